Source: an optimization exercise on an open RTL-to-GDS flow (aim: a short achievable clock period and few clock cycles per item). Production flows keep margins and buffers that such runs may drop. The RTL was checked by simulation tests, not by an equivalence proof against the original design. The runs stand in the order in which they began. Some may have run side by side, so a run need not build on the results above it, and the first need not be the original design. Some runs may be left out. An edit can pass the tests and still lose a function that they never use. Power figures rest on the tool's default switching activity, not on a simulated workload.

### flow/design.v
package core_v4_pkg;
  typedef enum logic [3:0] {
    ALU_ADD  = 4'b0000,
    ALU_SLL  = 4'b0001,
    ALU_SLT  = 4'b0010,
    ALU_SLTU = 4'b0011,
    ALU_XOR  = 4'b0100,
    ALU_SRL  = 4'b0101,
    ALU_OR   = 4'b0110,
    ALU_AND  = 4'b0111,
    ALU_SUB  = 4'b1000,
    ALU_SRA  = 4'b1101
  } alu_op_t;
  typedef logic [2:0] fsm_state_t;
  localparam fsm_state_t S_IDLE   = 3'd0;
  localparam fsm_state_t S_FETCH  = 3'd1;
  localparam fsm_state_t S_DECODE = 3'd2;
  localparam fsm_state_t S_EXEC   = 3'd3;
  localparam fsm_state_t S_WB     = 3'd4;
  localparam fsm_state_t S_HALT   = 3'd5;
  localparam logic [6:0] OPC_OP    = 7'h33;
  localparam logic [6:0] OPC_OPIMM = 7'h13;
  localparam logic [6:0] F7_BASE   = 7'h00;
  localparam logic [6:0] F7_ALT    = 7'h20;
  localparam logic [2:0] F3_ADD    = 3'b000;
  localparam logic [2:0] F3_SLL    = 3'b001;
  localparam logic [2:0] F3_SR     = 3'b101;
  localparam int ALU_SEL_ADD  = 0;
  localparam int ALU_SEL_SUB  = 1;
  localparam int ALU_SEL_SLL  = 2;
  localparam int ALU_SEL_SLT  = 3;
  localparam int ALU_SEL_SLTU = 4;
  localparam int ALU_SEL_XOR  = 5;
  localparam int ALU_SEL_SR   = 6;
  localparam int ALU_SEL_OR   = 7;
  localparam int ALU_SEL_AND  = 8;
  localparam logic [31:0] ECALL_WORD = 32'h0000_0073;
endpackage
import core_v4_pkg::*;
module ks_add_v4
#(
  parameter int W   = 32,
  parameter bit CIN = 1'b0
) (
  input  logic [W-1:0] a_i,
  input  logic [W-1:0] b_i,
  output logic [W-1:0] s_o,
  output logic         c_o
);
  localparam int L = $clog2(W);
  logic [W-1:0] p0;
  logic [W-1:0] g [L+1];
  logic [W-1:0] p [L+1];
  assign p0   = a_i ^ b_i;
  assign p[0] = p0;
  always_comb begin
    g[0] = a_i & b_i;
    if (CIN) g[0][0] = a_i[0] | b_i[0];
  end
  for (genvar l = 0; l < L; l++) begin : g_lvl
    localparam int D = 1 << l;
    for (genvar i = 0; i < W; i++) begin : g_bit
      if (i >= D) begin : g_op
        assign g[l+1][i] = g[l][i] | (p[l][i] & g[l][i-D]);
        assign p[l+1][i] = p[l][i] & p[l][i-D];
      end else begin : g_pass
        assign g[l+1][i] = g[l][i];
        assign p[l+1][i] = p[l][i];
      end
    end
  end
  assign s_o = p0 ^ {g[L][W-2:0], CIN};
  assign c_o = g[L][W-1];
endmodule
module alu_v4
#(
  parameter int XLEN = 32
) (
  input  logic [XLEN-1:0] a_i,
  input  logic [XLEN-1:0] b_i,
  input  logic [8:0]      sel_i,    
  input  logic            sra_i,    
  output logic [XLEN-1:0] y_o
);
  localparam int SW = $clog2(XLEN);
  logic [SW-1:0]   sh;
  logic [XLEN-1:0] sum, dif, sll, srl;
  logic            sum_c, dif_c;
  logic            lt_s;
  logic            lt_u;
  ks_add_v4 #(.W(XLEN), .CIN(1'b0)) u_add (
    .a_i (a_i), .b_i (b_i), .s_o (sum), .c_o (sum_c)
  );
  ks_add_v4 #(.W(XLEN), .CIN(1'b1)) u_sub (
    .a_i (a_i), .b_i (~b_i), .s_o (dif), .c_o (dif_c)
  );
  assign sh   = b_i[SW-1:0];
  assign lt_u = !dif_c;
  assign lt_s = (a_i[XLEN-1] ^ b_i[XLEN-1]) ? a_i[XLEN-1] : dif[XLEN-1];
  assign sll  = a_i << sh;
  assign srl  = $unsigned($signed({sra_i & a_i[XLEN-1], a_i}) >>> sh);
  assign y_o = ({XLEN{sel_i[ALU_SEL_ADD]}}  & sum)
             | ({XLEN{sel_i[ALU_SEL_SUB]}}  & dif)
             | ({XLEN{sel_i[ALU_SEL_SLL]}}  & sll)
             | ({XLEN{sel_i[ALU_SEL_SLT]}}  & {{(XLEN-1){1'b0}}, lt_s})
             | ({XLEN{sel_i[ALU_SEL_SLTU]}} & {{(XLEN-1){1'b0}}, lt_u})
             | ({XLEN{sel_i[ALU_SEL_XOR]}}  & (a_i ^ b_i))
             | ({XLEN{sel_i[ALU_SEL_SR]}}   & srl)
             | ({XLEN{sel_i[ALU_SEL_OR]}}   & (a_i | b_i))
             | ({XLEN{sel_i[ALU_SEL_AND]}}  & (a_i & b_i));
endmodule
import core_v4_pkg::*;
module core_seq_v4
#(
  parameter int XLEN       = 32,
  parameter int IMEM_DEPTH = 64,
  parameter int CNT_W      = 32
) (
  input  logic                          clk,
  input  logic                          reset_n,
  input  logic                          store_en,
  input  logic [$clog2(IMEM_DEPTH)-1:0] store_address,
  input  logic [31:0]                   store_data,
  input  logic                          start,
  output logic                          busy,
  output logic                          halted,
  output logic                          illegal,
  output logic [3:0]                    opcode,
  output logic [XLEN-1:0]               alu_data_out,
  output logic                          wb_valid,
  output logic [4:0]                    wb_rd,
  output logic [CNT_W-1:0]              retired_cnt,
  input  logic [4:0]                    dbg_rd_addr,
  output logic [XLEN-1:0]               dbg_rd_data
);
  localparam int AW = $clog2(IMEM_DEPTH);
  logic [26:0]     imem [IMEM_DEPTH];    
  logic [XLEN-1:0] regs_q [32];
  logic [XLEN-1:0] dregs_n_q [32];
  logic            busy_q, busy_d;
  logic            halted_q, halted_d;
  logic            ill_q, ill_d;
  logic [AW:0]     cnt_q, cnt_d;
  logic            wbv_q, wbv_d;
  logic            irok_q, irok_d;    
  logic [AW:0]     pc_q, pc_d;        
  logic [26:0]     rw_q, rw_d;
  logic            rend_q, rend_d;    
  logic            xend_q, xend_d;    
  logic            xlegal_q;
  logic            xecall_q;
  logic [4:0]      xrd_q;
  logic [3:0]      xop_q;
  logic [8:0]      xsel_q;
  logic            xsra_q;
  logic [XLEN-1:0] op1_q, op2_q;
  logic            f1_q, f2_q;
  logic [XLEN-1:0] res_q;
  logic [XLEN-1:0] resf_q;            
  logic [4:0]      rd_q;
  logic [3:0]      op_q;
  localparam int PW = 27;
  logic [6:0]      s_op;
  logic [2:0]      s_f3;
  logic [6:0]      s_f7;
  logic            s_is_op;
  logic            s_op_legal;
  logic            s_imm_legal;
  logic            s_legal;
  logic [PW-1:0]   s_pw;
  assign s_op    = store_data[6:0];
  assign s_f3    = store_data[14:12];
  assign s_f7    = store_data[31:25];
  assign s_is_op = s_op == OPC_OP;
  assign s_op_legal = s_is_op &&
    ((s_f7 == F7_BASE) ||
     ((s_f7 == F7_ALT) && ((s_f3 == F3_ADD) || (s_f3 == F3_SR))));
  assign s_imm_legal = (s_op == OPC_OPIMM) &&
    ((s_f3 == F3_SLL) ? (s_f7 == 7'h00) :
     (s_f3 == F3_SR)  ? ((s_f7 == 7'h00) || (s_f7 == 7'h20)) :
     1'b1);
  assign s_legal = s_op_legal || s_imm_legal;
  assign s_pw    = {s_legal, s_legal ? s_is_op : (store_data == ECALL_WORD),
                    store_data[31:7]};
  logic [PW-1:0]   sw;                
  logic [2:0]      f3;
  logic            is_op;
  logic [4:0]      rs1, rs2;
  logic            alt;
  logic [8:0]      sel;
  logic [XLEN-1:0] rs1_val, rs2_val;
  assign f3    = sw[14-7:12-7];
  assign rs1   = sw[19-7:15-7];
  assign rs2   = sw[24-7:20-7];
  assign is_op = sw[25];
  assign alt   = (is_op || (f3 == F3_SR)) & sw[30-7];
  always_comb begin
    sel = '0;
    case (f3)
      3'd0: sel[alt ? ALU_SEL_SUB : ALU_SEL_ADD] = 1'b1;
      3'd1: sel[ALU_SEL_SLL]  = 1'b1;
      3'd2: sel[ALU_SEL_SLT]  = 1'b1;
      3'd3: sel[ALU_SEL_SLTU] = 1'b1;
      3'd4: sel[ALU_SEL_XOR]  = 1'b1;
      3'd5: sel[ALU_SEL_SR]   = 1'b1;
      3'd6: sel[ALU_SEL_OR]   = 1'b1;
      default: sel[ALU_SEL_AND] = 1'b1;
    endcase
  end
  assign rs1_val = (rs1 == 5'd0) ? '0 :
                   (wbv_q && (rd_q == rs1)) ? res_q : regs_q[rs1];
  assign rs2_val = (rs2 == 5'd0) ? '0 :
                   (wbv_q && (rd_q == rs2)) ? res_q : regs_q[rs2];
  logic [XLEN-1:0] opa, opb, alu_y;
  logic            xstop, exec;
  assign opa = f1_q ? resf_q : op1_q;
  assign opb = f2_q ? resf_q : op2_q;
  alu_v4 #(.XLEN(XLEN)) u_alu (
    .a_i  (opa),
    .b_i  (opb),
    .sel_i(xsel_q),
    .sra_i(xsra_q),
    .y_o  (alu_y)
  );
  assign xstop = xend_q || !xlegal_q;
  logic st0, st1, st2, go;
  logic [PW-1:0] w0, w1, w2;
  assign st0 = store_en && (store_address == AW'(0));
  assign st1 = store_en && (store_address == AW'(1));
  assign st2 = store_en && (store_address == AW'(2));
  assign w0  = (st0 && !busy_q) ? s_pw : imem[0];
  assign w1  = (st1 && !busy_q) ? s_pw : imem[1];
  assign w2  = (st2 && !busy_q) ? s_pw : imem[2];
  assign go  = !busy_q && start && irok_q && !st0;
  always_comb begin
    busy_d   = busy_q;
    halted_d = halted_q;
    ill_d    = ill_q;
    cnt_d    = cnt_q;
    wbv_d    = 1'b0;
    irok_d   = irok_q;
    pc_d     = pc_q;
    rw_d     = rw_q;
    rend_d   = rend_q;
    xend_d   = 1'b0;
    sw       = w0;
    exec     = 1'b0;
    if (busy_q) begin
      if (xstop) begin
        busy_d   = 1'b0;
        halted_d = 1'b1;
        ill_d    = xend_q ? ill_q : !xecall_q;
        irok_d   = 1'b1;
      end else begin
        exec   = 1'b1;
        wbv_d  = 1'b1;
        cnt_d  = cnt_q + 1'b1;
        sw     = rw_q;
        xend_d = rend_q;
        rw_d   = imem[pc_q[AW-1:0]];
        rend_d = pc_q[AW];
        pc_d   = pc_q + 1'b1;
      end
    end else begin
      irok_d = 1'b1;
      if (start) begin
        busy_d   = 1'b1;
        halted_d = 1'b0;
        ill_d    = 1'b0;
        cnt_d    = '0;
        rend_d   = 1'b0;
        if (go) begin
          if (xlegal_q) begin
            exec  = 1'b1;
            wbv_d = 1'b1;
            cnt_d = (AW+1)'(1);
            sw    = w1;
            rw_d  = w2;
            pc_d  = (AW+1)'(3);
          end else begin
            ill_d  = !xecall_q;
            xend_d = 1'b1;
          end
        end else begin
          rw_d = w1;
          pc_d = (AW+1)'(2);
        end
      end
    end
  end
  always_ff @(posedge clk or negedge reset_n) begin
    if (!reset_n) begin
      busy_q   <= 1'b0;
      halted_q <= 1'b0;
      ill_q    <= 1'b0;
      cnt_q    <= '0;
      wbv_q    <= 1'b0;
      irok_q   <= 1'b0;
      pc_q     <= '0;
      rend_q   <= 1'b0;
      xend_q   <= 1'b0;
    end else begin
      busy_q   <= busy_d;
      halted_q <= halted_d;
      ill_q    <= ill_d;
      cnt_q    <= cnt_d;
      wbv_q    <= wbv_d;
      irok_q   <= irok_d;
      pc_q     <= pc_d;
      rend_q   <= rend_d;
      xend_q   <= xend_d;
    end
  end
  always_ff @(posedge clk) begin
    rw_q     <= rw_d;
    xlegal_q <= sw[26];
    xecall_q <= sw[25];
    xrd_q    <= sw[11-7:7-7];
    xop_q    <= {alt, f3};
    xsel_q   <= sel;
    xsra_q   <= alt;
    op1_q    <= rs1_val;
    op2_q    <= is_op ? rs2_val : {{(XLEN-12){sw[31-7]}}, sw[31-7:20-7]};
    f1_q     <= exec && (xrd_q != 5'd0) && (rs1 == xrd_q);
    f2_q     <= exec && (xrd_q != 5'd0) && (rs2 == xrd_q) && is_op;
    resf_q   <= alu_y;
    res_q    <= exec ? alu_y : '0;
    rd_q     <= xrd_q;
    op_q     <= xop_q;
  end
  always_ff @(posedge clk or negedge reset_n) begin
    if (!reset_n) begin
      for (int i = 0; i < 32; i++) regs_q[i] <= '0;
    end else if (wbv_q && (rd_q != 5'd0)) begin
      regs_q[rd_q] <= res_q;
    end
  end
  always_ff @(posedge clk or negedge reset_n) begin
    if (!reset_n) begin
      for (int i = 0; i < 32; i++) dregs_n_q[i] <= '1;
    end else if (wbv_q && (rd_q != 5'd0)) begin
      dregs_n_q[rd_q] <= ~res_q;
    end
  end
  always_ff @(posedge clk) begin
    if (store_en && !busy_q) imem[store_address] <= s_pw;
  end
  assign busy         = busy_q;
  assign halted       = halted_q;
  assign illegal      = ill_q;
  assign opcode       = op_q;
  assign alu_data_out = res_q;
  assign wb_valid     = wbv_q;
  assign wb_rd        = rd_q;
  assign retired_cnt  = CNT_W'(cnt_q);
  assign dbg_rd_data  = (dbg_rd_addr == 5'd0) ? '0 : ~dregs_n_q[dbg_rd_addr];
endmodule
### flow/run.sh
#!/bin/bash
# synth_recipe.tcl (not shown) runs the flow's synth.tcl, then flattens the netlist and writes it again
# the make line also repeats each setting of config.mk as NAME=value (left out here)
make -C /OpenROAD-flow-scripts/flow DESIGN_CONFIG=/design/flow/config.mk WORK_HOME=/design/flow/orfs CLKGATE_MAP_FILE= SYNTH_SCRIPT=/design/flow/synth_recipe.tcl finish
### flow/config.mk
export PLATFORM = sky130hd
export DESIGN_NAME = core_seq_v4
export DESIGN_NICKNAME = core_seq_v4
export VERILOG_FILES = /design/flow/design.v
export SDC_FILE = /design/flow/constraint.sdc
export NUM_CORES = 4
export LEC_CHECK = 0
export CAP_MARGIN = 20
export CORE_MARGIN = 2
export CORE_UTILIZATION = 45
export PLACE_DENSITY = 0.6
export SETUP_SLACK_MARGIN = 2.5
export SLEW_MARGIN = 20
export TNS_END_PERCENT = 100
### flow/constraint.sdc
create_clock -name core_clock -period 7.0 [get_ports {clk}]
set_input_delay 1.4000 -clock core_clock [delete_from_list [all_inputs] [get_ports {clk}]]
set_output_delay 1.4000 -clock core_clock [all_outputs]
set_load 0.01 [all_outputs]
==> impl_results.md, run 1 <==
* Fin Hold WS at 0.275 ns
* Worst R2R Start: f2_q
* Max Clk Rate at 208 MHz
* Status: finished with violations
* CP Launch Type: input pin
* CP required at 5.60 ns
* Worst-path cell chain: buf_12 -> or3b_4 -> buf_6 -> buf_12 -> nor2_4 -> buf_4 -> buf_4 -> a22oi_1 -> nand4_1 -> nor3_4 -> buf_2
* IO Port Bufs at 130
* Initial antenna violation count at 62
* Post-layout net count at 15.3k
* Finished Layout Cells at 20.6k
* Clock Skews at 0.0784 ns
* Worst Path Max Fanout at 8
* Combinational share of power at 32.2%
* Cell Rows at 228
* Die Y-Extent at 625 um
* Crit path launch: dbg_rd_addr[3]
* Netlist Area Pre-Place at 174000 um^2
* CP Capture Point: dbg_rd_data[28]
* Part of the power in the clock network at 26.7%
* Critical Path Slowest Stage Cell: nor3_4
* Relative slew slack at -3.49%
* Number of DRC markers in iteration 0 at 23.3k
* Htree depth at 5
* RD Place Congestion at 1.08
* Via count at 140k
* Final hold vios at 0
* Synthesized netlist cell count at 14.8k
* Layout area overhead at 18.0%
* Share of layout cells above drive strength 1 at 25.8%
* Crit Path Category: input pin to output port
* Global-route wire length before repair at 1080000 um
* Delay-heaviest family, CP: simple AND/OR/NAND/NOR gates
* Slew @ Worst Pin at 1.55 ns
* Post-CTS Hold Buffers at 0
* Clk latency of the worst-skew pair at 1.07 ns
* Ratio of final minimum period to clock period at 68.6%
* VDD IR max at 0.000389 V
* Post-synth top area share at 30.3%
* NetSw at 31.8 mW
* Sequential area share after synthesis at 61.7%
* Worst r2r path cells at 21
* Cts bufs inserted at 414
* Ys async rst share at 51.2%
* YS warnings at 329
* Fin crit period at 4.80 ns
* Num ports at 156
* Cell Pwr Density at 414 nW/um^2
* Part of the power in registers at 41.1%
* Drt wl/cell at 38.6 um
* Max cap viols at 0
* CP arrival at 3.40 ns
* Max Root-Sink Buffers at 4
* # clock sinks at 3919
* Reg2Reg Setup Slack at 2.46 ns
* Critical R2R Capture: resf_q[31]
* Core area at 385000 um^2
* Largest net degree at the start of global routing at 184
* Initial core utilization at 45.1%
* First-pass DRT Iterations at 10
* CTS tree: done
* RSZ-0062 raised after global routing: yes
* Main synth FF type: edfxtp_1
* Layout Check Failures: slew limit
* Crit path capture type: output port
* Placed cell count at 19.4k
* DIE WIDTH at 625 um
* Syn Area/Cell at 11.7 um^2
* GRT Util Overall at 39.8%
* Total power draw at 84.8 mW
* Total Wirelength at 794000 um
* Yosys top cell by area: edfxtp_1
* P_int at 53.0 mW
* # fillers at 32.5k
* Slew Viols, Final at 28
* Post-DP HPWL at 470000 um
* Worst hold path type: input pin to async pin
* CP bufs+invs at 6
* Synth cell types at 103
* Root Driver: clkbuf_16
* Clock-pin slew of the registers on the worst-case setup and hold paths at 0.06 ns
* Design Area, Final at 205000 um^2
* Post-DP Area at 184000 um^2
* Vias in the first global route at 131k
* Sw frac at 37.5%
* Slowest Stage Delay on Critical Path at 0.38 ns
* Die area at 391000 um^2
* GR Overflow Total at 0
* Vias per cell at 6.79
* Leak Pwr at 79.8 nW
* Final antenna-violating net count at 0
* Ranking of synthesized cells by area: edfxtp_1 (30%), dfstp_2 (15%), dfrtp_1 (15%), mux4_2 (7.2%), nand2_1 (6.6%)
* Number of setup violations in the final report at 0
* EDFF count, synth at 1755
* Post-route DRC at 0
* #FFs+latches synth at 3919
* Crit path depth at 11
[cell usage in the layout, fill, tap and decap left out, types with 191 or more instances in the layout]
cell type,synthesis,routed
nand2_1,3065,3036
edfxtp_1,1755,1755
a21oi_1,1210,1198
nor2_1,1273,1140
dfrtp_1,1013,1007
dfstp_2,992,992
buf_4,39,734
a22oi_1,596,590
mux4_2,555,555
clkbuf_16,0,425
o21ai_0,389,380
a22o_1,349,347
a221oi_1,376,260
nand4_1,231,231
buf_12,0,191
[worst min-delay path by stage]
stage	startpoint	cells after the start	to	slack (ns)
after floorplan	xop_q[0]	0	op_q[0]	0.31
after global placement	xop_q[2]	0	op_q[2]	0.32
after detailed placement	xop_q[1]	0	op_q[1]	0.31
after CTS	xop_q[0]	0	op_q[0]	0.33
after global routing	xop_q[2]	0	op_q[2]	0.34
final	reset_n	1	regs_q[2][3]	0.27
[synthesized netlist by cell type, types with 193 or more instances]
cell type,number
a21oi_1,1210
a221oi_1,376
a22o_1,349
a22oi_1,596
clkbuf_1,966
dfrtp_1,1013
dfstp_2,992
edfxtp_1,1755
mux2i_1,193
mux4_2,555
nand2_1,3065
nand4_1,231
nor2_1,1273
o21ai_0,389
[stage by stage]
step	TNS (ns)	setup WS (ns)	util, %
after floorplan	0	2.36	-
after global placement	-0.234	-0.209	47.8
after detailed placement	-0.143	-0.143	47.8
after CTS	0	2.21	52.8
after global routing	0	2.17	53.2
final	0	2.20	53.3
[flip-flops by register name (all words and copies together) (netlist names), 4 cells and up]
signal	cells
imem	1728
dregs_n_q	992
op1_q	32
rw_q	27
op_q	4
cnt_q	7
res_q	32
resf_q	32
xrd_q	5
pc_q	7
rd_q	5
op2_q	32
regs_q	992
xsel_q	9
xop_q	4
[metal layers]
metal / track usage (%) / wire, um / part of all wire (%) / vias to the layer above
met5: 0.444 / 616 / 0.078 / -
met4: 24.7 / 62900 / 7.9 / 58
met3: 12.9 / 102000 / 13 / 3104
met2: 57.5 / 337000 / 42 / 11000
met1: 51.9 / 292000 / 37 / 70500
li1: - / - / - / 55100
[power by group through the flow]
stage	Combinational (mW)	Sequential [mW]	Clock [mW]
finish	27.3	34.9	22.6
global route	28.2	35.1	23.6
detailed placement	24.6	34.7	0
global placement	24.3	34.7	0
floorplan	15.1	32.4	0
CTS	25.8	34.5	22.7
[cell families after synthesis]
kind of cell	after synthesis	synth area share, %
XOR/XNOR	36	0.181
AND/OR/NAND/NOR	5132	12.2
flip-flops	3919	61.7
other	1	0.00216
AO/OA/AOI/OAI	3431	13.3
buffers and inverters	1407	3.26
multiplexers	785	8.54
adder cells (fa/ha/maj)	102	0.747
[cell type report]
cell class                 instances  area, um^2  area share (%)
sequential                      3919      107000            52.4
multi-input combinational       9516       65100            31.7
inverter                         126         487           0.237
clock buffer                     565       11600            5.66
tap                             5060        6330            3.09
timing repair buffer            1157       12000            5.83
clock inverter                   204        2140            1.05
antenna                           43         108          0.0525
[what timing repair did]
| item | 4_1_cts | 5_1_grt |
|---|---|---|
| pin swaps | 185 | 173 |
| cloned | 16 | 4 |
| setup buffers | 255 | 109 |
| endpoints found under the setup margin | 141 | 103 |
| resized for setup | 678 | 200 |
Testbench counts, summed over its fixed seeds: cycles 23,498, instructions 22,285.
==> run 2, diff against run 1 <==
--- a/flow/design.v
+++ b/flow/design.v
@@ -154,9 +154,7 @@
   logic [8:0]      xsel_q;
   logic            xsra_q;
   logic [XLEN-1:0] op1_q, op2_q;
-  logic            f1_q, f2_q;
   logic [XLEN-1:0] res_q;
-  logic [XLEN-1:0] resf_q;            
   logic [4:0]      rd_q;
   logic [3:0]      op_q;
   localparam int PW = 27;
@@ -211,18 +209,19 @@
                    (wbv_q && (rd_q == rs1)) ? res_q : regs_q[rs1];
   assign rs2_val = (rs2 == 5'd0) ? '0 :
                    (wbv_q && (rd_q == rs2)) ? res_q : regs_q[rs2];
-  logic [XLEN-1:0] opa, opb, alu_y;
+  logic [XLEN-1:0] alu_y;
+  logic            f1, f2;
   logic            xstop, exec;
-  assign opa = f1_q ? resf_q : op1_q;
-  assign opb = f2_q ? resf_q : op2_q;
   alu_v4 #(.XLEN(XLEN)) u_alu (
-    .a_i  (opa),
-    .b_i  (opb),
+    .a_i  (op1_q),
+    .b_i  (op2_q),
     .sel_i(xsel_q),
     .sra_i(xsra_q),
     .y_o  (alu_y)
   );
   assign xstop = xend_q || !xlegal_q;
+  assign f1    = exec && (xrd_q != 5'd0) && (rs1 == xrd_q);
+  assign f2    = exec && (xrd_q != 5'd0) && (rs2 == xrd_q) && is_op;
   logic st0, st1, st2, go;
   logic [PW-1:0] w0, w1, w2;
   assign st0 = store_en && (store_address == AW'(0));
@@ -319,11 +318,9 @@
     xop_q    <= {alt, f3};
     xsel_q   <= sel;
     xsra_q   <= alt;
-    op1_q    <= rs1_val;
-    op2_q    <= is_op ? rs2_val : {{(XLEN-12){sw[31-7]}}, sw[31-7:20-7]};
-    f1_q     <= exec && (xrd_q != 5'd0) && (rs1 == xrd_q);
-    f2_q     <= exec && (xrd_q != 5'd0) && (rs2 == xrd_q) && is_op;
-    resf_q   <= alu_y;
+    op1_q    <= f1 ? alu_y : rs1_val;
+    op2_q    <= f2 ? alu_y :
+                is_op ? rs2_val : {{(XLEN-12){sw[31-7]}}, sw[31-7:20-7]};
     res_q    <= exec ? alu_y : '0;
     rd_q     <= xrd_q;
     op_q     <= xop_q;
--- a/flow/config.mk
+++ b/flow/config.mk
@@ -5,10 +5,10 @@
 export SDC_FILE = /design/flow/constraint.sdc
 export NUM_CORES = 4
 export LEC_CHECK = 0
-export CAP_MARGIN = 20
+export CAP_MARGIN = 30
 export CORE_MARGIN = 2
 export CORE_UTILIZATION = 45
 export PLACE_DENSITY = 0.6
 export SETUP_SLACK_MARGIN = 2.5
-export SLEW_MARGIN = 20
+export SLEW_MARGIN = 30
 export TNS_END_PERCENT = 100
==> impl_results.md, run 2 <==
* Slew @ Worst Pin at 1.39 ns
* Max Root-Sink Buffers at 4
* Post-route DRC at 0
* Netlist Area Pre-Place at 174000 um^2
* Post-synth top area share at 30.3%
* Commonest non-fill, non-tap cell in the layout: nand2_1
* Worst r2r path cells at 22
* Worst-path cell chain: buf_12 -> or3b_4 -> buf_4 -> buf_12 -> nor2_4 -> buf_6 -> buf_12 -> a22oi_2 -> nand4_1 -> or4_4 -> a21oi_2 -> buf_2
* Crit Path Category: input pin to output port
* Hold Crit Depth at 0
* Slowest Stage Delay on Critical Path at 0.64 ns
* Post-layout net count at 15.4k
* Total Wirelength at 808000 um
* Leak Pwr at 80.2 nW
* Largest regs: imem x1728, dregs_n_q x992, regs_q x992
* Fin crit period at 5.13 ns
* Finished Layout Cells at 20.8k
* EDFF count, synth at 1755
* Largest family of logic cells by synthesized area: simple AND/OR/NAND/NOR gates
* Simple-Gate Fraction of Synth Area at 13.1%
* IO Port Bufs at 130
* Crit path capture type: output port
* Synthesized netlist cell count at 14.9k
* RD Place Congestion at 1.08
* Die Y-Extent at 626 um
* Clk latency of the worst-skew pair at 1.01 ns
* Initial antenna violation count at 65
* Initial core utilization at 45.1%
* Drt wl/cell at 38.9 um
* Largest net degree at the start of global routing at 168
* # clock sinks at 3885
* Max Clk Rate at 195 MHz
* GR Overflow Total at 0
* Slew Viols, Final at 0
* Post-synthesis adder-cell area fraction at 0.746%
* Status: complete, no violations
* Max cap viols at 0
* Placed cell count at 19.6k
* Htree depth at 5
* Vias per cell at 6.86
* Main synth FF type: edfxtp_1
* CP Launch Type: input pin
* Relative slew slack at 7.01%
* Final antenna-violating net count at 0
* Delay-heaviest family, CP: simple AND/OR/NAND/NOR gates
* Fin Hold WS at 0.302 ns
* Vias in the first global route at 133k
* Hold path startpoint: xop_q[2]
* Cts bufs inserted at 402
* Clock-pin slew of the registers on the worst-case setup and hold paths at 0.06 ns
* Cell Rows at 228
* Most frequent cells in the layout: nand2_1 (3343), edfxtp_1 (1755), nor2_1 (1118)
* Seq. cell area at 107000 um^2
* Sequential area share after synthesis at 61.3%
* Max FFs per register at 1728
* Number of DRC markers in iteration 0 at 25.1k
* Compound-Gate Fraction of Synth Area at 12.7%
* Ys async rst share at 51.6%
* Worst hold path type: flip-flop to flip-flop
* #FFs+latches synth at 3885
* Via count at 143k
* Clock Skews at 0.0688 ns
* Root Driver: clkbuf_16
* RSZ-0062 raised after global routing: yes
* Most frequent cells after synthesis: nand2_1 (3375), edfxtp_1 (1755), nor2_1 (1250), a21oi_1 (1121), dfrtp_1 (1013)
* Critical Path Slowest Stage Cell: or4_4
* Worst R2R Start: op1_q[14]
* CP required at 5.60 ns
* Synth cell types at 113
* Core area at 385000 um^2
* Ranking of synthesized cells by area: edfxtp_1 (30%), dfstp_2 (15%), dfrtp_1 (15%), mux4_2 (8.0%), nand2_1 (7.3%)
* YS warnings at 329
* CTS tree: done
* Number of setup violations in the final report at 0
* Global-route wire length before repair at 1100000 um
* First-pass DRT Iterations at 14
* Share of layout cells above drive strength 1 at 26.6%
* Syn Area/Cell at 11.7 um^2
* Critical R2R Capture: op2_q[31]
* Area occupied by multi-input gates at 66100 um^2
* VDD IR max at 0.000312 V
* Num ports at 156
* Worst Path Max Fanout at 8
* Cell Pwr Density at 406 nW/um^2
* Cell with the most instances after synthesis: nand2_1
* Ratio of final minimum period to clock period at 73.3%
* Die area at 392000 um^2
* Post-DP HPWL at 482000 um
* Hold EP: op_q[2]
* CP dominant cell by count: buf_12
* Layout area overhead at 18.7%
* Top reg by flops: imem
* CP bufs+invs at 6
* # fillers at 32.2k
* Post-synthesis xor/xnor area fraction at 0.221%
* GRT Util Overall at 40.4%
* Setup_tns at 0 ns
* Crit path launch: dbg_rd_addr[3]
* CP arrival at 3.73 ns
* Multiplexer area fraction after synthesis at 8.75%
* Reg2Reg Setup Slack at 2.10 ns
* Yosys top cell by area: edfxtp_1
* DIE WIDTH at 626 um
* Final hold vios at 0
==> run 2: cell count changes in the layout (fill, tap and decap cells not counted), moves of 44 or more <==
cell and delta:
a22oi_2 +61, a32o_1 +44, nand2_1 +307, mux2i_1 -63, mux4_2 +66, dfxtp_1 -58, a22o_1 -130, a21oi_1 -112
o21ai_0 -155, a22oi_1 +60
==> run 2: cell type report <==
type                            instances  share of cell area, %
Tap cell                             5175                   3.14
Timing Repair inverter                  1                0.00424
Clock buffer                          557                   5.48
Multi-Input combinational cell       9606                   32.0
Sequential cell                      3885                   51.7
Clock inverter                        187                   1.03
Antenna cell                           55                 0.0666
Timing Repair Buffer                 1207                   6.32
Inverter                              122                  0.236
==> run 2: cells by family (layout without fill, tap and decap cells) <==
group                      count (synthesis)  count (layout)
AOI/OAI and AO/OA                       3218            3218
xor gates and xnor gates                  44              44
adders and majority gates                102             102
buffers and inverters                   1401            2074
DFF                                     3885            3885
muxes                                    742             742
other                                      1              80
and+or+nand+nor                         5467            5475
==> run 2: timing repair <==
item,CTS,global route
setup buffers,298,103
gates cloned,15,7
gates resized for setup,735,211
hold buffers,0,0
pin swaps,228,157
endpoints found under the setup margin,103,101
==> run 2: per-layer routing <==
layer,global-route usage [%],part of all wire (%),up-vias
met2,58.1,42,12100
li1,-,-,55400
met3,15.0,13,3688
met1,50.7,36,71500
met4,27.4,8.9,54
met5,0.988,0.097,-
==> run 2: worst reg2reg max path: stages (launching register included) <==
cell	delay (ns)
dfxtp_2	0.36
inv_4	0.05
ha_4	0.24
or4_4	0.52
or3_4	0.37
inv_4	0.09
o211ai_1	0.24
a211oi_2	0.24
buf_4	0.17
nor2_4	0.05
o41ai_4	0.25
a21oi_1	0.12
o21ba_2	0.22
o21ai_2	0.13
fa_1	0.42
a22oi_1	0.18
o211ai_1	0.13
a221o_1	0.30
a21oi_2	0.12
o211ai_1	0.10
buf_4	0.18
a221oi_2	0.22
o21ai_1	0.09
==> run 2: stage by stage <==
stage,cell area [um^2],util [%],power (mW),setup WS [ns]
6_report,207000,53.6,83.9,1.87
3_5_place_dp,185000,48.0,58.6,0.111
3_3_place_gp,184000,47.8,58.2,0.0671
2_1_floorplan,174000,-,47.1,2.35
5_1_grt,206000,53.6,85.9,1.93
4_1_cts,204000,52.9,81.9,1.97
==> run 2: power breakdown <==
group,switching (mW),total [mW],internal (mW)
sequential,4.42,34.4,30.0
combinational,17.4,27.3,9.89
clock,9.62,22.2,12.6
==> run 2: worst max path at each step <==
stage / endpoint / slack (ns) / depth (start not counted)
after global placement: op1_q[11] / 0.07 / 14
after floorplan: op2_q[31] / 2.35 / 22
final: dbg_rd_data[10] / 1.87 / 12
after CTS: dbg_rd_data[28] / 1.97 / 11
after detailed placement: op1_q[11] / 0.11 / 14
after global routing: dbg_rd_data[28] / 1.93 / 11
Testbench counts for the RTL of run 2, summed over its fixed seeds: cycles 23,498, instructions 22,285.
==> run 3, diff against run 2 <==
--- a/flow/design.v
+++ b/flow/design.v
@@ -137,6 +137,8 @@
   logic [26:0]     imem [IMEM_DEPTH];    
   logic [XLEN-1:0] regs_q [32];
   logic [XLEN-1:0] dregs_n_q [32];
+  logic [XLEN-1:0] dres_n_q;
+  logic [31:1]     dwe_q;
   logic            busy_q, busy_d;
   logic            halted_q, halted_d;
   logic            ill_q, ill_d;
@@ -332,11 +334,21 @@
       regs_q[rd_q] <= res_q;
     end
   end
+  always_ff @(posedge clk) begin
+    dres_n_q <= ~alu_y;
+  end
+  always_ff @(posedge clk or negedge reset_n) begin
+    if (!reset_n) begin
+      dwe_q <= '0;
+    end else begin
+      for (int i = 1; i < 32; i++) dwe_q[i] <= exec && (xrd_q == 5'(i));
+    end
+  end
   always_ff @(posedge clk or negedge reset_n) begin
     if (!reset_n) begin
       for (int i = 0; i < 32; i++) dregs_n_q[i] <= '1;
-    end else if (wbv_q && (rd_q != 5'd0)) begin
-      dregs_n_q[rd_q] <= ~res_q;
+    end else begin
+      for (int i = 1; i < 32; i++) if (dwe_q[i]) dregs_n_q[i] <= dres_n_q;
     end
   end
   always_ff @(posedge clk) begin
--- a/flow/config.mk
+++ b/flow/config.mk
@@ -5,10 +5,10 @@
 export SDC_FILE = /design/flow/constraint.sdc
 export NUM_CORES = 4
 export LEC_CHECK = 0
-export CAP_MARGIN = 30
+export CAP_MARGIN = 35
 export CORE_MARGIN = 2
 export CORE_UTILIZATION = 45
 export PLACE_DENSITY = 0.6
 export SETUP_SLACK_MARGIN = 2.5
-export SLEW_MARGIN = 30
+export SLEW_MARGIN = 35
 export TNS_END_PERCENT = 100
==> impl_results.md, run 3 <==
* Main synth FF type: edfxtp_1
* Vias per cell at 6.93
* YS warnings at 329
* Placed cell count at 16.6k
* Number of setup violations in the final report at 0
* Number of DRC markers in iteration 0 at 19.5k
* Num ports at 156
* Fin crit period at 5.00 ns
* Fin Hold WS at 0.299 ns
* Clk latency of the worst-skew pair at 1.01 ns
* Die area at 395000 um^2
* Max Clk Rate at 200 MHz
* Slowest Stage Delay on Critical Path at 0.51 ns
* Ranking of synthesized cells by area: edfxtp_1 (30%), dfrtp_1 (15%), dfstp_2 (15%), mux2_2 (13%), mux4_2 (7.7%)
* Slew @ Worst Pin at 1.06 ns
* CP required at 5.60 ns
* Part of the power in registers at 41.7%
* VDD IR max at 0.000331 V
* Ys async rst share at 51.6%
* Die Y-Extent at 629 um
* Worst r2r path cells at 21
* P_int at 53.2 mW
* Crit Path Category: input pin to output port
* GRT Util Overall at 36.0%
* Worst Path Max Fanout at 8
* CP arrival at 3.60 ns
* IO Port Bufs at 130
* Initial antenna violation count at 36
* Met2 Usage GRT at 53.2%
* Htree depth at 5
* Most frequent cells after synthesis: mux2_2 (2020), edfxtp_1 (1755), dfrtp_1 (1044), dfstp_2 (992), clkbuf_1 (621)
* Post-layout net count at 12.3k
* Post-DP HPWL at 441000 um
* Final worst setup slack at 2.00 ns
* Cell Rows at 229
* Initial core utilization at 45.2%
* Max Root-Sink Buffers at 4
* Total Wirelength at 731000 um
* NetSw at 28.6 mW
* Post-synth top area share at 30.0%
* Setup_tns at 0 ns
* Core Util, Final at 53.5%
* Combinational share of power at 30.9%
* Sequential area share after synthesis at 61.5%
* Status: complete, no violations
* Commonest non-fill, non-tap cell in the layout: mux2_2
* Core area at 389000 um^2
* Drt wl/cell at 41.2 um
* Worst-path cell chain: buf_12 -> or3b_4 -> buf_6 -> nor2_4 -> buf_12 -> buf_4 -> a222oi_1 -> nand3_1 -> or4_4 -> a21oi_4 -> buf_6
* Share of layout cells above drive strength 1 at 48.4%
* Largest net degree at the start of global routing at 147
* First-pass DRT Iterations at 17
* Vias in the first global route at 122k
* Max cap viols at 0
* Cell with the most instances after synthesis: mux2_2
* Synth cell types at 102
* Relative slew slack at 29.5%
* Top reg by flops: imem
* Crit path capture type: output port
* Clock Skews at 0.0561 ns
* Met3 usage at 10.1%
* Total power draw at 81.7 mW
* Design Area, Final at 208000 um^2
* Most frequent cells in the layout: mux2_2 (2020), edfxtp_1 (1755), dfrtp_1 (1006)
* Synthesized netlist cell count at 11.6k
* Final hold vios at 0
* Cell Pwr Density at 393 nW/um^2
* Largest regs: imem x1728, dregs_n_q x992, regs_q x992
* Routing usage on met1 at 48.4%
* Clock-pin slew of the registers on the worst-case setup and hold paths at 0.06 ns
* Finished Layout Cells at 17.7k
* CP Launch Type: input pin
* GR Overflow Total at 0
* Post-DP Area at 188000 um^2
* Sw frac at 34.9%
* Leak Pwr at 78.1 nW
* Critical Path Slowest Stage Cell: or4_4
* Slew Viols, Final at 0
* CTS tree: done
* Root Driver: clkbuf_16
* Post-route DRC at 0
* DIE WIDTH at 629 um
* Ratio of final minimum period to clock period at 71.4%
* Layout area overhead at 18.5%
* Part of the power in the clock network at 27.4%
* Syn Area/Cell at 15.2 um^2
* Top Usage Layer GRT: met2
* RSZ-0062 raised after global routing: yes
* # clock sinks at 3948
* EDFF count, synth at 1755
* Global-route wire length before repair at 1000000 um
* Final antenna-violating net count at 0
* Setup WS pre-CTS at 0.326 ns
* Cts bufs inserted at 419
* Worst hold path type: input pin to async pin
* Via count at 123k
* Max FFs per register at 1728
* Yosys top cell by area: edfxtp_1
* Netlist Area Pre-Place at 176000 um^2
* #FFs+latches synth at 3948
* RD Place Congestion at 1.01
-- run 3: kinds of logic after synthesis --
group | share of synthesized area, %
DFF | 61.5
and+or+nand+nor | 4.04
buffers and inverters | 2.71
other | 0.00214
muxes | 21.2
xor gates and xnor gates | 0.254
adders and majority gates | 0.739
AOI/OAI and AO/OA | 9.53
-- run 3: path summary, 6_finish.rpt --
kind / from / slack (ns) / endpoint
setup / recovery: dbg_rd_addr[0] / 2.00 / dbg_rd_data[2]
hold / removal: reset_n / 0.30 / regs_q[8][22]
setup reg to reg: op2_q[1] / 2.40 / op2_q[31]
hold reg to reg: xop_q[2] / 0.33 / op_q[2]
max in group asynchronous: reset_n / 4.88 / dregs_n_q[31][20]
min in group core_clock: xop_q[2] / 0.33 / op_q[2]
-- run 3: final cells by class --
type                    count  area, um^2
diodes                     32        80.1
clock buffers             584       11800
clock inverters           197        1960
fillers                 31200      181000
inverters                 112         439
multi-input cells        6481       66500
flip-flops and latches   3948      108000
well taps                5197        6500
repair buffers           1174       12500
-- run 3: worst max-delay path, delay by kind of cell --
family                 cells  cell delay (ns)
and+or+nand+nor            4             0.93
buffers and inverters      5             0.68
AOI/OAI and AO/OA          2             0.57
-- run 3: power by group through the flow --
stage,sequential [mW],combinational [mW],clock (mW)
final,34.1,25.2,22.4
after detailed placement,34.2,23.3,0
after global routing,34.4,25.9,23.6
after CTS,33.8,24.2,22.7
after global placement,33.9,22.8,0
after floorplan,32.0,14.2,0
-- run 3: repair_timing --
item,in CTS,in global routing
endpoints found under the setup margin,121,105
hold buffers,0,0
gates resized for setup,646,204
setup buffers,241,92
cloned,7,8
pin swaps,205,168
-- run 3: per-layer routing --
| layer | vias to the layer above | share of wire (%) |
|---|---|---|
| met4 | 25 | 6.6 |
| met1 | 64900 | 39 |
| li1 | 46900 | - |
| met3 | 2343 | 11 |
| met2 | 8607 | 43 |
| met5 | - | 0.034 |
Testbench counts for the RTL of run 3, summed over its fixed seeds: cycles 23,498, instructions 22,285.
==> run 4, diff against run 3 <==
--- a/flow/design.v
+++ b/flow/design.v
@@ -136,9 +136,10 @@
   localparam int AW = $clog2(IMEM_DEPTH);
   logic [26:0]     imem [IMEM_DEPTH];    
   logic [XLEN-1:0] regs_q [32];
-  logic [XLEN-1:0] dregs_n_q [32];
-  logic [XLEN-1:0] dres_n_q;
+  logic [XLEN-1:0] dregs_q [32];
+  logic [XLEN-1:0] dres_q;
   logic [31:1]     dwe_q;
+  logic [31:0]     dval_q;
   logic            busy_q, busy_d;
   logic            halted_q, halted_d;
   logic            ill_q, ill_d;
@@ -335,7 +336,7 @@
     end
   end
   always_ff @(posedge clk) begin
-    dres_n_q <= ~alu_y;
+    dres_q <= alu_y;
   end
   always_ff @(posedge clk or negedge reset_n) begin
     if (!reset_n) begin
@@ -346,12 +347,15 @@
   end
   always_ff @(posedge clk or negedge reset_n) begin
     if (!reset_n) begin
-      for (int i = 0; i < 32; i++) dregs_n_q[i] <= '1;
+      dval_q <= '0;
     end else begin
-      for (int i = 1; i < 32; i++) if (dwe_q[i]) dregs_n_q[i] <= dres_n_q;
+      for (int i = 1; i < 32; i++) if (dwe_q[i]) dval_q[i] <= 1'b1;
     end
   end
   always_ff @(posedge clk) begin
+    for (int i = 1; i < 32; i++) if (dwe_q[i]) dregs_q[i] <= dres_q;
+  end
+  always_ff @(posedge clk) begin
     if (store_en && !busy_q) imem[store_address] <= s_pw;
   end
   assign busy         = busy_q;
@@ -362,5 +366,5 @@
   assign wb_valid     = wbv_q;
   assign wb_rd        = rd_q;
   assign retired_cnt  = CNT_W'(cnt_q);
-  assign dbg_rd_data  = (dbg_rd_addr == 5'd0) ? '0 : ~dregs_n_q[dbg_rd_addr];
+  assign dbg_rd_data  = dval_q[dbg_rd_addr] ? dregs_q[dbg_rd_addr] : '0;
 endmodule
==> impl_results.md, run 4 <==
* Status: complete, no violations
* Post-route DRC at 0
* Main synth FF type: edfxtp_1
* Num ports at 156
* Final hold vios at 0
* DIE WIDTH at 619 um
* Worst r2r path cells at 20
* Number of DRC markers in iteration 0 at 20.5k
* CP arrival at 6.01 ns
* Ys async rst share at 27.0%
* Critical Path Slowest Stage Cell: or4_4
* Ratio of final minimum period to clock period at 73.2%
* Max FFs per register at 1728
* IO Port Bufs at 130
* Core area at 376000 um^2
* Cell Rows at 225
* Slew @ Worst Pin at 1.10 ns
* Clock-pin slew of the registers on the worst-case setup and hold paths at 0.06 ns
* Crit path capture type: flip-flop
* Crit Path Category: flip-flop to flip-flop
* GR Overflow Total at 0
* Fin crit period at 5.13 ns
* Vias per cell at 7.12
* Share of layout cells above drive strength 1 at 32.8%
* Largest net degree at the start of global routing at 154
* Die area at 383000 um^2
* Seq. cell area at 113000 um^2
* Most frequent cells in the layout: edfxtp_1 (2747), dfrtp_1 (1037), mux2_2 (1019)
* Slew Viols, Final at 0
* Number of setup violations in the final report at 0
* Post-DP HPWL at 439000 um
* Cell with the most instances after synthesis: edfxtp_1
* Cell Pwr Density at 400 nW/um^2
* Netlist Area Pre-Place at 170000 um^2
* RSZ-0062 raised after global routing: yes
* Post-synth top area share at 48.5%
* Leak Pwr at 73.6 nW
* Initial core utilization at 45.3%
* Htree depth at 5
* Worst hold path type: input pin to async pin
* #FFs+latches synth at 3979
* Synth cell types at 109
* Combinational share of power at 33.3%
* Total power draw at 80.3 mW
* GRT Util Overall at 37.9%
* VDD IR max at 0.000284 V
* Cts bufs inserted at 417
* Initial antenna violation count at 46
* Final antenna-violating net count at 0
* Sequential area share after synthesis at 66.2%
* Total Wirelength at 737000 um
* CP dominant cell by count: buf_4
* NetSw at 30.1 mW
* # clock sinks at 3979
* YS warnings at 361
* Die Y-Extent at 619 um
* Part of the power in the clock network at 27.9%
* CTS tree: done
* P_int at 50.3 mW
* First-pass DRT Iterations at 13
* EDFF count, synth at 2747
* Part of the power in registers at 38.8%
* Slowest Stage Delay on Critical Path at 0.57 ns
* Post-CTS Hold Buffers at 0
* Worst-path cell chain: inv_4 -> ha_4 -> or4_4 -> a2111oi_4 -> buf_4 -> nand3b_1 -> buf_6 -> a31oi_4 -> o41ai_4 -> or2_4 -> a21oi_4 -> nor2_4 -> o31ai_4 -> fa_2 -> a22oi_2 -> o2111ai_2 -> a211oi_2 -> o211ai_1 -> buf_4 -> a221o_1
* Synthesized netlist cell count at 10.8k
* CP Launch Type: flip-flop
* Post-layout net count at 11.6k
* Sw frac at 37.4%
* Clock Skews at 0.0772 ns
* Drt wl/cell at 44.0 um
* Ranking of synthesized cells by area: edfxtp_1 (48%), dfrtp_1 (16%), mux4_2 (8.0%), mux2_2 (6.7%), a22oi_1 (3.1%)
* Vias in the first global route at 114k
* Layout area overhead at 18.2%
* Relative slew slack at 26.5%
* Most frequent cells after synthesis: edfxtp_1 (2747), dfrtp_1 (1075), mux2_2 (1019), a22oi_1 (692), mux4_2 (604)
* Area occupied by multi-input gates at 56700 um^2
* Clk latency of the worst-skew pair at 1.03 ns
* Top reg by flops: imem
* Syn Area/Cell at 15.8 um^2
* Max cap viols at 0
* CP required at 7.89 ns
* RD Place Congestion at 1.00
* Largest regs: imem x1728, dregs_q x992, regs_q x992
* Global-route wire length before repair at 992000 um
* # fillers at 30.1k
* Max Root-Sink Buffers at 4
* Root Driver: clkbuf_16
* Via count at 119k
* Setup_tns at 0 ns
* Worst Path Max Fanout at 3
* Commonest non-fill, non-tap cell in the layout: edfxtp_1
* Max Clk Rate at 195 MHz
* Yosys top cell by area: edfxtp_1
==> run 4: cell types whose count changed after synthesis, moves of 41 or more <==
| cell | delta |
|---|---|
| mux2_2 | -1001 |
| nor2_1 | -41 |
| clkbuf_1 | -128 |
| nor4_1 | +61 |
| a221oi_1 | -113 |
| nand4_1 | -42 |
| dfstp_2 | -992 |
| a22oi_1 | +134 |
| nor3_1 | +60 |
| edfxtp_1 | +992 |
| nand2_1 | +108 |
| buf_1 | -74 |
==> run 4: path summary, 6_finish.rpt <==
kind	start	to	slack, ns
setup reg to reg	op2_q[20]	op1_q[31]	1.87
min in group core_clock	xop_q[1]	op_q[1]	0.33
max in group asynchronous	reset_n	busy_q	5.02
hold / removal	reset_n	regs_q[19][3]	0.31
setup / recovery	op2_q[20]	op1_q[31]	1.87
hold reg to reg	xop_q[1]	op_q[1]	0.33
==> run 4: area by class of cell <==
cell class                      instances  area share, %
Antenna cell                           25         0.0311
Clock buffer                          558           5.69
Sequential cell                      3979           56.1
Inverter                              143          0.273
Timing Repair Buffer                 1046           5.52
Multi-Input combinational cell       5817           28.2
Clock inverter                        213           1.11
Tap cell                             4994           3.11
==> run 4: worst max-delay path: cells and delay by family (launching register included) <==
family                     cells  cell delay, ns
adders and majority gates      2            0.74
and+or+nand+nor                4            0.98
buffers and inverters          4            0.62
DFF                            1            0.49
AOI/OAI and AO/OA             10            2.14
==> run 4: timing repair <==
item / in CTS / in global routing
setup buffers: 200 / 39
gates cloned: 13 / 2
gates resized for setup: 492 / 131
pin swaps: 107 / 60
setup endpoints to repair: 117 / 117
==> run 4: power groups by stage <==
| stage | sequential (mW) | clock, mW | combinational [mW] |
|---|---|---|---|
| floorplan | 29.7 | 0 | 12.5 |
| global placement | 31.4 | 0 | 23.5 |
| detailed placement | 31.4 | 0 | 23.7 |
| CTS | 31.0 | 22.6 | 25.3 |
| global route | 31.2 | 23.5 | 27.0 |
| finish | 31.2 | 22.4 | 26.8 |
==> run 4: logic make-up after synthesis <==
| kind of cell | synth area share (%) |
|---|---|
| adder cells (fa/ha/maj) | 0.764 |
| AO/OA/AOI/OAI | 10.2 |
| flip-flops | 66.2 |
| buffers and inverters | 2.40 |
| XOR/XNOR | 0.201 |
| AND/OR/NAND/NOR | 4.87 |
| multiplexers | 15.4 |
| other | 0.00220 |
==> run 4: per-layer routing <==
layer,track usage [%],vias up,wire (um)
met4,20.3,26,49800
met3,11.8,2359,94200
met5,0.152,-,241
li1,-,44900,-
met2,54.4,9606,313000
met1,51.5,62500,280000
==> run 4: through the flow <==
stage               instances  hold slack (ns)  area (um^2)  utilization [%]  worst slack (ns)
global placement        15700            0.318       182000             48.4             0.442
finish                  16800            0.306       201000             53.5              1.87
detailed placement      15700            0.315       183000             48.6             0.413
global route            16800            0.321       201000             53.5              1.77
CTS                     16700            0.329       200000             53.2              1.92
floorplan               10800            0.310       170000                -              2.47
Testbench counts for the RTL of run 4, summed over its fixed seeds: cycles 23,498, instructions 22,285.
==> run 5, diff against run 4 <==
--- a/flow/design.v
+++ b/flow/design.v
@@ -139,7 +139,8 @@
   logic [XLEN-1:0] dregs_q [32];
   logic [XLEN-1:0] dres_q;
   logic [31:1]     dwe_q;
-  logic [31:0]     dval_q;
+  logic [XLEN-1:0] dl1 [8];           
+  logic [XLEN-1:0] dl2 [2];           
   logic            busy_q, busy_d;
   logic            halted_q, halted_d;
   logic            ill_q, ill_d;
@@ -347,15 +348,12 @@
   end
   always_ff @(posedge clk or negedge reset_n) begin
     if (!reset_n) begin
-      dval_q <= '0;
+      for (int i = 0; i < 32; i++) dregs_q[i] <= '0;
     end else begin
-      for (int i = 1; i < 32; i++) if (dwe_q[i]) dval_q[i] <= 1'b1;
+      for (int i = 1; i < 32; i++) if (dwe_q[i]) dregs_q[i] <= dres_q;
     end
   end
   always_ff @(posedge clk) begin
-    for (int i = 1; i < 32; i++) if (dwe_q[i]) dregs_q[i] <= dres_q;
-  end
-  always_ff @(posedge clk) begin
     if (store_en && !busy_q) imem[store_address] <= s_pw;
   end
   assign busy         = busy_q;
@@ -366,5 +364,10 @@
   assign wb_valid     = wbv_q;
   assign wb_rd        = rd_q;
   assign retired_cnt  = CNT_W'(cnt_q);
-  assign dbg_rd_data  = dval_q[dbg_rd_addr] ? dregs_q[dbg_rd_addr] : '0;
+  always_comb begin
+    for (int i = 0; i < 8; i++) dl1[i] = dregs_q[4*i + int'(dbg_rd_addr[1:0])];
+    if (dbg_rd_addr[1:0] == 2'd0) dl1[0] = '0;
+    for (int i = 0; i < 2; i++) dl2[i] = dl1[4*i + int'(dbg_rd_addr[3:2])];
+  end
+  assign dbg_rd_data  = dl2[dbg_rd_addr[4]];
 endmodule
==> impl_results.md, run 5 <==
* Status: complete, no violations
* Synth cell types at 100
* Ranking of synthesized cells by area: edfxtp_1 (30%), dfrtp_1 (29%), mux2_2 (13%), mux4_2 (11%), a22oi_1 (2.5%)
* Slew @ Worst Pin at 1.09 ns
* Length of routed met2 wiring at 312000 um
* Cell Pwr Density at 392 nW/um^2
* Share of layout cells above drive strength 1 at 41.5%
* Sequential area share after synthesis at 60.1%
* Netlist Area Pre-Place at 178000 um^2
* IO Port Bufs at 130
* Die Y-Extent at 632 um
* Drt wl/cell at 41.3 um
* Clock Skews at 0.0940 ns
* Leak Pwr at 82.9 nW
* Commonest non-fill, non-tap cell in the layout: mux2_2
* Core Util, Final at 53.2%
* Most frequent cells after synthesis: mux2_2 (2080), dfrtp_1 (2036), edfxtp_1 (1755), mux4_2 (870), clkbuf_1 (621)
* Yosys top cell by area: edfxtp_1
* Number of setup violations in the final report at 0
* Reg2Reg Setup Slack at 2.26 ns
* Num ports at 156
* Placed cell count at 16.5k
* Slew Viols, Final at 0
* Initial antenna violation count at 71
* Synthesized netlist cell count at 11.5k
* Max Clk Rate at 202 MHz
* Critical R2R Capture: op2_q[31]
* # clock sinks at 3948
* Cts bufs inserted at 416
* Relative slew slack at 27.6%
* Finished Layout Cells at 17.6k
* GRT Util Overall at 35.9%
* VDD IR max at 0.000268 V
* Post-CTS Hold Buffers at 0
* Uppermost routed layer: met5
* Ys async rst share at 51.6%
* Max FFs per register at 1728
* Vias in the first global route at 120k
* Top reg by flops: imem
* RD Place Congestion at 1.00
* Post-DP Area at 189000 um^2
* Clk latency of the worst-skew pair at 1.04 ns
* Layout area overhead at 17.5%
* Worst r2r path cells at 20
* Root Driver: clkbuf_16
* Vias per cell at 6.89
* Die area at 400000 um^2
* Final hold vios at 0
* Post-DP HPWL at 445000 um
* Wire length on met1 at 283000 um
* First-pass DRT Iterations at 13
* Number of DRC markers in iteration 0 at 18.8k
* Design Area, Final at 209000 um^2
* Final antenna-violating net count at 0
* GR Overflow Total at 0
* CTS tree: done
* Core area at 393000 um^2
* Total Wirelength at 727000 um
* Largest regs: imem x1728, dregs_q x992, regs_q x992
* Wire length on met3 at 84500 um
* Ratio of final minimum period to clock period at 70.6%
* Largest net degree at the start of global routing at 168
* Worst Path Max Fanout at 8
* Via count at 121k
* CP required at 5.60 ns
* Post-layout net count at 12.2k
* CP arrival at 3.54 ns
* Global-route wire length before repair at 998000 um
* Syn Area/Cell at 15.4 um^2
* Worst hold path type: input pin to async pin
* DIE WIDTH at 632 um
* Worst R2R Start: op2_q[1]
* EDFF count, synth at 1755
* CP Launch Type: input pin
* Most frequent cells in the layout: mux2_2 (2052), dfrtp_1 (1998), edfxtp_1 (1755)
* Crit Path Category: input pin to output port
* Max Root-Sink Buffers at 4
* #FFs+latches synth at 3948
* YS warnings at 331
* Initial core utilization at 45.2%
* Main synth FF type: dfrtp_1
* Htree depth at 5
* Max cap viols at 0
* Crit path capture type: output port
* Fin crit period at 4.94 ns
* RSZ-0062 raised after global routing: yes
* Post-synth top area share at 29.7%
* Cell with the most instances after synthesis: mux2_2
* Clock-pin slew of the registers on the worst-case setup and hold paths at 0.06 ns
* Post-route DRC at 0
* Cell Rows at 230
-- run 5: changes by cell type in the layout (fill, tap and decap cells not counted), moves of 65 or more --
cell,before,now
nand2_1,372,307
mux4_2,604,870
edfxtp_1,2747,1755
nand3_1,162,96
a22o_1,300,157
dfrtp_1,1037,1998
a22oi_1,688,559
mux2_2,1019,2052
a221oi_1,254,152
-- run 5: worst max path at each step --
stage	startpoint	end	slack [ns]
floorplan	dbg_rd_addr[0]	dbg_rd_data[12]	2.20
global placement	store_address[5]	op1_q[13]	-0.20
detailed placement	store_address[5]	op1_q[13]	0.27
CTS	dbg_rd_addr[0]	dbg_rd_data[25]	2.06
global route	dbg_rd_addr[0]	dbg_rd_data[25]	2.01
finish	dbg_rd_addr[0]	dbg_rd_data[3]	2.06
-- run 5: what timing repair did --
item	in CTS	in global routing
gates resized for setup	548	88
pin swaps	103	36
setup endpoints to repair	116	95
setup buffers	236	33
gates cloned	24	4
hold endpoints to repair	0	0
-- run 5: layer usage --
layer	up-vias	global-route usage, %
li1	46400	-
met1	64200	47.9
met2	8234	52.4
met3	2460	11.9
met4	34	18.5
met5	-	0
-- run 5: logic make-up (layout without fill, tap and decap cells) --
family / Yosys count / in the layout / share of synthesized area (%)
adder cells (fa/ha/maj): 102 / 102 / 0.731
other: 1 / 60 / 0.00211
AO/OA/AOI/OAI: 1890 / 1891 / 7.87
XOR/XNOR: 42 / 42 / 0.207
flip-flops: 3948 / 3948 / 60.1
AND/OR/NAND/NOR: 1333 / 1334 / 3.77
multiplexers: 3025 / 3025 / 24.6
buffers and inverters: 1188 / 1987 / 2.70
-- run 5: layout make-up --
class | instances | area (um^2)
clock inverters | 180 | 2090
well taps | 5220 | 6530
flip-flops and latches | 3948 | 107000
multi-input cells | 6419 | 69200
fillers | 31800 | 184000
diodes | 35 | 87.6
inverters | 148 | 563
repair buffers | 1071 | 11600
clock buffers | 588 | 11800
-- run 5: power by group --
part           internal (mW)  switching [mW]
sequential              27.9            3.86
combinational           11.2            16.2
clock                   13.2            9.55
-- run 5: through the flow --
| step | total power, mW | setup slack, ns | hold slack (ns) | TNS, ns |
|---|---|---|---|---|
| 2_1_floorplan | 45.0 | 2.20 | 0.310 | 0 |
| 3_3_place_gp | 56.2 | -0.201 | 0.318 | -0.201 |
| 3_5_place_dp | 56.8 | 0.275 | 0.315 | 0 |
| 4_1_cts | 80.8 | 2.06 | 0.326 | 0 |
| 5_1_grt | 84.0 | 2.01 | 0.339 | 0 |
| 6_report | 81.9 | 2.06 | 0.326 | 0 |
-- run 5: worst max-delay path, stage by stage --
cell and delay, ns:
buf_16 0.11, buf_16 0.14, buf_12 0.12, buf_12 0.14, mux4_2 0.51, mux2_4 0.28
a22oi_1 0.22, o21ai_1 0.10, mux2_4 0.34, buf_2 0.16
Testbench counts for the RTL of run 5, summed over its fixed seeds: cycles 23,498, instructions 22,285.
==> run 6, diff against run 5 <==
--- a/flow/design.v
+++ b/flow/design.v
@@ -80,7 +80,9 @@
   input  logic [XLEN-1:0] b_i,
   input  logic [8:0]      sel_i,    
   input  logic            sra_i,    
-  output logic [XLEN-1:0] y_o
+  output logic [XLEN-1:0] sum_o,
+  output logic [XLEN-1:0] dif_o,
+  output logic [XLEN-1:0] y_oth_o
 );
   localparam int SW = $clog2(XLEN);
   logic [SW-1:0]   sh;
@@ -99,9 +101,9 @@
   assign lt_s = (a_i[XLEN-1] ^ b_i[XLEN-1]) ? a_i[XLEN-1] : dif[XLEN-1];
   assign sll  = a_i << sh;
   assign srl  = $unsigned($signed({sra_i & a_i[XLEN-1], a_i}) >>> sh);
-  assign y_o = ({XLEN{sel_i[ALU_SEL_ADD]}}  & sum)
-             | ({XLEN{sel_i[ALU_SEL_SUB]}}  & dif)
-             | ({XLEN{sel_i[ALU_SEL_SLL]}}  & sll)
+  assign sum_o = sum;
+  assign dif_o = dif;
+  assign y_oth_o = ({XLEN{sel_i[ALU_SEL_SLL]}}  & sll)
              | ({XLEN{sel_i[ALU_SEL_SLT]}}  & {{(XLEN-1){1'b0}}, lt_s})
              | ({XLEN{sel_i[ALU_SEL_SLTU]}} & {{(XLEN-1){1'b0}}, lt_u})
              | ({XLEN{sel_i[ALU_SEL_XOR]}}  & (a_i ^ b_i))
@@ -214,6 +216,9 @@
   assign rs2_val = (rs2 == 5'd0) ? '0 :
                    (wbv_q && (rd_q == rs2)) ? res_q : regs_q[rs2];
   logic [XLEN-1:0] alu_y;
+  logic [XLEN-1:0] alu_sum, alu_dif, alu_oth;
+  logic [XLEN-1:0] src2;              
+  logic [XLEN-1:0] op1_d, op2_d, res_d;
   logic            f1, f2;
   logic            xstop, exec;
   alu_v4 #(.XLEN(XLEN)) u_alu (
@@ -221,8 +226,13 @@
     .b_i  (op2_q),
     .sel_i(xsel_q),
     .sra_i(xsra_q),
-    .y_o  (alu_y)
+    .sum_o   (alu_sum),
+    .dif_o   (alu_dif),
+    .y_oth_o (alu_oth)
   );
+  assign alu_y = ({XLEN{xsel_q[ALU_SEL_ADD]}} & alu_sum)
+               | ({XLEN{xsel_q[ALU_SEL_SUB]}} & alu_dif)
+               | alu_oth;
   assign xstop = xend_q || !xlegal_q;
   assign f1    = exec && (xrd_q != 5'd0) && (rs1 == xrd_q);
   assign f2    = exec && (xrd_q != 5'd0) && (rs2 == xrd_q) && is_op;
@@ -291,6 +301,16 @@
       end
     end
   end
+  assign src2  = is_op ? rs2_val : {{(XLEN-12){sw[31-7]}}, sw[31-7:20-7]};
+  assign op1_d = ({XLEN{f1 && xsel_q[ALU_SEL_ADD]}} & alu_sum)
+               | ({XLEN{f1 && xsel_q[ALU_SEL_SUB]}} & alu_dif)
+               | (f1 ? alu_oth : rs1_val);
+  assign op2_d = ({XLEN{f2 && xsel_q[ALU_SEL_ADD]}} & alu_sum)
+               | ({XLEN{f2 && xsel_q[ALU_SEL_SUB]}} & alu_dif)
+               | (f2 ? alu_oth : src2);
+  assign res_d = ({XLEN{exec && xsel_q[ALU_SEL_ADD]}} & alu_sum)
+               | ({XLEN{exec && xsel_q[ALU_SEL_SUB]}} & alu_dif)
+               | (exec ? alu_oth : '0);
   always_ff @(posedge clk or negedge reset_n) begin
     if (!reset_n) begin
       busy_q   <= 1'b0;
@@ -322,10 +342,9 @@
     xop_q    <= {alt, f3};
     xsel_q   <= sel;
     xsra_q   <= alt;
-    op1_q    <= f1 ? alu_y : rs1_val;
-    op2_q    <= f2 ? alu_y :
-                is_op ? rs2_val : {{(XLEN-12){sw[31-7]}}, sw[31-7:20-7]};
-    res_q    <= exec ? alu_y : '0;
+    op1_q    <= op1_d;
+    op2_q    <= op2_d;
+    res_q    <= res_d;
     rd_q     <= xrd_q;
     op_q     <= xop_q;
   end
==> impl_results.md, run 6 <==
* Layout area overhead at 16.5%
* Max cap viols at 0
* Htree depth at 5
* Vias per cell at 6.91
* Slew @ Worst Pin at 1.13 ns
* Relative slew slack at 24.5%
* CTS tree: done
* Worst R2R Start: op1_q[6]
* Max FFs per register at 1728
* Share of layout cells above drive strength 1 at 40.7%
* # clock sinks at 3948
* Leak Pwr at 83.1 nW
* Final antenna-violating net count at 0
* Die Y-Extent at 633 um
* Cell with the most instances after synthesis: mux2_2
* GRT Util Overall at 37.4%
* Crit path launch: dbg_rd_addr[0]
* Root Driver: clkbuf_16
* Initial antenna violation count at 77
* GR Overflow Total at 0
* Fin crit period at 4.83 ns
* EDFF count, synth at 1755
* Most frequent cells in the layout: mux2_2 (2033), dfrtp_1 (1998), edfxtp_1 (1755)
* Cts bufs inserted at 420
* Status: complete, no violations
* Via count at 121k
* YS warnings at 331
* Post-DP HPWL at 461000 um
* Most frequent cells after synthesis: mux2_2 (2065), dfrtp_1 (2036), edfxtp_1 (1755), mux4_2 (901), clkbuf_1 (611)
* Number of setup violations in the final report at 0
* Die area at 401000 um^2
* RD Place Congestion at 1.01
* Max Root-Sink Buffers at 4
* Post-CTS Hold Buffers at 0
* Cell Pwr Density at 408 nW/um^2
* Sequential area share after synthesis at 59.9%
* Netlist Area Pre-Place at 178000 um^2
* VDD IR max at 0.000279 V
* Num ports at 156
* #FFs+latches synth at 3948
* Fin Hold WS at 0.236 ns
* Synth cell types at 113
* Post-synth top area share at 29.6%
* Wire length on met1 at 302000 um
* Crit path capture type: output port
* Wire length on met3 at 81300 um
* Top reg by flops: imem
* Slew Viols, Final at 0
* Syn Area/Cell at 15.6 um^2
* Commonest non-fill, non-tap cell in the layout: mux2_2
* Core Util, Final at 52.5%
* Yosys top cell by area: edfxtp_1
* IO Port Bufs at 130
* Largest regs: imem x1728, dregs_q x992, regs_q x992
* First-pass DRT Iterations at 10
* Number of DRC markers in iteration 0 at 19.2k
* Global-route wire length before repair at 1030000 um
* Main synth FF type: dfrtp_1
* CP Launch Type: input pin
* Ratio of final minimum period to clock period at 69.0%
* DIE WIDTH at 633 um
* Initial core utilization at 45.1%
* Ys async rst share at 51.6%
* Drt wl/cell at 43.3 um
* Total Wirelength at 757000 um
* Worst Path Max Fanout at 7
* Setup_tns at 0 ns
* Post-layout net count at 12.0k
* Post-route DRC at 0
* RSZ-0062 raised after global routing: yes
* Total power draw at 84.8 mW
* Reg2Reg Setup Slack at 2.26 ns
* Max Clk Rate at 207 MHz
* Synthesized netlist cell count at 11.5k
* Final hold vios at 0
* Seq. cell area at 107000 um^2
* Area occupied by multi-input gates at 68900 um^2
* Length of routed met2 wiring at 329000 um
* Clk latency of the worst-skew pair at 1.02 ns
* Ranking of synthesized cells by area: edfxtp_1 (30%), dfrtp_1 (29%), mux2_2 (13%), mux4_2 (11%), dfxtp_1 (1.8%)
* Crit Path Category: input pin to output port
* Clock-pin slew of the registers on the worst-case setup and hold paths at 0.06 ns
* Vias in the first global route at 119k
* Cell Rows at 231
* # fillers at 32.1k
* Clock Skews at 0.0735 ns
* Largest net degree at the start of global routing at 164
* CP arrival at 3.43 ns
* Core area at 395000 um^2
* Uppermost routed layer: met5
* Worst hold path type: input pin to async pin
* CP required at 5.60 ns
==> run 6: changes by cell type after synthesis, moves of 20 or more <==
cell / previous run / this run
a21oi_1: 235 / 199
a221oi_1: 183 / 267
a22o_1: 157 / 262
a22oi_1: 584 / 324
buf_1: 232 / 252
buf_2: 147 / 125
mux2i_1: 75 / 110
mux4_2: 870 / 901
nand3_1: 103 / 149
nand4_1: 164 / 143
nor2_1: 370 / 396
o21ai_0: 231 / 160
o221ai_1: 15 / 36
o31ai_1: 48 / 20
==> run 6: path summary, 6_finish.rpt <==
path | end | cells after the start
worst min register to register | op_q[0] | 0
min in group core_clock | op_q[0] | 0
max in group asynchronous | regs_q[26][30] | 4
worst min-delay path | dregs_q[7][0] | 1
worst max-delay path | dbg_rd_data[5] | 8
worst max register to register | op2_q[31] | 17
==> run 6: cell type report <==
cell class | count | area share [%]
antenna | 37 | 0.0446
clock buffer | 592 | 5.70
clock inverter | 196 | 0.987
inverter | 129 | 0.236
multi-input combinational | 6367 | 33.2
sequential | 3948 | 51.5
tap | 5242 | 3.16
timing repair buffer | 954 | 5.17
==> run 6: timing repair <==
action                                 CTS  global route
endpoints found under the hold margin    0             0
resized for setup                      419           146
setup endpoints to repair              118            96
pin swaps                               38            27
setup buffers                          127            75
gates cloned                            40             5
==> run 6: per-stage QoR <==
stage	setup slack (ns)	cell area, um^2	cells
6_report	2.17	208000	17500
5_1_grt	2.14	208000	17400
4_1_cts	2.14	206000	17300
3_5_place_dp	0.178	189000	16400
3_3_place_gp	0.270	188000	16400
2_1_floorplan	2.50	179000	11500
==> run 6: report_power, final <==
| part | switching (mW) | leakage (nW) | internal [mW] |
|---|---|---|---|
| Combinational | 18.0 | 30.9 | 11.9 |
| Sequential | 4.29 | 45.4 | 28.0 |
| Clock | 9.70 | 6.77 | 12.9 |
| Total | 32.0 | 83.1 | 52.8 |
==> run 6: routing by layer <==
metal / GRT usage [%] / vias to the layer above
met2: 55.2 / 7887
li1: - / 46000
met4: 17.3 / 30
met3: 10.1 / 2046
met5: 0 / -
met1: 51.5 / 64700
==> run 6: critical path: stages <==
cell and delay, ns:
buf_16 0.16, buf_12 0.12, buf_16 0.12, buf_12 0.12, mux4_2 0.51, mux4_2 0.53, mux2_4 0.32, buf_6 0.13
==> run 6: cells by family after synthesis <==
kind of cell / share of synthesized area (%)
flip-flops: 59.9
multiplexers: 25.1
AO/OA/AOI/OAI: 7.41
AND/OR/NAND/NOR: 3.95
buffers and inverters: 2.68
adder cells (fa/ha/maj): 0.729
XOR/XNOR: 0.246
other: 0.00210
Testbench counts for the RTL of run 6, summed over its fixed seeds: cycles 23,498, instructions 22,285.
==> run 7, diff against run 6 <==
--- a/flow/config.mk
+++ b/flow/config.mk
@@ -7,8 +7,8 @@
 export LEC_CHECK = 0
 export CAP_MARGIN = 35
 export CORE_MARGIN = 2
-export CORE_UTILIZATION = 45
-export PLACE_DENSITY = 0.6
-export SETUP_SLACK_MARGIN = 2.5
+export CORE_UTILIZATION = 52
+export PLACE_DENSITY = 0.68
+export SETUP_SLACK_MARGIN = 3.0
 export SLEW_MARGIN = 35
 export TNS_END_PERCENT = 100
==> impl_results.md, run 7 <==
* Status: complete, no violations
* Drt wl/cell at 44.3 um
* Worst Path Max Fanout at 5
* Setup WS pre-CTS at 0.0606 ns
* CP Capture Point: dbg_rd_data[6]
* Netlist Area Pre-Place at 178000 um^2
* Max Root-Sink Buffers at 4
* # fillers at 24.3k
* Ratio of final minimum period to clock period at 70.7%
* Slew @ Worst Pin at 1.13 ns
* Die area at 347000 um^2
* Root Driver: clkbuf_16
* Synth cell types at 113
* P_int at 54.6 mW
* Combinational share of power at 38.2%
* Number of setup violations in the final report at 0
* Clock Skews at 0.100 ns
* Ys async rst share at 51.6%
* Initial core utilization at 52.3%
* CP Launch Type: input pin
* Leak Pwr at 87.3 nW
* Vias per cell at 7.31
* Global-route wire length before repair at 1020000 um
* CP arrival at 3.55 ns
* #FFs+latches synth at 3948
* Critical R2R Capture: op2_q[31]
* Reg2Reg Setup Slack at 2.32 ns
* Worst r2r path cells at 19
* Setup_tns at 0 ns
* Final antenna-violating net count at 0
* Post-DP HPWL at 446000 um
* GRT Util Overall at 42.9%
* EDFF count, synth at 1755
* CP required at 5.60 ns
* GR Overflow Total at 0
* Max Clk Rate at 202 MHz
* Core area at 341000 um^2
* Clk latency of the worst-skew pair at 1.02 ns
* Most frequent cells after synthesis: mux2_2 (2065), dfrtp_1 (2036), edfxtp_1 (1755), mux4_2 (901), clkbuf_1 (611)
* Largest regs: imem x1728, dregs_q x992, regs_q x992
* Part of the power in the clock network at 25.2%
* NetSw at 33.2 mW
* Cell Pwr Density at 407 nW/um^2
* Cell Rows at 214
* Synthesized netlist cell count at 11.5k
* Htree depth at 5
* Ranking of synthesized cells by area: edfxtp_1 (30%), dfrtp_1 (29%), mux2_2 (13%), mux4_2 (11%), dfxtp_1 (1.8%)
* Clock-pin slew of the registers on the worst-case setup and hold paths at 0.06 ns
* Relative slew slack at 23.7%
* Largest net degree at the start of global routing at 181
* Fin Hold WS at 0.247 ns
* RD Place Congestion at 1.01
* Cell with the most instances after synthesis: mux2_2
* Crit path launch: dbg_rd_addr[0]
* Worst hold path type: input pin to async pin
* Final worst setup slack at 2.05 ns
* Part of the power in registers at 36.6%
* IO Port Bufs at 130
* DIE WIDTH at 589 um
* Post-synth top area share at 29.6%
* Core Util, Final at 63.4%
* CTS tree: done
* # clock sinks at 3948
* Fin crit period at 4.95 ns
* Vias in the first global route at 122k
* YS warnings at 331
* Commonest non-fill, non-tap cell in the layout: mux2_2
* Total Wirelength at 767000 um
* Most frequent cells in the layout: mux2_2 (2033), dfrtp_1 (1998), edfxtp_1 (1755)
* Main synth FF type: dfrtp_1
* Worst R2R Start: op2_q[1]
* Sw frac at 37.8%
* Layout area overhead at 21.2%
* Slew Viols, Final at 0
* Max cap viols at 0
* VDD IR max at 0.000284 V
* Num ports at 156
* RSZ-0062 raised after global routing: yes
* Number of DRC markers in iteration 0 at 19.1k
* Max FFs per register at 1728
* Post-layout net count at 12.5k
* Share of layout cells above drive strength 1 at 45.2%
* Top reg by flops: imem
* First-pass DRT Iterations at 13
* Post-route DRC at 0
* Post-DP Area at 189000 um^2
* Die Y-Extent at 589 um
* Crit path capture type: output port
* Cts bufs inserted at 408
* Crit Path Category: input pin to output port
* Syn Area/Cell at 15.6 um^2
* Final hold vios at 0
* Sequential area share after synthesis at 59.9%
* Yosys top cell by area: edfxtp_1
* Via count at 126k
* Design Area, Final at 216000 um^2
* Initial antenna violation count at 56
==> run 7: cells by family after synthesis <==
logic type      synth area share [%]
buf+inv                         2.68
compound gates                  7.41
xor+xnor                       0.246
simple gates                    3.95
mux                             25.1
flops                           59.9
fa+ha+maj                      0.729
other cells                  0.00210
==> run 7: what timing repair did <==
action,4_1_cts,5_1_grt
pin swaps,174,296
resized for setup,717,524
gates cloned,55,19
endpoints found under the setup margin,183,118
hold buffers,0,0
setup buffers,395,279
==> run 7: routing by layer <==
metal  GRT usage, %  part of all wire, %  wire [um]  vias up
met3           15.0                   14     104000     2911
met4           24.1                  7.3      55700       48
li1               -                    -          -    47200
met2           61.4                   42     323000    10100
met1           57.1                   37     283000    66300
met5          0.506                 0.10        801        -
==> run 7: cell type report <==
cell class / instances / area [um^2] / area share [%]
Antenna cell: 75 / 188 / 0.0869
Clock buffer: 564 / 11500 / 5.32
Clock inverter: 194 / 2030 / 0.941
Timing Repair Buffer: 1497 / 18000 / 8.34
Sequential cell: 3948 / 107000 / 49.5
Tap cell: 4536 / 5680 / 2.63
Multi-Input combinational cell: 6367 / 71200 / 32.9
Inverter: 129 / 490 / 0.227
==> run 7: metrics by stage <==
| step | power [mW] | instances |
|---|---|---|
| final | 87.8 | 17300 |
| after detailed placement | 59.6 | 15700 |
| after global placement | 58.8 | 15700 |
| after floorplan | 46.5 | 11500 |
| after CTS | 84.3 | 16900 |
| after global routing | 89.5 | 17200 |
==> run 7: worst min path at each step <==
| stage | startpoint | to | cells after the start |
|---|---|---|---|
| floorplan | xop_q[0] | op_q[0] | 0 |
| global placement | xop_q[0] | op_q[0] | 0 |
| detailed placement | xop_q[0] | op_q[0] | 0 |
| CTS | xop_q[0] | op_q[0] | 0 |
| global route | reset_n | dregs_q[1][15] | 1 |
| finish | reset_n | dregs_q[6][15] | 1 |
==> run 7: power groups by stage <==
stage	registers [mW]	clock network, mW	logic [mW]
2_1_floorplan	30.0	0	16.5
3_3_place_gp	32.1	0	26.7
3_5_place_dp	32.2	0	27.3
4_1_cts	31.8	22.2	30.2
5_1_grt	32.4	23.1	34.0
6_report	32.2	22.1	33.6
==> run 7: worst max-delay path, stage by stage <==
cell and delay (ns):
buf_16 0.13, buf_8 0.13, buf_12 0.12, buf_12 0.14, buf_16 0.14, buf_12 0.12
mux4_2 0.41, mux4_2 0.52, mux2_4 0.29, buf_6 0.13
==> run 8, diff against run 7 <==
--- a/flow/config.mk
+++ b/flow/config.mk
@@ -7,8 +7,8 @@
 export LEC_CHECK = 0
 export CAP_MARGIN = 35
 export CORE_MARGIN = 2
-export CORE_UTILIZATION = 52
-export PLACE_DENSITY = 0.68
-export SETUP_SLACK_MARGIN = 3.0
+export CORE_UTILIZATION = 45
+export PLACE_DENSITY = 0.6
+export SETUP_SLACK_MARGIN = 3.5
 export SLEW_MARGIN = 35
 export TNS_END_PERCENT = 100
==> impl_results.md, run 8 <==
* Critical Path Slowest Stage Cell: mux4_2
* Max FFs per register at 1728
* Main synth FF type: dfrtp_1
* Crit path capture type: output port
* Synthesized netlist cell count at 11.5k
* Yosys top cell by area: edfxtp_1
* EDFF count, synth at 1755
* Worst Path Max Fanout at 5
* Initial antenna violation count at 73
* Num ports at 156
* Syn Area/Cell at 15.6 um^2
* Die area at 401000 um^2
* Die Y-Extent at 633 um
* Number of setup violations in the final report at 0
* Core area at 395000 um^2
* RSZ-0062 raised after global routing: yes
* Sequential area share after synthesis at 59.9%
* YS warnings at 331
* Total power draw at 91.2 mW
* First-pass DRT Iterations at 10
* Max Root-Sink Buffers at 4
* Fin crit period at 4.96 ns
* Most frequent cells after synthesis: mux2_2 (2065), dfrtp_1 (2036), edfxtp_1 (1755), mux4_2 (901), clkbuf_1 (611)
* Htree depth at 5
* CP arrival at 3.56 ns
* Vias in the first global route at 123k
* Initial core utilization at 45.1%
* Relative slew slack at 27.3%
* Worst hold path type: input pin to async pin
* # clock sinks at 3948
* Largest net degree at the start of global routing at 182
* Most frequent cells in the layout: mux2_2 (2032), dfrtp_1 (1995), edfxtp_1 (1755)
* Clock Skews at 0.104 ns
* Final hold vios at 0
* Top reg by flops: imem
* Ys async rst share at 51.6%
* Cell with the most instances after synthesis: mux2_2
* Global-route wire length before repair at 1070000 um
* CP Launch Type: input pin
* Ratio of final minimum period to clock period at 70.8%
* Ranking of synthesized cells by area: edfxtp_1 (30%), dfrtp_1 (29%), mux2_2 (13%), mux4_2 (11%), dfxtp_1 (1.8%)
* Slew Viols, Final at 0
* IO Port Bufs at 130
* Cell Pwr Density at 416 nW/um^2
* Max Clk Rate at 202 MHz
* GRT Util Overall at 39.1%
* Final antenna-violating net count at 0
* #FFs+latches synth at 3948
* Post-route DRC at 0
* Max cap viols at 0
* Commonest non-fill, non-tap cell in the layout: mux2_2
* Leak Pwr at 88.4 nW
* Post-synth top area share at 29.6%
* VDD IR max at 0.000301 V
* CP dominant cell by count: buf_16
* Post-layout net count at 12.6k
* Total Wirelength at 798000 um
* Largest regs: imem x1728, dregs_q x992, regs_q x992
* CTS tree: done
* Share of layout cells above drive strength 1 at 46.6%
* DIE WIDTH at 633 um
* RD Place Congestion at 0.999
* GR Overflow Total at 0
* Synth cell types at 113
* Crit Path Category: input pin to output port
* Core Util, Final at 55.6%
* Slew @ Worst Pin at 1.09 ns
* Number of DRC markers in iteration 0 at 19.2k
* Root Driver: clkbuf_16
* Setup_tns at 0 ns
* Post-DP HPWL at 466000 um
* Status: complete, no violations
* Cts bufs inserted at 420
* Post-CTS Hold Buffers at 0
* Vias per cell at 6.98
* Layout area overhead at 23.2%
* Via count at 126k
* Netlist Area Pre-Place at 178000 um^2
* Clk latency of the worst-skew pair at 1.07 ns
* Slowest Stage Delay on Critical Path at 0.52 ns
* Drt wl/cell at 44.1 um
* Worst-path cell chain: buf_16 -> buf_16 -> buf_12 -> buf_12 -> buf_16 -> mux4_2 -> mux4_2 -> mux2_4 -> buf_6
* CP required at 5.60 ns
* Clock-pin slew of the registers on the worst-case setup and hold paths at 0.06 ns
* Cell Rows at 231
==> run 8: cell counts after synthesis <==
No cell type changed its count.
==> run 8: cell type report <==
type                            count  area (um^2)
Antenna cell                       64          160
Inverter                          129          514
Clock inverter                    209         2260
Clock buffer                      582        11900
Timing Repair Buffer             1563        19500
Fill cell                       31000       176000
Multi-Input combinational cell   6369        71600
Sequential cell                  3948       107000
Tap cell                         5242         6560
==> run 8: through the flow <==
| step | worst slack [ns] | cells | hold WS, ns | cell area [um^2] |
|---|---|---|---|---|
| floorplan | 2.50 | 11500 | 0.310 | 180000 |
| global placement | 0.195 | 16400 | 0.317 | 189000 |
| detailed placement | 0.258 | 16400 | 0.316 | 189000 |
| CTS | 2.02 | 17800 | 0.333 | 215000 |
| global route | 2.01 | 18100 | 0.268 | 219000 |
| finish | 2.04 | 18100 | 0.276 | 220000 |
==> run 8: path summary, 6_finish.rpt <==
kind / startpoint / end / slack [ns] / depth (start not counted)
max in group asynchronous: reset_n / dregs_q[10][31] / 4.51 / 4
worst max register to register: op2_q[1] / dres_q[31] / 2.22 / 20
min in group core_clock: xop_q[0] / op_q[0] / 0.33 / 0
worst min-delay path: reset_n / dregs_q[6][11] / 0.28 / 1
worst max-delay path: dbg_rd_addr[0] / dbg_rd_data[3] / 2.04 / 9
worst min register to register: xop_q[0] / op_q[0] / 0.33 / 0
==> run 8: report_power, final <==
part | switching (mW) | leakage [nW] | internal (mW)
logic | 20.6 | 36.1 | 15.5
clock network | 9.81 | 6.88 | 13.1
registers | 4.19 | 45.4 | 28.1
total | 34.6 | 88.4 | 56.7
==> run 8: cells by family after synthesis <==
kind of cell    Yosys count  share of synthesized area (%)
flops                  3948                           59.9
mux                    3077                           25.1
compound gates         1715                           7.41
simple gates           1396                           3.95
buf+inv                1170                           2.68
fa+ha+maj               102                          0.729
xor+xnor                 50                          0.246
other cells               1                        0.00210
==> run 8: routing by layer <==
metal / vias to the layer above / track usage (%) / wire length (um)
met5: - / 0.857 / 947
met4: 46 / 20.9 / 54600
met3: 2688 / 13.9 / 96900
met2: 9083 / 56.3 / 339000
met1: 67200 / 51.7 / 307000
li1: 47400 / - / -
==> run 8: critical path, delay by kind of cell <==
family / cells / cell delay [ns]
buffers and inverters: 6 / 0.79
muxes: 3 / 1.34
==> run 8: repair_timing <==
item                       in CTS  in global routing
setup endpoints to repair     858                212
cloned                         94                 12
gates resized for setup      1256                358
setup buffers                 484                220
pin swaps                     271                214
hold endpoints to repair        0                  0

-- separate check: timing with driven ports --
No port has a modelled driver above. Below, the same layouts with a new extraction and two added sets of constraints. Step 1 assumes that a clkbuf_16 drives the clock port and a buf_2 every other input. Step 2, shift: input delay + t, output delay - t, t = (earliest + latest rising clock arrival at the registers) / 2. This alone moves slack from input paths to output paths. a / b / c = no drivers / after step 1 / after step 2; a / b = the first two.
| run | t (ns) | setup slack, ns | slew at the worst register clock pin (ns) | worst slew at a driven data input, ns |
|---|---|---|---|---|
| run 1 | 1.142 | 2.199 / 2.130 / 1.357 | 0.07 / 0.07 | 0.13 |
| run 2 | 1.110 | 1.867 / 1.799 / 1.130 | 0.07 / 0.07 | 0.20 |
| run 3 | 1.096 | 2.003 / 1.919 / 1.282 | 0.07 / 0.07 | 0.18 |
| run 4 | 1.115 | 1.873 / 1.840 / 1.371 | 0.07 / 0.07 | 0.17 |
| run 5 | 1.112 | 2.059 / 1.753 / 1.337 | 0.07 / 0.07 | 0.34 |
| run 6 | 1.118 | 2.173 / 1.835 / 1.385 | 0.08 / 0.08 | 0.45 |
| run 7 | 1.083 | 2.051 / 1.776 / 1.433 | 0.07 / 0.07 | 0.42 |
| run 8 | 1.130 | 2.044 / 1.723 / 1.644 | 0.07 / 0.07 | 0.36 |
For run 1, which loses most, drivers alone change the setup slack by -0.069 ns; drivers and shift together by -0.842 ns.
